Source: an optimization exercise on an open RTL-to-GDS flow (aim: small area, a short achievable clock period and few clock cycles). Production flows keep margins and buffers that such runs may drop.
In this exercise RTL edits were held to simulation tests only and were not proved equivalent to the original.
Order is by start time. A run may have started before the one above it ended, and the first run may already hold edits.
Some runs may be left out. An edit can pass the tests and still lose a function that they never use.

==> design/flow/design.v <==
package mltd_pkg;
	localparam int MAX_TASKS_DEF = 32;
	localparam int LEVELS_DEF    = 3;
	localparam int TASK_W  = 16;
	localparam int KEY_W   = 38;
	localparam int BURST_W = 8;
	localparam int TIME_W  = 31;
	localparam int CMD_W   = 3;
	localparam logic signed [KEY_W-1:0] EXPIRED_KEY = 38'sh1F_FFFF_FFFF;
	localparam logic [15:0] LFSR_TAPS = 16'hB400;
	localparam logic [CMD_W-1:0] CMD_TIMER   = 3'd0;
	localparam logic [CMD_W-1:0] CMD_ARRIVAL = 3'd1;
	localparam logic [CMD_W-1:0] CMD_FINISH  = 3'd2;
	localparam logic [CMD_W-1:0] CMD_IO_REQ  = 3'd3;
	localparam logic [CMD_W-1:0] CMD_IO_END  = 3'd4;
	localparam logic [CMD_W-1:0] CMD_DECIDE  = 3'd5;
	localparam logic [2:0] REG_LEVEL_ZERO = 3'd0;
	localparam logic [2:0] REG_LEVEL_ONE  = 3'd1;
	localparam logic [2:0] REG_PERIOD     = 3'd2;
	localparam logic [2:0] REG_HIGH_WGT   = 3'd3;
	localparam logic [2:0] REG_LOW_WGT    = 3'd4;
	localparam logic [2:0] REG_SEED       = 3'd5;
	typedef struct packed {
		logic                     in_io;
		logic [TASK_W-1:0]        task_id;
		logic signed [KEY_W-1:0]  key;
		logic [BURST_W-1:0]       bursts;
	} entry_t;
	function automatic logic [15:0] lfsr_next(input logic [15:0] v);
		logic [15:0] n;
		n = v >> 1;
		if (v[0]) begin
			n = n ^ LFSR_TAPS;
		end
		if (n == 16'd0) begin
			n = 16'd1;
		end
		lfsr_next = n;
	endfunction
	function automatic logic [15:0] seed_of(input logic [15:0] s);
		seed_of = (s == 16'd0) ? 16'd1 : s;
	endfunction
endpackage
module mltd_smod #(
	parameter int DW = 32,
	parameter int VW = 16
) (
	input  logic          clk,
	input  logic          arst_n,
	input  logic          start,
	input  logic [DW-1:0] dividend,
	input  logic [VW-1:0] divisor,
	output logic          done,
	output logic [VW-1:0] rem
);
	localparam int CNW = $clog2(DW + 1);
	logic [DW-1:0]  sh_q;
	logic [VW-1:0]  r_q;
	logic [CNW-1:0] cnt_q;
	logic           run_q;
	logic           done_q;
	logic [VW:0]    t_w;
	logic [VW:0]    nxt_w;
	assign t_w   = {r_q, sh_q[DW-1]};
	assign nxt_w = (t_w >= {1'b0, divisor}) ? (t_w - {1'b0, divisor}) : t_w;
	always_ff @(posedge clk or negedge arst_n) begin
		if (!arst_n) begin
			run_q  <= 1'b0;
			done_q <= 1'b0;
			cnt_q  <= '0;
		end else begin
			done_q <= 1'b0;
			if (start) begin
				sh_q  <= dividend;
				r_q   <= '0;
				cnt_q <= CNW'(DW);
				run_q <= 1'b1;
			end else if (run_q) begin
				sh_q  <= sh_q << 1;
				r_q   <= nxt_w[VW-1:0];
				cnt_q <= cnt_q - 1'b1;
				if (cnt_q == CNW'(1)) begin
					run_q  <= 1'b0;
					done_q <= 1'b1;
				end
			end
		end
	end
	assign done = done_q;
	assign rem  = r_q;
endmodule
module mltd_table #(
	parameter int DEPTH = mltd_pkg::MAX_TASKS_DEF,
	parameter int AW = $clog2(DEPTH)
) (
	input  logic                  clk,
	input  logic                  we,
	input  logic [AW-1:0]         waddr,
	input  mltd_pkg::entry_t      wdata,
	input  logic [AW-1:0]         raddr,
	output mltd_pkg::entry_t      rdata
);
	logic [62:0] mem [DEPTH];
	always_ff @(posedge clk) begin
		if (we) begin
			mem[waddr] <= wdata;
		end
		rdata <= mem[raddr];
	end
endmodule
module multilevel_deadline_task_dispatcher #(
	parameter int MAX_TASKS = mltd_pkg::MAX_TASKS_DEF,
	parameter int LEVELS    = mltd_pkg::LEVELS_DEF
) (
	input  logic         clk,
	input  logic         arst_n,
	input  logic         s_tvalid,
	output logic         s_tready,
	input  logic [127:0] s_tdata,
	input  logic [2:0]   s_tuser,
	output logic         m_tvalid,
	input  logic         m_tready,
	output logic [39:0]  m_tdata,
	input  logic         psel,
	input  logic         penable,
	input  logic         pwrite,
	input  logic [4:0]   paddr,
	input  logic [31:0]  pwdata,
	output logic [31:0]  prdata,
	output logic         pready
);
	localparam int IW  = $clog2(MAX_TASKS);
	localparam int CW  = IW + 1;
	localparam int LVW = $clog2(LEVELS);
	localparam int RS  = 16 + $clog2(LEVELS);
	localparam logic [16:0] RM = 17'((1 << RS) / LEVELS + 1);
	localparam logic [LVW-1:0] LV_ONE = LVW'((1 < LEVELS - 1) ? 1 : LEVELS - 1);
	localparam logic [LVW-1:0] LV_TOP = LVW'(LEVELS - 1);
	localparam int KW = mltd_pkg::KEY_W;
	localparam int TW = mltd_pkg::TASK_W;
	typedef enum logic [2:0] {
		ST_IDLE, ST_MODT, ST_MODW, ST_SCAN, ST_WRITE, ST_DSTEP, ST_DWAIT, ST_RESULT
	} state_t;
	state_t state_q;
	logic [7:0]  lz_q, l1_q;
	logic [15:0] period_q, seed_q;
	logic [3:0]  hw_q, lw_q;
	logic [2:0]  cmd_q;
	logic        hp_q;
	logic [30:0] arr_q, dl_q, now_q;
	logic [15:0] id_q, busy_q;
	logic [31:0] tick_q;
	logic [15:0] lfsr_q;
	logic        ovf_q;
	logic [MAX_TASKS-1:0] valid_q;
	logic [CW-1:0] rd_q;
	logic          v_s1;
	logic [IW-1:0] idx_s1;
	logic          clr_q;
	logic          free_fnd_q, cm_fnd_q, im_fnd_q, bio_fnd_q;
	logic [IW-1:0] free_idx_q, cm_idx_q, im_idx_q;
	logic [7:0]    cm_b_q, im_b_q;
	logic signed [KW-1:0] bio_key_q;
	logic [TW-1:0] bio_task_q;
	logic                 lb_vld_q  [LEVELS];
	logic signed [KW-1:0] lb_key_q  [LEVELS];
	logic [TW-1:0]        lb_task_q [LEVELS];
	logic [15:0] draws_q;
	logic [15:0] cpu_res_q;
	logic        m_tvalid_q;
	logic [39:0] m_tdata_q;
	logic               mem_we;
	logic [IW-1:0]      mem_waddr;
	mltd_pkg::entry_t   mem_wdata;
	mltd_pkg::entry_t   mem_rdata;
	logic        tmod_done;
	logic [15:0] tmod_rem;
	logic [35:0]    rprod_w;
	logic [15:0]    rq_w;
	logic [15:0]    rrem_w;
	logic [LVW-1:0] lvl_w;
	logic signed [31:0] diff_w;
	logic [3:0]         wgt_w;
	logic signed [36:0] prod_w;
	logic signed [KW-1:0] key_w;
	logic          s_acc;
	logic          cfg_wr;
	logic          e_vld;
	logic [LVW-1:0] e_lvl;
	logic [7:0]    e_b;
	logic          any_cpu;
	logic [TW-1:0] fb_task;
	logic [7:0]    sat_b;
	assign s_tready = (state_q == ST_IDLE);
	assign s_acc    = s_tvalid && s_tready;
	assign pready   = 1'b1;
	assign cfg_wr   = psel && penable && pwrite;
	assign diff_w = $signed({1'b0, dl_q}) - $signed({1'b0, arr_q});
	assign wgt_w  = hp_q ? hw_q : lw_q;
	assign prod_w = diff_w * $signed({1'b0, wgt_w});
	assign key_w  = (now_q > dl_q) ? mltd_pkg::EXPIRED_KEY : {prod_w[36], prod_w};
	assign rprod_w = 36'(lfsr_q) * 36'(RM);
	assign rq_w    = rprod_w[RS +: 16];
	assign rrem_w  = lfsr_q - rq_w * 16'(LEVELS);
	assign lvl_w   = rrem_w[LVW-1:0];
	assign e_vld = valid_q[idx_s1];
	assign e_b   = clr_q ? 8'd0 : mem_rdata.bursts;
	assign sat_b = (cm_b_q == 8'hFF) ? cm_b_q : cm_b_q + 8'd1;
	always_comb begin
		if (e_b <= lz_q) begin
			e_lvl = '0;
		end else if (e_b <= l1_q) begin
			e_lvl = LV_ONE;
		end else begin
			e_lvl = LV_TOP;
		end
	end
	always_comb begin
		any_cpu = 1'b0;
		fb_task = '0;
		for (int l = LEVELS - 1; l >= 0; l--) begin
			if (lb_vld_q[l]) begin
				any_cpu = 1'b1;
				fb_task = lb_task_q[l];
			end
		end
	end
	always_comb begin
		case (paddr[4:2])
			mltd_pkg::REG_LEVEL_ZERO: prdata = {24'd0, lz_q};
			mltd_pkg::REG_LEVEL_ONE:  prdata = {24'd0, l1_q};
			mltd_pkg::REG_PERIOD:     prdata = {16'd0, period_q};
			mltd_pkg::REG_HIGH_WGT:   prdata = {28'd0, hw_q};
			mltd_pkg::REG_LOW_WGT:    prdata = {28'd0, lw_q};
			mltd_pkg::REG_SEED:       prdata = {16'd0, seed_q};
			default:                  prdata = 32'd0;
		endcase
	end
	always_comb begin
		mem_we    = 1'b0;
		mem_waddr = idx_s1;
		mem_wdata = mem_rdata;
		mem_wdata.bursts = 8'd0;
		if (state_q == ST_SCAN && v_s1 && clr_q) begin
			mem_we = 1'b1;
		end else if (state_q == ST_WRITE) begin
			mem_wdata.task_id = id_q;
			mem_wdata.key     = key_w;
			mem_waddr         = free_idx_q;
			case (cmd_q)
				mltd_pkg::CMD_ARRIVAL: begin
					mem_we          = free_fnd_q;
					mem_wdata.in_io = 1'b0;
				end
				mltd_pkg::CMD_IO_REQ: begin
					mem_wdata.in_io = 1'b1;
					if (cm_fnd_q) begin
						mem_we           = 1'b1;
						mem_waddr        = cm_idx_q;
						mem_wdata.bursts = sat_b;
					end else begin
						mem_we           = free_fnd_q;
						mem_wdata.bursts = 8'd1;
					end
				end
				mltd_pkg::CMD_IO_END: begin
					mem_wdata.in_io = 1'b0;
					if (im_fnd_q) begin
						mem_we           = 1'b1;
						mem_waddr        = im_idx_q;
						mem_wdata.bursts = im_b_q;
					end else begin
						mem_we = free_fnd_q;
					end
				end
				default: begin
					mem_we = 1'b0;
				end
			endcase
		end
	end
	mltd_table #(.DEPTH(MAX_TASKS), .AW(IW)) u_table (
		.clk   (clk),
		.we    (mem_we),
		.waddr (mem_waddr),
		.wdata (mem_wdata),
		.raddr (rd_q[IW-1:0]),
		.rdata (mem_rdata)
	);
	mltd_smod #(.DW(32), .VW(16)) u_tmod (
		.clk      (clk),
		.arst_n   (arst_n),
		.start    (state_q == ST_MODT),
		.dividend (tick_q),
		.divisor  (period_q),
		.done     (tmod_done),
		.rem      (tmod_rem)
	);
	always_ff @(posedge clk or negedge arst_n) begin
		if (!arst_n) begin
			state_q    <= ST_IDLE;
			lz_q       <= 8'd3;
			l1_q       <= 8'd10;
			period_q   <= 16'd20;
			hw_q       <= 4'd4;
			lw_q       <= 4'd5;
			seed_q     <= 16'd1;
			tick_q     <= '0;
			lfsr_q     <= 16'd1;
			ovf_q      <= 1'b0;
			valid_q    <= '0;
			rd_q       <= '0;
			v_s1       <= 1'b0;
			clr_q      <= 1'b0;
			m_tvalid_q <= 1'b0;
			draws_q    <= '0;
		end else begin
			if (m_tvalid_q && m_tready && state_q != ST_RESULT) begin
				m_tvalid_q <= 1'b0;
			end
			if (cfg_wr) begin
				case (paddr[4:2])
					mltd_pkg::REG_LEVEL_ZERO: lz_q <= pwdata[7:0];
					mltd_pkg::REG_LEVEL_ONE:  l1_q <= pwdata[7:0];
					mltd_pkg::REG_PERIOD:     period_q <= pwdata[15:0];
					mltd_pkg::REG_HIGH_WGT:   hw_q <= pwdata[3:0];
					mltd_pkg::REG_LOW_WGT:    lw_q <= pwdata[3:0];
					mltd_pkg::REG_SEED: begin
						seed_q <= pwdata[15:0];
						lfsr_q <= mltd_pkg::seed_of(pwdata[15:0]);
					end
					default: begin
					end
				endcase
			end
			case (state_q)
				ST_IDLE: begin
					if (s_acc) begin
						cmd_q  <= s_tuser;
						hp_q   <= s_tdata[0];
						arr_q  <= s_tdata[31:1];
						dl_q   <= s_tdata[62:32];
						id_q   <= s_tdata[78:63];
						now_q  <= s_tdata[109:79];
						busy_q <= s_tdata[125:110];
						clr_q      <= 1'b0;
						rd_q       <= '0;
						v_s1       <= 1'b0;
						free_fnd_q <= 1'b0;
						cm_fnd_q   <= 1'b0;
						im_fnd_q   <= 1'b0;
						bio_fnd_q  <= 1'b0;
						for (int l = 0; l < LEVELS; l++) begin
							lb_vld_q[l] <= 1'b0;
						end
						case (s_tuser)
							mltd_pkg::CMD_TIMER: tick_q <= tick_q + 32'd1;
							mltd_pkg::CMD_ARRIVAL,
							mltd_pkg::CMD_FINISH,
							mltd_pkg::CMD_IO_REQ,
							mltd_pkg::CMD_IO_END: state_q <= ST_SCAN;
							mltd_pkg::CMD_DECIDE: state_q <= ST_MODT;
							default: state_q <= ST_IDLE;
						endcase
					end
				end
				ST_MODT: begin
					state_q <= ST_MODW;
				end
				ST_MODW: begin
					if (tmod_done) begin
						clr_q   <= (period_q != 16'd0) && (tmod_rem == 16'd0);
						state_q <= ST_SCAN;
					end
				end
				ST_SCAN: begin
					if (rd_q != CW'(MAX_TASKS)) begin
						rd_q   <= rd_q + 1'b1;
						v_s1   <= 1'b1;
						idx_s1 <= rd_q[IW-1:0];
					end else begin
						v_s1 <= 1'b0;
					end
					if (v_s1) begin
						if (!e_vld && !free_fnd_q) begin
							free_fnd_q <= 1'b1;
							free_idx_q <= idx_s1;
						end
						if (e_vld && mem_rdata.task_id == id_q) begin
							if (!mem_rdata.in_io && !cm_fnd_q) begin
								cm_fnd_q <= 1'b1;
								cm_idx_q <= idx_s1;
								cm_b_q   <= mem_rdata.bursts;
							end
							if (mem_rdata.in_io && !im_fnd_q) begin
								im_fnd_q <= 1'b1;
								im_idx_q <= idx_s1;
								im_b_q   <= mem_rdata.bursts;
							end
						end
						if (e_vld && mem_rdata.in_io &&
								(!bio_fnd_q || mem_rdata.key < bio_key_q)) begin
							bio_fnd_q  <= 1'b1;
							bio_key_q  <= mem_rdata.key;
							bio_task_q <= mem_rdata.task_id;
						end
						for (int l = 0; l < LEVELS; l++) begin
							if (e_vld && !mem_rdata.in_io && e_lvl == LVW'(l) &&
									(!lb_vld_q[l] || mem_rdata.key < lb_key_q[l])) begin
								lb_vld_q[l]  <= 1'b1;
								lb_key_q[l]  <= mem_rdata.key;
								lb_task_q[l] <= mem_rdata.task_id;
							end
						end
					end
					if (rd_q == CW'(MAX_TASKS) && !v_s1) begin
						if (cmd_q == mltd_pkg::CMD_DECIDE) begin
							cpu_res_q <= '0;
							draws_q   <= '0;
							state_q   <= any_cpu ? ST_DSTEP : ST_RESULT;
						end else begin
							state_q <= ST_WRITE;
						end
					end
				end
				ST_WRITE: begin
					case (cmd_q)
						mltd_pkg::CMD_FINISH: begin
							if (cm_fnd_q) begin
								valid_q[cm_idx_q] <= 1'b0;
							end
							if (im_fnd_q) begin
								valid_q[im_idx_q] <= 1'b0;
							end
						end
						mltd_pkg::CMD_ARRIVAL: begin
							if (free_fnd_q) begin
								valid_q[free_idx_q] <= 1'b1;
							end else begin
								ovf_q <= 1'b1;
							end
						end
						mltd_pkg::CMD_IO_REQ: begin
							if (!cm_fnd_q) begin
								if (free_fnd_q) begin
									valid_q[free_idx_q] <= 1'b1;
								end else begin
									ovf_q <= 1'b1;
								end
							end
						end
						mltd_pkg::CMD_IO_END: begin
							if (!im_fnd_q) begin
								if (free_fnd_q) begin
									valid_q[free_idx_q] <= 1'b1;
								end else begin
									ovf_q <= 1'b1;
								end
							end
						end
						default: begin
						end
					endcase
					state_q <= ST_IDLE;
				end
				ST_DSTEP: begin
					lfsr_q  <= mltd_pkg::lfsr_next(lfsr_q);
					state_q <= ST_DWAIT;
				end
				ST_DWAIT: begin
					if (lb_vld_q[lvl_w]) begin
						cpu_res_q <= lb_task_q[lvl_w];
						state_q   <= ST_RESULT;
					end else if (draws_q == 16'hFFFE) begin
						cpu_res_q <= fb_task;
						state_q   <= ST_RESULT;
					end else begin
						draws_q <= draws_q + 16'd1;
						state_q <= ST_DSTEP;
					end
				end
				ST_RESULT: begin
					if (!m_tvalid_q || m_tready) begin
						m_tvalid_q <= 1'b1;
						m_tdata_q  <= {7'd0, ovf_q,
							(busy_q != 16'd0) ? busy_q : (bio_fnd_q ? bio_task_q : 16'd0),
							cpu_res_q};
						state_q <= ST_IDLE;
					end
				end
				default: begin
					state_q <= ST_IDLE;
				end
			endcase
		end
	end
	assign m_tvalid = m_tvalid_q;
	assign m_tdata  = m_tdata_q;
endmodule
==> design/flow/run.sh <==
#!/bin/bash
# synth_recipe.tcl (not shown) runs the flow's synth.tcl, then flattens the netlist and writes it again
# the make line also repeats each setting of config.mk as NAME=value (left out here)
make -C /OpenROAD-flow-scripts/flow DESIGN_CONFIG=/design/flow/config.mk WORK_HOME=/design/flow/orfs CLKGATE_MAP_FILE= SYNTH_SCRIPT=/design/flow/synth_recipe.tcl finish
==> design/flow/config.mk <==
export PLATFORM = sky130hd
export DESIGN_NAME = multilevel_deadline_task_dispatcher
export DESIGN_NICKNAME = multilevel_deadline_task_dispatcher
export VERILOG_FILES = /design/flow/design.v
export SDC_FILE = /design/flow/constraint.sdc
export NUM_CORES = 4
export LEC_CHECK = 0
export CAP_MARGIN = 20
export CORE_MARGIN = 2
export CORE_UTILIZATION = 45
export PLACE_DENSITY = 0.6
export SLEW_MARGIN = 20
==> design/flow/constraint.sdc <==
create_clock -name core_clock -period 10.0 [get_ports {clk}]
set_input_delay 2.0000 -clock core_clock [delete_from_list [all_inputs] [get_ports {clk}]]
set_output_delay 2.0000 -clock core_clock [all_outputs]
set_load 0.01 [all_outputs]
==> impl_metrics.toml, run 1 <==
[sta]
finalClockSkew_ns = 0.0654
final-hold-violation-count = 0
slew_violations = 0
setup_viol_count_final = 0
hold_ws_ns = 0.429
finalCriticalPeriod_ns = 8.89
timing.fmax_ghz = 0.113
fin_crit_sh_pct = 88.9
setup-tns-final_ns = 0
grt_setup_unrepaired = "no"
maxSlewHeadroom_pct = 22.9
timing_worst_slew_pin_value_ns = 1.16

[global_route]
global_route_wire_length_before_repair_microns = 432000
grt_start_max_net_pins = 151
remaining_global_route_overflow = 0
antenna_violations_before_repair = 13
grt.total_usage_pct = 21.7
first_global_vias = 64400

[yosys]
yosysWarningCount = 6
synthesis.area_per_instance_sq_um = 17.3
synth_top_area_share_pct = 63.2
synth.yosys.seq_area_share_pct = 67.9
edff_count_synth = 2501
netlist_top_cells_area = "sky130_fd_sc_hd__edfxtp_1 63%, sky130_fd_sc_hd__mux4_2 12%, sky130_fd_sc_hd__ha_1 4.3%"
area_leader_netlist = "sky130_fd_sc_hd__edfxtp_1"
ys_seq_elements = 2737
synth_async_sr_flop_share_pct = 6.32
number_of_instances_in_the_synthesized_netlist = 6889
synth_cell_types = 85
post_synth_instance_area_sq_um = 119000
dominantRegCellSynth = "sky130_fd_sc_hd__edfxtp_1"

[floorplanning]
die_area_sq_um = 268000
placement_rows = 188
die_x_microns = 518
core_area_sq_um = 263000
effective_utilization_at_floorplan_pct = 45.3
floorplan.die.height_microns = 518
io_pins = 250

[run]
max_cap_violations = 0

[clock_network]
numCtsBuffers = 304
cts-hold-fix-buffers = 0
cts.reportedPaths.clkPinSlew_ns = 0.06
cts_root_buffer = "sky130_fd_sc_hd__clkbuf_16"
clock_latency_ns = 0.93
cts_tree = "built"
post-cts-setup-buffer-count = 0
post_cts.resized_instances = 0
cts_sinks = 2737
ctsHtreeMaxLevel = 5
ctsLongestPathBuffers = 4

[placed_design]
io_buffer_count = 205
dp.final_hpwl_microns = 173000
finalWeightedCongestion = 0.869

[detailed_routing]
via_count_normalized_by_instance_count = 5.75
postRouteAntennaNets = 0
vias = 63400
drt_first_iter_violations = 6394
drt_drc_violations_left = 0
wire_per_inst_microns = 26.6
drt_pre_antenna_iters = 6
wirelength_microns = 293000

[layout]
fin_nets = 7997
area_growth_syn_to_layout_pct = 13.7
commonest_cells_after_routing_fill_and_taps_aside = "2501 x sky130_fd_sc_hd__edfxtp_1, 641 x sky130_fd_sc_hd__mux4_2, 542 x sky130_fd_sc_hd__inv_1, 412 x sky130_fd_sc_hd__ha_1, 326 x sky130_fd_sc_hd__nor2_1"
drive_above_1_share_pct = 19.0
layout_commonest_cell = "sky130_fd_sc_hd__edfxtp_1"

[worst_setup_path]
crit_path_top_delay_cell = "sky130_fd_sc_hd__ha_1"
cp.arrival_ns = 9.44
critical_path.most_common_cell = "sky130_fd_sc_hd__ha_1"
timing.setup.critical_path_class = "flip-flop to flip-flop"
largest_driver_fanout_on_the_critical_path = 17
worst_path_largest_cell_delay_ns = 0.69
worst_setup_path_start_kind = "flip-flop"
worstPathRequired_ns = 10.55
cp-end-kind = "flip-flop"

[hold_path]
holdCritPathClass = "flip-flop to flip-flop"

[outcome]
status = "no timing/DRC/antenna violations"
## stage by stage
step                instances  cell area [sq um]  setup WS (ns)  util, %
floorplan                6911             119000           1.66        -
global placement        10500             126000          0.904     47.9
detailed placement      10500             126000          0.988     47.9
CTS                     11000             135000          0.968     51.5
global route            11000             135000          0.374     51.5
finish                  11000             135000           1.11     51.5
## path summary, 6_finish.rpt
check,startpoint,to,slack [ns],cells after the start
setup / recovery,lfsr_q[10],cpu_res_q[8],1.11,31
hold / removal,cpu_res_q[1],m_tdata_q[1],0.43,0
setup reg to reg,lfsr_q[10],cpu_res_q[8],1.11,31
hold reg to reg,cpu_res_q[1],m_tdata_q[1],0.43,0
max in group asynchronous,arst_n,draws_q[2],7.85,2
min in group asynchronous,arst_n,u_tmod.done_q,1.05,1
## final cells by class
type | count | area, sq um
Timing Repair Buffer | 348 | 3180
Clock buffer | 401 | 8290
Clock inverter | 127 | 1010
Sequential cell | 2737 | 80700
Inverter | 543 | 2040
Fill cell | 21100 | 127000
Tap cell | 3515 | 4400
Antenna cell | 3 | 7.51
Multi-Input combinational cell | 3358 | 35500
## cell usage after synthesis (all sizes together) (56+ instances only)
library cell / count
a21o: 96
inv: 543
edfxtp: 2501
nor2: 368
o21ai: 193
buf: 70
mux4: 641
a21oi: 221
nand3: 60
dfxtp: 63
ha: 412
fa: 118
xor2: 76
dfrtp: 162
mux2: 116
nand4: 56
nand2: 292
xnor2: 92
clkbuf: 203
## cell families after synthesis
kind of cell	Yosys count	share of synthesized area, %
compound gates	788	4.22
xor+xnor	168	1.24
fa+ha+maj	530	6.32
buf+inv	816	2.67
flops	2737	67.9
mux	782	13.5
other cells	2	0.00632
simple gates	1066	4.19
## worst max-delay path, delay by kind of cell, from the launching register on
| family | cells | cell delay (ns) |
|---|---|---|
| AO/OA/AOI/OAI | 7 | 1.91 |
| AND/OR/NAND/NOR | 4 | 0.57 |
| adder cells (fa/ha/maj) | 10 | 4.03 |
| XOR/XNOR | 6 | 1.23 |
| flip-flops | 1 | 0.58 |
| buffers and inverters | 4 | 0.21 |
## sequential cells by signal (all words and copies together) (netlist names), 31 cells and up
register,cells
u_table.mem,2016
lb_key_q,114
u_table.rdata,63
lb_task_q,48
bio_key_q,38
m_tdata_q,33
tick_q,32
u_tmod.sh_q,32
valid_q,32
arr_q,31
dl_q,31
now_q,31
## metal layers
layer,track usage (%),vias up,share of wire [%]
met5,0,-,0
met4,4.53,0,1.7
met3,3.71,364,6.8
met2,34.9,2078,48
met1,31.3,33500,44
li1,-,27500,-
Testbench counts, summed over its fixed seeds: cycles 187,876.
Power of run 1 is not shown: the default activity estimate is doubtful for this run.
==> run 2, diff against run 1 <==
==> design/flow/design.v (replaced) <==
package mltd_pkg;
	localparam int MAX_TASKS_DEF = 32;
	localparam int LEVELS_DEF    = 3;
	localparam int TASK_W  = 16;
	localparam int KEY_W   = 38;
	localparam int BURST_W = 8;
	localparam int TIME_W  = 31;
	localparam int CMD_W   = 3;
	localparam logic signed [KEY_W-1:0] EXPIRED_KEY = 38'sh1F_FFFF_FFFF;
	localparam logic [15:0] LFSR_TAPS = 16'hB400;
	localparam logic [CMD_W-1:0] CMD_TIMER   = 3'd0;
	localparam logic [CMD_W-1:0] CMD_ARRIVAL = 3'd1;
	localparam logic [CMD_W-1:0] CMD_FINISH  = 3'd2;
	localparam logic [CMD_W-1:0] CMD_IO_REQ  = 3'd3;
	localparam logic [CMD_W-1:0] CMD_IO_END  = 3'd4;
	localparam logic [CMD_W-1:0] CMD_DECIDE  = 3'd5;
	localparam logic [2:0] REG_LEVEL_ZERO = 3'd0;
	localparam logic [2:0] REG_LEVEL_ONE  = 3'd1;
	localparam logic [2:0] REG_PERIOD     = 3'd2;
	localparam logic [2:0] REG_HIGH_WGT   = 3'd3;
	localparam logic [2:0] REG_LOW_WGT    = 3'd4;
	localparam logic [2:0] REG_SEED       = 3'd5;
	typedef struct packed {
		logic                     in_io;
		logic [TASK_W-1:0]        task_id;
		logic signed [KEY_W-1:0]  key;
		logic [BURST_W-1:0]       bursts;
	} entry_t;
	function automatic logic [15:0] lfsr_next(input logic [15:0] v);
		logic [15:0] n;
		n = v >> 1;
		if (v[0]) begin
			n = n ^ LFSR_TAPS;
		end
		if (n == 16'd0) begin
			n = 16'd1;
		end
		lfsr_next = n;
	endfunction
	function automatic logic [15:0] seed_of(input logic [15:0] s);
		seed_of = (s == 16'd0) ? 16'd1 : s;
	endfunction
endpackage
module mltd_cmp #(
	parameter int W = 36
) (
	input  logic [W-1:0] a,
	input  logic [W-1:0] b,
	output logic         lt,
	output logic         eq
);
	logic [63:0] l0, e0;
	logic [31:0] l1, e1;
	logic [15:0] l2, e2;
	logic [7:0]  l3, e3;
	logic [3:0]  l4, e4;
	logic [1:0]  l5, e5;
	always_comb begin
		l0 = '0;
		e0 = '1;
		for (int i = 0; i < W; i++) begin
			l0[i] = ~a[i] & b[i];
			e0[i] = ~(l0[i] | (a[i] & ~b[i]));
		end
		for (int i = 0; i < 32; i++) begin
			l1[i] = l0[2*i+1] | (e0[2*i+1] & l0[2*i]);
			e1[i] = e0[2*i+1] & e0[2*i];
		end
		for (int i = 0; i < 16; i++) begin
			l2[i] = l1[2*i+1] | (e1[2*i+1] & l1[2*i]);
			e2[i] = e1[2*i+1] & e1[2*i];
		end
		for (int i = 0; i < 8; i++) begin
			l3[i] = l2[2*i+1] | (e2[2*i+1] & l2[2*i]);
			e3[i] = e2[2*i+1] & e2[2*i];
		end
		for (int i = 0; i < 4; i++) begin
			l4[i] = l3[2*i+1] | (e3[2*i+1] & l3[2*i]);
			e4[i] = e3[2*i+1] & e3[2*i];
		end
		for (int i = 0; i < 2; i++) begin
			l5[i] = l4[2*i+1] | (e4[2*i+1] & l4[2*i]);
			e5[i] = e4[2*i+1] & e4[2*i];
		end
		lt = l5[1] | (e5[1] & l5[0]);
		eq = e5[1] & e5[0];
	end
endmodule
module multilevel_deadline_task_dispatcher #(
	parameter int MAX_TASKS = mltd_pkg::MAX_TASKS_DEF,
	parameter int LEVELS    = mltd_pkg::LEVELS_DEF
) (
	input  logic         clk,
	input  logic         arst_n,
	input  logic         s_tvalid,
	output logic         s_tready,
	input  logic [127:0] s_tdata,
	input  logic [2:0]   s_tuser,
	output logic         m_tvalid,
	input  logic         m_tready,
	output logic [39:0]  m_tdata,
	input  logic         psel,
	input  logic         penable,
	input  logic         pwrite,
	input  logic [4:0]   paddr,
	input  logic [31:0]  pwdata,
	output logic [31:0]  prdata,
	output logic         pready
);
	localparam int N  = 32;
	localparam int KW = 36;
	localparam int TW = 16;
	localparam int U  = 16;
	localparam int Q  = 4;
	localparam logic [KW-1:0] EXP_KEY = '1;
	function automatic logic [N-1:0] first_one(input logic [N-1:0] x);
		logic [N-1:0] p;
		p = x;
		for (int s = 1; s < N; s = s * 2) begin
			p = p | (p << s);
		end
		first_one = x & ~(p << 1);
	endfunction
	function automatic logic [1:0] add3(input logic [1:0] a, input logic [1:0] b);
		case ({a, b})
			4'b00_00: add3 = 2'd0;
			4'b00_01: add3 = 2'd1;
			4'b00_10: add3 = 2'd2;
			4'b01_00: add3 = 2'd1;
			4'b01_01: add3 = 2'd2;
			4'b01_10: add3 = 2'd0;
			4'b10_00: add3 = 2'd2;
			4'b10_01: add3 = 2'd0;
			4'b10_10: add3 = 2'd1;
			default:  add3 = 2'd0;
		endcase
	endfunction
	function automatic logic [1:0] mod3(input logic [15:0] v);
		logic [1:0] r0, r1, r2, r3, r4, r5, r6, r7;
		r0 = (v[1:0]   == 2'd3) ? 2'd0 : v[1:0];
		r1 = (v[3:2]   == 2'd3) ? 2'd0 : v[3:2];
		r2 = (v[5:4]   == 2'd3) ? 2'd0 : v[5:4];
		r3 = (v[7:6]   == 2'd3) ? 2'd0 : v[7:6];
		r4 = (v[9:8]   == 2'd3) ? 2'd0 : v[9:8];
		r5 = (v[11:10] == 2'd3) ? 2'd0 : v[11:10];
		r6 = (v[13:12] == 2'd3) ? 2'd0 : v[13:12];
		r7 = (v[15:14] == 2'd3) ? 2'd0 : v[15:14];
		mod3 = add3(add3(add3(r0, r1), add3(r2, r3)), add3(add3(r4, r5), add3(r6, r7)));
	endfunction
	function automatic logic [15:0] lfsr_step(input logic [15:0] v);
		lfsr_step = (v >> 1) ^ (v[0] ? mltd_pkg::LFSR_TAPS : 16'd0);
	endfunction
	logic [7:0]  lz_q, l1_q;
	logic [15:0] period_q, seed_q;
	logic [3:0]  hw_q, lw_q;
	logic        cfg_wr;
	assign pready = 1'b1;
	assign cfg_wr = psel && penable && pwrite;
	always_comb begin
		case (paddr[4:2])
			3'd0:    prdata = {24'd0, lz_q};
			3'd1:    prdata = {24'd0, l1_q};
			3'd2:    prdata = {16'd0, period_q};
			3'd3:    prdata = {28'd0, hw_q};
			3'd4:    prdata = {28'd0, lw_q};
			3'd5:    prdata = {16'd0, seed_q};
			default: prdata = 32'd0;
		endcase
	end
	logic [31:0] tick_q;
	logic [15:0] tmod_q;
	logic        busy_q;
	logic [4:0]  cnt_q;
	logic [15:0] lfsr_q;
	logic        ovf_q;
	logic [2:0]  dcnt_q;
	logic [N-1:0]  v_q;
	logic [N-1:0]  io_q;
	logic [TW-1:0] tid_q [N];
	logic [KW-1:0] key_q [N];
	logic [7:0]    b_q   [N];
	logic [N-1:0]  f0_q;
	logic [N-1:0]  f1_q;
	logic [N*N-1:0] bm_q;
	logic        r0_v;
	logic [2:0]  r0_cmd;
	logic        r0_hp;
	logic [31:0] r0_diff;
	logic        r0_exp;
	logic [15:0] r0_id;
	logic [15:0] r0_busy;
	logic          r1_v;
	logic [2:0]    r1_cmd;
	logic [KW-1:0] r1_key;
	logic [15:0]   r1_id;
	logic [15:0]   r1_busy;
	logic         d2_v;
	logic [N-1:0] d2_cc;
	logic [N-1:0] d2_ic;
	logic         d2_ovf;
	logic [15:0]  d2_busy;
	logic          o_v;
	logic [32:0]   qd_q [Q];
	logic [3:0]  wgt;
	logic [35:0] dext;
	logic [35:0] prod;
	logic [35:0] key_s;
	assign wgt   = r0_hp ? hw_q : lw_q;
	assign dext  = {{4{r0_diff[31]}}, r0_diff};
	assign prod  = (wgt[0] ? dext : 36'd0) + (wgt[1] ? {dext[34:0], 1'b0} : 36'd0) +
		(wgt[2] ? {dext[33:0], 2'b0} : 36'd0) + (wgt[3] ? {dext[32:0], 3'b0} : 36'd0);
	assign key_s = r0_exp ? EXP_KEY : {~prod[35], prod[34:0]};
	logic is_arr, is_fin, is_req, is_end, is_dec, is_tim;
	assign is_tim = r1_v && (r1_cmd == mltd_pkg::CMD_TIMER);
	assign is_arr = r1_v && (r1_cmd == mltd_pkg::CMD_ARRIVAL);
	assign is_fin = r1_v && (r1_cmd == mltd_pkg::CMD_FINISH);
	assign is_req = r1_v && (r1_cmd == mltd_pkg::CMD_IO_REQ);
	assign is_end = r1_v && (r1_cmd == mltd_pkg::CMD_IO_END);
	assign is_dec = r1_v && (r1_cmd == mltd_pkg::CMD_DECIDE);
	logic [N-1:0] eq, cm, im, fr, cm1, im1, fr1;
	logic         any_cm, any_im, any_fr;
	always_comb begin
		for (int i = 0; i < N; i++) begin
			eq[i] = (tid_q[i] == r1_id);
		end
	end
	assign cm  = v_q & ~io_q & eq;
	assign im  = v_q & io_q & eq;
	assign fr  = ~v_q;
	assign cm1 = first_one(cm);
	assign im1 = first_one(im);
	assign fr1 = first_one(fr);
	assign any_cm = |cm;
	assign any_im = |im;
	assign any_fr = |fr;
	logic [N-1:0] walk, bsel;
	logic [7:0]   b_sel, sat_b;
	always_comb begin
		walk = '0;
		walk[cnt_q] = busy_q;
		bsel = busy_q ? walk : cm1;
		b_sel = '0;
		for (int i = 0; i < N; i++) begin
			b_sel = b_sel | (bsel[i] ? b_q[i] : 8'd0);
		end
	end
	assign sat_b = (b_sel == 8'hFF) ? 8'hFF : b_sel + 8'd1;
	logic lz_lt, lz_eq, l1_lt, l1_eq;
	mltd_cmp #(.W(8)) u_cmp_lz (.a(b_sel), .b(lz_q), .lt(lz_lt), .eq(lz_eq));
	mltd_cmp #(.W(8)) u_cmp_l1 (.a(b_sel), .b(l1_q), .lt(l1_lt), .eq(l1_eq));
	logic need_new, clr;
	assign need_new = is_arr || (is_req && !any_cm) || (is_end && !any_im);
	assign clr = is_dec && (period_q != 16'd0) && (tmod_q == 16'd0);
	logic [N-1:0] wk, wb, wf, vset, vclr;
	assign vset = need_new ? fr1 : '0;
	assign wk   = vset | (is_req ? cm1 : '0) | (is_end ? im1 : '0);
	assign wb   = vset | (is_req ? cm1 : '0) | {N{clr}};
	assign wf   = wb | walk;
	assign vclr = is_fin ? (cm1 | im1) : '0;
	logic [7:0] b_new;
	logic       f0_new, f1_new;
	assign b_new = clr ? 8'd0 : (is_req ? (any_cm ? sat_b : 8'd1) : 8'd0);
	always_comb begin
		if (busy_q) begin
			f0_new = lz_lt || lz_eq;
			f1_new = l1_lt || l1_eq;
		end else if (is_req && !clr) begin
			if (any_cm) begin
				f0_new = lz_lt || (lz_eq && b_sel == 8'hFF);
				f1_new = l1_lt || (l1_eq && b_sel == 8'hFF);
			end else begin
				f0_new = lz_q != 8'd0;
				f1_new = l1_q != 8'd0;
			end
		end else begin
			f0_new = 1'b1;
			f1_new = 1'b1;
		end
	end
	logic [N-1:0] k_lt, k_eq;
	for (genvar i = 0; i < N; i++) begin : g_kcmp
		mltd_cmp #(.W(KW)) u_cmp (.a(key_q[i]), .b(r1_key), .lt(k_lt[i]), .eq(k_eq[i]));
	end
	logic [N-1:0] cpu, lv0, lv1, lv2;
	logic [2:0]   mask;
	assign cpu  = v_q & ~io_q;
	assign lv0  = f0_q | {N{clr}};
	assign lv1  = ~lv0 & f1_q;
	assign lv2  = ~lv0 & ~f1_q;
	assign mask = {|(cpu & lv2), |(cpu & lv1), |(cpu & lv0)};
	logic [16*(U+1)-1:0] ls;
	logic [2*(U+1)-1:0]  lv;
	logic [2:0]          seen;
	logic                lot_safe;
	logic                hit;
	logic [1:0]          chosen;
	logic [15:0]         lfsr_new;
	always_comb begin
		ls[15:0] = lfsr_q;
		lv[1:0]  = 2'd0;
		for (int k = 1; k <= U; k++) begin
			ls[16*k +: 16] = lfsr_step(ls[16*(k-1) +: 16]);
			lv[2*k +: 2]   = mod3(ls[16*k +: 16]);
		end
		seen = '0;
		for (int k = 1; k <= U; k++) begin
			seen = seen | ((lv[2*k +: 2] == 2'd0) ? 3'b001 :
				(lv[2*k +: 2] == 2'd1) ? 3'b010 : 3'b100);
		end
		lot_safe = &seen;
		hit      = 1'b0;
		chosen   = 2'd0;
		lfsr_new = ls[16*U +: 16];
		for (int k = U; k >= 1; k--) begin
			if ((lv[2*k +: 2] == 2'd0 && mask[0]) || (lv[2*k +: 2] == 2'd1 && mask[1]) ||
					(lv[2*k +: 2] == 2'd2 && mask[2])) begin
				hit      = 1'b1;
				chosen   = lv[2*k +: 2];
				lfsr_new = ls[16*k +: 16];
			end
		end
	end
	logic stall;
	assign stall = is_dec && (|mask) && !hit;
	logic [N-1:0] cc_n;
	assign cc_n = cpu & ((chosen == 2'd0) ? lv0 : (chosen == 2'd1) ? lv1 : lv2);
	assign s_tready = !busy_q && (dcnt_q != 3'(Q)) &&
		!(r1_v && (r1_cmd == mltd_pkg::CMD_DECIDE) && !lot_safe);
	logic s_acc, m_pop;
	assign s_acc = s_tvalid && s_tready;
	assign m_pop = o_v && m_tready;
	always_ff @(posedge clk or negedge arst_n) begin
		if (!arst_n) begin
			r0_v <= 1'b0;
			r1_v <= 1'b0;
		end else begin
			if (s_tready) begin
				r0_v <= s_tvalid;
			end else if (!stall) begin
				r0_v <= 1'b0;
			end
			if (!stall) begin
				r1_v <= r0_v;
			end
		end
	end
	always_ff @(posedge clk) begin
		if (s_tready) begin
			r0_cmd  <= s_tuser;
			r0_hp   <= s_tdata[0];
			r0_diff <= {1'b0, s_tdata[62:32]} - {1'b0, s_tdata[31:1]};
			r0_exp  <= s_tdata[109:79] > s_tdata[62:32];
			r0_id   <= s_tdata[78:63];
			r0_busy <= s_tdata[125:110];
		end
		if (!stall) begin
			r1_cmd  <= r0_cmd;
			r1_key  <= key_s;
			r1_id   <= r0_id;
			r1_busy <= r0_busy;
		end
	end
	always_ff @(posedge clk or negedge arst_n) begin
		if (!arst_n) begin
			v_q <= '0;
		end else begin
			v_q <= (v_q | vset) & ~vclr;
		end
	end
	always_ff @(posedge clk) begin
		for (int i = 0; i < N; i++) begin
			if (wk[i]) begin
				io_q[i]  <= is_req;
				tid_q[i] <= r1_id;
				key_q[i] <= r1_key;
			end
			if (wb[i]) begin
				b_q[i] <= b_new;
			end
			if (wf[i]) begin
				f0_q[i] <= f0_new;
				f1_q[i] <= f1_new;
			end
		end
		for (int i = 0; i < N; i++) begin
			for (int j = i + 1; j < N; j++) begin
				if (wk[i]) begin
					bm_q[i*N+j] <= !k_lt[j];
				end else if (wk[j]) begin
					bm_q[i*N+j] <= k_lt[i] || k_eq[i];
				end
			end
		end
	end
	logic [16:0] div_t;
	assign div_t = {tmod_q, tick_q[cnt_q]};
	always_ff @(posedge clk or negedge arst_n) begin
		if (!arst_n) begin
			lz_q     <= 8'd3;
			l1_q     <= 8'd10;
			period_q <= 16'd20;
			hw_q     <= 4'd4;
			lw_q     <= 4'd5;
			seed_q   <= 16'd1;
			tick_q   <= '0;
			tmod_q   <= '0;
			busy_q   <= 1'b0;
			cnt_q    <= '0;
			lfsr_q   <= 16'd1;
			ovf_q    <= 1'b0;
			dcnt_q   <= '0;
		end else begin
			if (is_tim) begin
				tick_q <= tick_q + 32'd1;
				if (tick_q == 32'hFFFF_FFFF || tmod_q + 16'd1 == period_q) begin
					tmod_q <= '0;
				end else begin
					tmod_q <= tmod_q + 16'd1;
				end
			end
			if (busy_q) begin
				tmod_q <= (div_t >= {1'b0, period_q}) ? 16'(div_t - {1'b0, period_q}) :
					div_t[15:0];
				cnt_q  <= cnt_q - 5'd1;
				if (cnt_q == 5'd0) begin
					busy_q <= 1'b0;
				end
			end
			if (is_dec && (|mask)) begin
				lfsr_q <= lfsr_new;
			end
			if (need_new && !any_fr) begin
				ovf_q <= 1'b1;
			end
			if (cfg_wr) begin
				case (paddr[4:2])
					3'd0: lz_q <= pwdata[7:0];
					3'd1: l1_q <= pwdata[7:0];
					3'd2: period_q <= pwdata[15:0];
					3'd3: hw_q <= pwdata[3:0];
					3'd4: lw_q <= pwdata[3:0];
					3'd5: begin
						seed_q <= pwdata[15:0];
						lfsr_q <= mltd_pkg::seed_of(pwdata[15:0]);
					end
					default: begin
					end
				endcase
				if (paddr[4:2] == 3'd0 || paddr[4:2] == 3'd1 || paddr[4:2] == 3'd2) begin
					tmod_q <= '0;
					busy_q <= 1'b1;
					cnt_q  <= 5'd31;
				end
			end
			dcnt_q <= dcnt_q + 3'((s_acc && s_tuser == mltd_pkg::CMD_DECIDE) ? 1 : 0) -
				3'(m_pop ? 1 : 0);
		end
	end
	always_ff @(posedge clk or negedge arst_n) begin
		if (!arst_n) begin
			d2_v <= 1'b0;
		end else begin
			d2_v <= is_dec && !stall;
		end
	end
	always_ff @(posedge clk) begin
		d2_cc   <= cc_n;
		d2_ic   <= v_q & io_q;
		d2_ovf  <= ovf_q;
		d2_busy <= r1_busy;
	end
	logic [N-1:0]  win_c, win_i;
	logic [TW-1:0] tid_c, tid_i;
	always_comb begin
		for (int i = 0; i < N; i++) begin
			win_c[i] = d2_cc[i];
			win_i[i] = d2_ic[i];
			for (int j = 0; j < N; j++) begin
				if (j < i) begin
					win_c[i] = win_c[i] && (!d2_cc[j] || !bm_q[j*N+i]);
					win_i[i] = win_i[i] && (!d2_ic[j] || !bm_q[j*N+i]);
				end else if (j > i) begin
					win_c[i] = win_c[i] && (!d2_cc[j] || bm_q[i*N+j]);
					win_i[i] = win_i[i] && (!d2_ic[j] || bm_q[i*N+j]);
				end
			end
		end
		tid_c = '0;
		tid_i = '0;
		for (int i = 0; i < N; i++) begin
			tid_c = tid_c | (win_c[i] ? tid_q[i] : 16'd0);
			tid_i = tid_i | (win_i[i] ? tid_q[i] : 16'd0);
		end
	end
	logic [32:0] res;
	assign res = {d2_ovf, (d2_busy != 16'd0) ? d2_busy : tid_i, tid_c};
	logic [2:0] qn_q, qn_pop, qn_nxt;
	assign qn_pop = qn_q - 3'(m_pop ? 1 : 0);
	assign qn_nxt = qn_pop + 3'(d2_v ? 1 : 0);
	always_ff @(posedge clk or negedge arst_n) begin
		if (!arst_n) begin
			qn_q <= '0;
			o_v  <= 1'b0;
		end else begin
			qn_q <= qn_nxt;
			o_v  <= qn_nxt != 3'd0;
		end
	end
	always_ff @(posedge clk) begin
		for (int k = 0; k < Q; k++) begin
			if (d2_v && qn_pop == 3'(k)) begin
				qd_q[k] <= res;
			end else if (m_pop && k < Q - 1) begin
				qd_q[k] <= qd_q[(k < Q - 1) ? k + 1 : k];
			end
		end
	end
	assign m_tvalid = o_v;
	assign m_tdata  = {7'd0, qd_q[0]};
endmodule
--- a/design/flow/config.mk
+++ b/design/flow/config.mk
@@ -7,6 +7,6 @@
 export LEC_CHECK = 0
 export CAP_MARGIN = 20
 export CORE_MARGIN = 2
-export CORE_UTILIZATION = 45
-export PLACE_DENSITY = 0.6
+export CORE_UTILIZATION = 30
+export PLACE_DENSITY = 0.45
 export SLEW_MARGIN = 20
==> impl_metrics.toml, run 2 <==
[layout]
flip_flop_and_latch_area_sq_um = 89500
final_instance_area_sq_um = 207000
drive_above_1_share_pct = 10.3
area_growth_syn_to_layout_pct = 15.6
commonest_cells_after_routing_fill_and_taps_aside = "2784 x sky130_fd_sc_hd__edfxtp_1, 1603 x sky130_fd_sc_hd__inv_1, 1389 x sky130_fd_sc_hd__ha_1, 1343 x sky130_fd_sc_hd__nand2_1, 1103 x sky130_fd_sc_hd__a21oi_1"
fin_nets = 18900
layout.cells.non_filler = 25500
largest_reg_flops = 1152
multiInputGateArea_sq_um = 81200
fillerInstances = 59600
largest_register = "key_q"
layout_top_registers = "key_q (1152), tid_q (512), bm_q (496)"
layout_commonest_cell = "sky130_fd_sc_hd__edfxtp_1"

[worst_setup_path]
reg2reg_setup_slack_ns = 1.16
worst_path_largest_cell_delay_ns = 0.54
rr_worst_depth = 17
critical_path.top_delay_family = "compound AO/OA/AOI/OAI gates"
worst_setup_path_start_kind = "flip-flop"
largest_driver_fanout_on_the_critical_path = 6
timing.setup.critical_path_class = "flip-flop to output pin"
rr_endpoint = "tid_q[2][3]"
cp.arrival_ns = 7.71
crit_path_top_delay_cell = "sky130_fd_sc_hd__clkdlybuf4s50_1"
cp-end-kind = "output pin"
worstPathCellList = "xnor2_1, buf_4, xnor2_1, inv_1, ha_1, or3b_2, a21oi_1, nor3_1, o32ai_2, nor3_1, o41ai_1, a31oi_2, nor2_1, o211ai_1, or4_1, nor4_1, a31oi_1, o41a_1, o21ai_0, buf_4, inv_6, clkdlybuf4s50_1"
worstPathRequired_ns = 8.00
path_buf_inv = 5
r2r-start = "r1_id[12]"

[clock_network]
cts.reportedPaths.clkPinSlew_ns = 0.07
ctsLongestPathBuffers = 4
cts_root_buffer = "sky130_fd_sc_hd__clkbuf_16"
cts_tree = "built"
clock_latency_ns = 1.12
ctsHtreeMaxLevel = 5
numCtsBuffers = 371
cts_sinks = 3034

[yosys]
synth_async_sr_flop_share_pct = 5.57
dominantRegCellSynth = "sky130_fd_sc_hd__edfxtp_1"
synthTopCellsByCount = "2784 x sky130_fd_sc_hd__edfxtp_1, 1654 x sky130_fd_sc_hd__inv_1, 1394 x sky130_fd_sc_hd__ha_1"
number_of_instances_in_the_synthesized_netlist = 16700
synth_top_area_share_pct = 46.7
synth.yosys.seq_area_share_pct = 50.0
yosysWarningCount = 11
synthesis.area_per_instance_sq_um = 10.7
post_synth_instance_area_sq_um = 179000
area_leader_netlist = "sky130_fd_sc_hd__edfxtp_1"
synth_cell_types = 115
synth_most_common_cell = "sky130_fd_sc_hd__edfxtp_1"
ys_seq_elements = 3034
netlist_top_cells_area = "sky130_fd_sc_hd__edfxtp_1 47%, sky130_fd_sc_hd__ha_1 9.7%, sky130_fd_sc_hd__inv_1 3.5%"
edff_count_synth = 2784

[floorplanning]
io_pins = 250
die_x_microns = 777
die_area_sq_um = 603000
floorplan.die.height_microns = 777
placement_rows = 283
effective_utilization_at_floorplan_pct = 30.1
core_area_sq_um = 594000

[detailed_routing]
drt_drc_violations_left = 0
wirelength_microns = 1060000
wire_per_inst_microns = 41.6
via_count_normalized_by_instance_count = 6.14
drt_pre_antenna_iters = 9
postRouteAntennaNets = 0
vias = 156000
drt_first_iter_violations = 22500

[sta]
setup_slack_ns = 0.287
final-hold-violation-count = 0
timing_worst_slew_pin_value_ns = 1.35
finalCriticalPeriod_ns = 9.71
maxSlewHeadroom_pct = 9.50
finalClockSkew_ns = 0.167
fin_crit_sh_pct = 97.1
grt_setup_unrepaired = "no"
setup_viol_count_final = 0
timing.fmax_ghz = 0.103
setup-tns-final_ns = 0
slew_violations = 0

[hold_path]
min_delay_path_depth = 0
holdPathEnd = "d2_busy[1]"
hold_start = "r1_busy[1]"
holdCritPathClass = "flip-flop to flip-flop"

[global_route]
first_global_vias = 144000
global_route_wire_length_before_repair_microns = 1380000
grt.total_usage_pct = 33.9
remaining_global_route_overflow = 0
grt_start_max_net_pins = 91
antenna_violations_before_repair = 152

[placed_design]
place.detailed.instances = 24700
place_worst_setup_slack_ns = 0.884
finalWeightedCongestion = 1.09
dpl-instance-area_sq_um = 194000
dp.final_hpwl_microns = 741000
io_buffer_count = 205

[outcome]
status = "no timing/DRC/antenna violations"

[run]
max_cap_violations = 0
-- run 2: timing repair --
item / 4_1_cts / 5_1_grt
endpoints found under the setup margin: 1 / 1
pin swaps: 0 / 1
resized for setup: 5 / 33
cloned: 0 / 0
hold buffers: 0 / 0
setup buffers: 0 / 1
-- run 2: layer usage --
layer / part of all wire (%) / wire length, microns / global-route usage [%]
met5: 0.051 / 542 / 0.284
met4: 7.7 / 81200 / 21.6
met3: 10 / 109000 / 10.3
met2: 41 / 438000 / 49.0
met1: 41 / 432000 / 43.9
-- run 2: logic make-up after synthesis --
| family | after synthesis | synth area share (%) |
|---|---|---|
| xor gates and xnor gates | 769 | 3.84 |
| DFF | 3034 | 50.0 |
| muxes | 233 | 1.45 |
| AOI/OAI and AO/OA | 4393 | 16.5 |
| adders and majority gates | 1462 | 10.5 |
| other | 2 | 0.00419 |
| and+or+nand+nor | 4336 | 12.3 |
| buffers and inverters | 2510 | 5.46 |
-- run 2: worst max-delay path by stage --
stage / from / to / slack [ns] / depth (start not counted)
floorplan: lfsr_q[7] / s_tready / 1.68 / 22
global placement: lfsr_q[0] / s_tready / 0.84 / 20
detailed placement: lfsr_q[0] / s_tready / 0.88 / 20
CTS: lfsr_q[7] / s_tready / 0.05 / 20
global route: lfsr_q[0] / s_tready / 0.02 / 22
finish: lfsr_q[3] / s_tready / 0.29 / 22
-- run 2: through the flow --
step / hold slack, ns / utilization (%)
finish: 0.326 / 34.8
detailed placement: 0.327 / 32.7
CTS: 0.334 / 34.7
floorplan: 0.323 / -
global placement: 0.326 / 32.7
global route: 0.337 / 34.8
-- run 2: layout make-up --
class | count | share of cell area (%)
flip-flops and latches | 3034 | 43.3
multi-input cells | 11200 | 39.2
clock inverters | 218 | 1.06
diodes | 133 | 0.161
well taps | 7837 | 4.74
clock buffers | 458 | 4.76
inverters | 1695 | 3.11
repair buffers | 894 | 3.67
Testbench counts for the RTL of run 2, summed over its fixed seeds: cycles 5,652.
Power of run 2 is not shown: the default activity estimate is doubtful for this run.
==> run 3, diff against run 2 <==
--- a/design/flow/design.v
+++ b/design/flow/design.v
@@ -112,6 +112,7 @@
 	localparam int TW = 16;
 	localparam int U  = 16;
 	localparam int Q  = 4;
+	localparam int K  = 2;
 	localparam logic [KW-1:0] EXP_KEY = '1;
 	function automatic logic [N-1:0] first_one(input logic [N-1:0] x);
 		logic [N-1:0] p;
@@ -135,17 +136,16 @@
 			default:  add3 = 2'd0;
 		endcase
 	endfunction
+	function automatic logic [1:0] mod3_4(input logic [3:0] v);
+		case (v)
+			4'd0, 4'd3, 4'd6, 4'd9, 4'd12, 4'd15: mod3_4 = 2'd0;
+			4'd1, 4'd4, 4'd7, 4'd10, 4'd13:       mod3_4 = 2'd1;
+			default:                              mod3_4 = 2'd2;
+		endcase
+	endfunction
 	function automatic logic [1:0] mod3(input logic [15:0] v);
-		logic [1:0] r0, r1, r2, r3, r4, r5, r6, r7;
-		r0 = (v[1:0]   == 2'd3) ? 2'd0 : v[1:0];
-		r1 = (v[3:2]   == 2'd3) ? 2'd0 : v[3:2];
-		r2 = (v[5:4]   == 2'd3) ? 2'd0 : v[5:4];
-		r3 = (v[7:6]   == 2'd3) ? 2'd0 : v[7:6];
-		r4 = (v[9:8]   == 2'd3) ? 2'd0 : v[9:8];
-		r5 = (v[11:10] == 2'd3) ? 2'd0 : v[11:10];
-		r6 = (v[13:12] == 2'd3) ? 2'd0 : v[13:12];
-		r7 = (v[15:14] == 2'd3) ? 2'd0 : v[15:14];
-		mod3 = add3(add3(add3(r0, r1), add3(r2, r3)), add3(add3(r4, r5), add3(r6, r7)));
+		mod3 = add3(add3(mod3_4(v[3:0]), mod3_4(v[7:4])),
+			add3(mod3_4(v[11:8]), mod3_4(v[15:12])));
 	endfunction
 	function automatic logic [15:0] lfsr_step(input logic [15:0] v);
 		lfsr_step = (v >> 1) ^ (v[0] ? mltd_pkg::LFSR_TAPS : 16'd0);
@@ -174,6 +174,7 @@
 	logic [15:0] lfsr_q;
 	logic        ovf_q;
 	logic [2:0]  dcnt_q;
+	logic        rdy_q;
 	logic [N-1:0]  v_q;
 	logic [N-1:0]  io_q;
 	logic [TW-1:0] tid_q [N];
@@ -182,6 +183,7 @@
 	logic [N-1:0]  f0_q;
 	logic [N-1:0]  f1_q;
 	logic [N*N-1:0] bm_q;
+	logic [N-1:0]   eq_q;
 	logic        r0_v;
 	logic [2:0]  r0_cmd;
 	logic        r0_hp;
@@ -217,15 +219,10 @@
 	assign is_req = r1_v && (r1_cmd == mltd_pkg::CMD_IO_REQ);
 	assign is_end = r1_v && (r1_cmd == mltd_pkg::CMD_IO_END);
 	assign is_dec = r1_v && (r1_cmd == mltd_pkg::CMD_DECIDE);
-	logic [N-1:0] eq, cm, im, fr, cm1, im1, fr1;
+	logic [N-1:0] cm, im, fr, cm1, im1, fr1;
 	logic         any_cm, any_im, any_fr;
-	always_comb begin
-		for (int i = 0; i < N; i++) begin
-			eq[i] = (tid_q[i] == r1_id);
-		end
-	end
-	assign cm  = v_q & ~io_q & eq;
-	assign im  = v_q & io_q & eq;
+	assign cm  = v_q & ~io_q & eq_q;
+	assign im  = v_q & io_q & eq_q;
 	assign fr  = ~v_q;
 	assign cm1 = first_one(cm);
 	assign im1 = first_one(im);
@@ -288,35 +285,40 @@
 	assign lv1  = ~lv0 & f1_q;
 	assign lv2  = ~lv0 & ~f1_q;
 	assign mask = {|(cpu & lv2), |(cpu & lv1), |(cpu & lv0)};
-	logic [16*(U+1)-1:0] ls;
-	logic [2*(U+1)-1:0]  lv;
-	logic [2:0]          seen;
-	logic                lot_safe;
-	logic                hit;
-	logic [1:0]          chosen;
-	logic [15:0]         lfsr_new;
+	logic [16*(U+K+1)-1:0] ls;
+	logic [2*(U+K+1)-1:0]  lv;
+	logic [K:0]            safe;
+	logic [3*(K+1)-1:0]    seen;
+	logic                  hit;
+	logic [1:0]            chosen;
+	logic [15:0]           lfsr_new;
+	logic                  safe_new;
 	always_comb begin
 		ls[15:0] = lfsr_q;
 		lv[1:0]  = 2'd0;
-		for (int k = 1; k <= U; k++) begin
+		for (int k = 1; k <= U + K; k++) begin
 			ls[16*k +: 16] = lfsr_step(ls[16*(k-1) +: 16]);
 			lv[2*k +: 2]   = mod3(ls[16*k +: 16]);
 		end
-		seen = '0;
-		for (int k = 1; k <= U; k++) begin
-			seen = seen | ((lv[2*k +: 2] == 2'd0) ? 3'b001 :
-				(lv[2*k +: 2] == 2'd1) ? 3'b010 : 3'b100);
+		for (int k = 0; k <= K; k++) begin
+			seen[3*k +: 3] = '0;
+			for (int m = k + 1; m <= k + U; m++) begin
+				seen[3*k +: 3] = seen[3*k +: 3] | ((lv[2*m +: 2] == 2'd0) ? 3'b001 :
+					(lv[2*m +: 2] == 2'd1) ? 3'b010 : 3'b100);
+			end
+			safe[k] = &seen[3*k +: 3];
 		end
-		lot_safe = &seen;
 		hit      = 1'b0;
 		chosen   = 2'd0;
 		lfsr_new = ls[16*U +: 16];
+		safe_new = 1'b0;
 		for (int k = U; k >= 1; k--) begin
 			if ((lv[2*k +: 2] == 2'd0 && mask[0]) || (lv[2*k +: 2] == 2'd1 && mask[1]) ||
 					(lv[2*k +: 2] == 2'd2 && mask[2])) begin
 				hit      = 1'b1;
 				chosen   = lv[2*k +: 2];
 				lfsr_new = ls[16*k +: 16];
+				safe_new = (k <= K) ? safe[(k <= K) ? k : 0] : 1'b0;
 			end
 		end
 	end
@@ -324,8 +326,7 @@
 	assign stall = is_dec && (|mask) && !hit;
 	logic [N-1:0] cc_n;
 	assign cc_n = cpu & ((chosen == 2'd0) ? lv0 : (chosen == 2'd1) ? lv1 : lv2);
-	assign s_tready = !busy_q && (dcnt_q != 3'(Q)) &&
-		!(r1_v && (r1_cmd == mltd_pkg::CMD_DECIDE) && !lot_safe);
+	assign s_tready = rdy_q;
 	logic s_acc, m_pop;
 	assign s_acc = s_tvalid && s_tready;
 	assign m_pop = o_v && m_tready;
@@ -344,6 +345,21 @@
 			end
 		end
 	end
+	logic       r1_dec_nxt, lot_safe_nxt, busy_nxt;
+	logic [2:0] dcnt_nxt;
+	assign r1_dec_nxt   = stall || (r0_v && r0_cmd == mltd_pkg::CMD_DECIDE);
+	assign lot_safe_nxt = (is_dec && (|mask)) ? safe_new : safe[0];
+	assign busy_nxt     = (busy_q && cnt_q != 5'd0) || (cfg_wr && (paddr[4:2] == 3'd0 ||
+		paddr[4:2] == 3'd1 || paddr[4:2] == 3'd2));
+	assign dcnt_nxt     = dcnt_q + 3'((s_acc && s_tuser == mltd_pkg::CMD_DECIDE) ? 1 : 0) -
+		3'(m_pop ? 1 : 0);
+	always_ff @(posedge clk or negedge arst_n) begin
+		if (!arst_n) begin
+			rdy_q <= 1'b1;
+		end else begin
+			rdy_q <= !busy_nxt && (dcnt_nxt != 3'(Q)) && !(r1_dec_nxt && !lot_safe_nxt);
+		end
+	end
 	always_ff @(posedge clk) begin
 		if (s_tready) begin
 			r0_cmd  <= s_tuser;
@@ -353,12 +369,15 @@
 			r0_id   <= s_tdata[78:63];
 			r0_busy <= s_tdata[125:110];
 		end
+		r1_key <= key_s;
+		r1_id  <= r0_id;
 		if (!stall) begin
 			r1_cmd  <= r0_cmd;
-			r1_key  <= key_s;
-			r1_id   <= r0_id;
 			r1_busy <= r0_busy;
 		end
+		for (int i = 0; i < N; i++) begin
+			eq_q[i] <= wk[i] ? (r1_id == r0_id) : (tid_q[i] == r0_id);
+		end
 	end
 	always_ff @(posedge clk or negedge arst_n) begin
 		if (!arst_n) begin
@@ -452,8 +471,7 @@
 					cnt_q  <= 5'd31;
 				end
 			end
-			dcnt_q <= dcnt_q + 3'((s_acc && s_tuser == mltd_pkg::CMD_DECIDE) ? 1 : 0) -
-				3'(m_pop ? 1 : 0);
+			dcnt_q <= dcnt_nxt;
 		end
 	end
 	always_ff @(posedge clk or negedge arst_n) begin
--- a/design/flow/config.mk
+++ b/design/flow/config.mk
@@ -5,8 +5,10 @@
 export SDC_FILE = /design/flow/constraint.sdc
 export NUM_CORES = 4
 export LEC_CHECK = 0
+export ABC_CLOCK_PERIOD_IN_PS = 5000
 export CAP_MARGIN = 20
 export CORE_MARGIN = 2
 export CORE_UTILIZATION = 30
 export PLACE_DENSITY = 0.45
+export SETUP_SLACK_MARGIN = 4.5
 export SLEW_MARGIN = 20
==> impl_metrics.toml, run 3 <==
[clock_network]
cts_root_buffer = "sky130_fd_sc_hd__clkbuf_16"
clock_latency_ns = 1.08
ctsLongestPathBuffers = 4
numCtsBuffers = 376
cts_tree = "built"
cts_sinks = 3067
cts-hold-fix-buffers = 0
ctsHtreeMaxLevel = 5
cts.reportedPaths.clkPinSlew_ns = 0.06

[floorplanning]
placement_rows = 285
core_area_sq_um = 602000
io_pins = 250
effective_utilization_at_floorplan_pct = 30.1
floorplan.die.height_microns = 781
die_x_microns = 781
die_area_sq_um = 609000

[outcome]
check.faults = "antenna rules"
status = "finished with violations"

[layout]
drive_above_1_share_pct = 16.6
layout_top_registers = "key_q (1152), tid_q (512), bm_q (496)"
multiInputGateArea_sq_um = 87500
largest_reg_flops = 1152
layout.cells.non_filler = 26300
layout_commonest_cell = "sky130_fd_sc_hd__edfxtp_1"
largest_register = "key_q"
flip_flop_and_latch_area_sq_um = 89800
area_growth_syn_to_layout_pct = 21.6
fin_nets = 19500
fillerInstances = 59700
commonest_cells_after_routing_fill_and_taps_aside = "2732 x sky130_fd_sc_hd__edfxtp_1, 1561 x sky130_fd_sc_hd__inv_1, 1340 x sky130_fd_sc_hd__nand2_1, 1339 x sky130_fd_sc_hd__ha_1, 1057 x sky130_fd_sc_hd__a21oi_1"
postLayoutCoreUtil_pct = 36.6

[worst_setup_path]
worstPathCellList = "buf_4, clkinv_1, buf_4, o22ai_1, a221oi_1, nand4_1, nor3_2, buf_4, a22o_1, a221oi_1, nand3_1, or4_1, mux2_2"
rr_worst_depth = 13
reg2reg_setup_slack_ns = 4.16
worst_setup_path_start_kind = "flip-flop"
cp-end-kind = "flip-flop"
critical_path.top_delay_family = "buffers and inverters"
worst-path-stages = 13
timing.setup.critical_path_class = "flip-flop to flip-flop"
critPathCapture = "qd_q[0][7]"
cp.arrival_ns = 6.62
largest_driver_fanout_on_the_critical_path = 19
r2r-start = "d2_cc[14]"
crit_path_top_delay_cell = "sky130_fd_sc_hd__or4_1"
rr_endpoint = "qd_q[0][7]"
worst_path_largest_cell_delay_ns = 0.92
critical_path.most_common_cell = "sky130_fd_sc_hd__buf_4"
worstPathRequired_ns = 10.79
setup.worst_path.start = "d2_cc[14]"
path_buf_inv = 4

[global_route]
grt.total_usage_pct = 34.2
remaining_global_route_overflow = 0
grt_start_max_net_pins = 79
first_global_vias = 150000
antenna_violations_before_repair = 163
global_route_wire_length_before_repair_microns = 1420000

[yosys]
edff_count_synth = 2732
synth_cell_types = 122
yosysWarningCount = 11
netlist_top_cells_area = "sky130_fd_sc_hd__edfxtp_1 45%, sky130_fd_sc_hd__ha_1 9.5%, sky130_fd_sc_hd__inv_1 3.4%"
synth_async_sr_flop_share_pct = 5.54
synth_top_area_share_pct = 45.3
area_leader_netlist = "sky130_fd_sc_hd__edfxtp_1"
number_of_instances_in_the_synthesized_netlist = 16900
synth.yosys.seq_area_share_pct = 49.5
synth_most_common_cell = "sky130_fd_sc_hd__edfxtp_1"
ys_seq_elements = 3067
post_synth_instance_area_sq_um = 181000
synthesis.area_per_instance_sq_um = 10.7
synthTopCellsByCount = "2732 x sky130_fd_sc_hd__edfxtp_1, 1624 x sky130_fd_sc_hd__inv_1, 1384 x sky130_fd_sc_hd__nand2_1"
dominantRegCellSynth = "sky130_fd_sc_hd__edfxtp_1"

[placed_design]
finalWeightedCongestion = 1.07
place.detailed.instances = 24900
dp.final_hpwl_microns = 737000
io_buffer_count = 205

[detailed_routing]
drt_pre_antenna_iters = 14
via_count_normalized_by_instance_count = 6.16
postRouteAntennaNets = 1
wire_per_inst_microns = 41.3
drt_drc_violations_left = 0
wirelength_microns = 1090000
vias = 162000
drt_first_iter_violations = 23000

[run]
max_cap_violations = 0

[sta]
finalClockSkew_ns = 0.0890
maxSlewHeadroom_pct = 4.76
timing.fmax_ghz = 0.171
slew_violations = 0
setup-tns-final_ns = 0
setup_viol_count_final = 0
finalCriticalPeriod_ns = 5.84
fin_crit_sh_pct = 58.4
grt_setup_unrepaired = "yes"
timing_worst_slew_pin_value_ns = 1.42
final-hold-violation-count = 0

[hold_path]
holdCritPathClass = "flip-flop to flip-flop"
==> run 3: changes by cell type after synthesis, sizes merged, moves of 55 or more <==
| cell | delta |
|---|---|
| a211oi | -55 |
| nor2 | -65 |
| nand4 | +58 |
| xor2 | -286 |
| mux2 | +66 |
| clkbuf | +63 |
| dfxtp | +84 |
| xnor2 | +277 |
==> run 3: worst min-delay path by stage <==
stage                           from    endpoint  slack (ns)  cells after the start
final                     r1_busy[6]  d2_busy[6]        0.34                      0
after global placement    r1_busy[9]  d2_busy[9]        0.33                      0
after detailed placement  r1_busy[6]  d2_busy[6]        0.33                      0
after global routing      r1_busy[6]  d2_busy[6]        0.34                      0
after CTS                 r1_busy[6]  d2_busy[6]        0.34                      0
after floorplan           r1_busy[0]  d2_busy[0]        0.32                      0
==> run 3: cell type report <==
class | instances | share of cell area, %
diodes | 137 | 0.156
repair buffers | 1374 | 6.03
multi-input cells | 11300 | 39.8
clock buffers | 489 | 4.60
repair inverters | 5 | 0.0245
flip-flops and latches | 3067 | 40.8
clock inverters | 198 | 0.888
well taps | 8036 | 4.57
inverters | 1680 | 3.11
==> run 3: worst reg2reg max path, delay by kind of cell, from the launching register on <==
kind                   cells  cell delay, ns
buffers and inverters      4            2.32
muxes                      1            0.45
and+or+nand+nor            4            1.30
DFF                        1            0.39
AOI/OAI and AO/OA          4            1.18
==> run 3: stage by stage <==
stage | hold slack (ns) | instance area (sq um) | worst slack [ns]
finish | 0.336 | 220000 | 4.16
global route | 0.337 | 220000 | 4.10
CTS | 0.340 | 216000 | 4.32
detailed placement | 0.327 | 196000 | 1.91
global placement | 0.325 | 196000 | 1.91
floorplan | 0.323 | 181000 | 4.23
==> run 3: cells by family after synthesis <==
kind of cell	synth area share [%]
AO/OA/AOI/OAI	16.6
flip-flops	49.5
multiplexers	1.97
buffers and inverters	5.37
adder cells (fa/ha/maj)	10.3
XOR/XNOR	4.10
other	0.00415
AND/OR/NAND/NOR	12.1
==> run 3: metal layers <==
| layer | vias to the layer above | global-route usage [%] | wire, microns |
|---|---|---|---|
| met4 | 68 | 22.0 | 87800 |
| met3 | 3552 | 11.0 | 118000 |
| met5 | - | 0.204 | 689 |
| li1 | 65700 | - | - |
| met1 | 81500 | 43.7 | 434000 |
| met2 | 11300 | 49.7 | 448000 |
==> run 3: repair_timing <==
action | CTS | global route
resized for setup | 806 | 501
setup endpoints to repair | 3444 | 1973
pin swaps | 178 | 206
gates cloned | 25 | 9
setup buffers | 347 | 169
Testbench counts for the RTL of run 3, summed over its fixed seeds: cycles 5,705.
Power of run 3 is not shown: the default activity estimate is doubtful for this run.
==> run 4, diff against run 3 <==
--- a/design/flow/design.v
+++ b/design/flow/design.v
@@ -86,6 +86,40 @@
 		eq = e5[1] & e5[0];
 	end
 endmodule
+module mltd_add #(
+	parameter int W = 36
+) (
+	input  logic [W-1:0] a,
+	input  logic [W-1:0] b,
+	input  logic         ci,
+	output logic [W-1:0] s
+);
+	logic [W-1:0] p0, g0;
+	logic [W-1:0] gg [7];
+	logic [W-1:0] pp [7];
+	always_comb begin
+		p0 = a ^ b;
+		g0 = a & b;
+		gg[0] = g0;
+		pp[0] = p0;
+		gg[0][0] = g0[0] | (p0[0] & ci);
+		for (int l = 1; l < 7; l++) begin
+			for (int i = 0; i < W; i++) begin
+				if (i >= (1 << (l - 1))) begin
+					gg[l][i] = gg[l-1][i] | (pp[l-1][i] & gg[l-1][i - (1 << (l - 1))]);
+					pp[l][i] = pp[l-1][i] & pp[l-1][i - (1 << (l - 1))];
+				end else begin
+					gg[l][i] = gg[l-1][i];
+					pp[l][i] = pp[l-1][i];
+				end
+			end
+		end
+		s[0] = p0[0] ^ ci;
+		for (int i = 1; i < W; i++) begin
+			s[i] = p0[i] ^ gg[6][i-1];
+		end
+	end
+endmodule
 module multilevel_deadline_task_dispatcher #(
 	parameter int MAX_TASKS = mltd_pkg::MAX_TASKS_DEF,
 	parameter int LEVELS    = mltd_pkg::LEVELS_DEF
@@ -188,6 +222,9 @@
 	logic [2:0]  r0_cmd;
 	logic        r0_hp;
 	logic [31:0] r0_diff;
+	logic [31:0] diff_in;
+	mltd_add #(.W(32)) u_add_diff (.a({1'b0, s_tdata[62:32]}), .b(~{1'b0, s_tdata[31:1]}),
+		.ci(1'b1), .s(diff_in));
 	logic        r0_exp;
 	logic [15:0] r0_id;
 	logic [15:0] r0_busy;
@@ -209,8 +246,19 @@
 	logic [35:0] key_s;
 	assign wgt   = r0_hp ? hw_q : lw_q;
 	assign dext  = {{4{r0_diff[31]}}, r0_diff};
-	assign prod  = (wgt[0] ? dext : 36'd0) + (wgt[1] ? {dext[34:0], 1'b0} : 36'd0) +
-		(wgt[2] ? {dext[33:0], 2'b0} : 36'd0) + (wgt[3] ? {dext[32:0], 3'b0} : 36'd0);
+	logic [35:0] pp0, pp1, pp2, pp3, cs1, cc1, cs2, cc2;
+	assign pp0 = wgt[0] ? dext : 36'd0;
+	assign pp1 = wgt[1] ? {dext[34:0], 1'b0} : 36'd0;
+	assign pp2 = wgt[2] ? {dext[33:0], 2'b0} : 36'd0;
+	assign pp3 = wgt[3] ? {dext[32:0], 3'b0} : 36'd0;
+	assign cs1 = pp0 ^ pp1 ^ pp2;
+	logic [35:0] mj1, mj2;
+	assign mj1 = (pp0 & pp1) | (pp0 & pp2) | (pp1 & pp2);
+	assign cc1 = {mj1[34:0], 1'b0};
+	assign cs2 = cs1 ^ cc1 ^ pp3;
+	assign mj2 = (cs1 & cc1) | (cs1 & pp3) | (cc1 & pp3);
+	assign cc2 = {mj2[34:0], 1'b0};
+	mltd_add #(.W(36)) u_add_key (.a(cs2), .b(cc2), .ci(1'b0), .s(prod));
 	assign key_s = r0_exp ? EXP_KEY : {~prod[35], prod[34:0]};
 	logic is_arr, is_fin, is_req, is_end, is_dec, is_tim;
 	assign is_tim = r1_v && (r1_cmd == mltd_pkg::CMD_TIMER);
@@ -364,7 +412,7 @@
 		if (s_tready) begin
 			r0_cmd  <= s_tuser;
 			r0_hp   <= s_tdata[0];
-			r0_diff <= {1'b0, s_tdata[62:32]} - {1'b0, s_tdata[31:1]};
+			r0_diff <= diff_in;
 			r0_exp  <= s_tdata[109:79] > s_tdata[62:32];
 			r0_id   <= s_tdata[78:63];
 			r0_busy <= s_tdata[125:110];
@@ -411,8 +459,15 @@
 			end
 		end
 	end
-	logic [16:0] div_t;
+	logic [16:0] div_t, div_d;
+	logic        div_lt, div_eq;
+	logic [31:0] tick_inc;
+	logic [15:0] tmod_inc;
 	assign div_t = {tmod_q, tick_q[cnt_q]};
+	mltd_cmp #(.W(17)) u_cmp_div (.a(div_t), .b({1'b0, period_q}), .lt(div_lt), .eq(div_eq));
+	mltd_add #(.W(17)) u_add_div (.a(div_t), .b(~{1'b0, period_q}), .ci(1'b1), .s(div_d));
+	mltd_add #(.W(32)) u_add_tick (.a(tick_q), .b(32'd0), .ci(1'b1), .s(tick_inc));
+	mltd_add #(.W(16)) u_add_tmod (.a(tmod_q), .b(16'd0), .ci(1'b1), .s(tmod_inc));
 	always_ff @(posedge clk or negedge arst_n) begin
 		if (!arst_n) begin
 			lz_q     <= 8'd3;
@@ -430,16 +485,15 @@
 			dcnt_q   <= '0;
 		end else begin
 			if (is_tim) begin
-				tick_q <= tick_q + 32'd1;
-				if (tick_q == 32'hFFFF_FFFF || tmod_q + 16'd1 == period_q) begin
+				tick_q <= tick_inc;
+				if (tick_q == 32'hFFFF_FFFF || tmod_inc == period_q) begin
 					tmod_q <= '0;
 				end else begin
-					tmod_q <= tmod_q + 16'd1;
+					tmod_q <= tmod_inc;
 				end
 			end
 			if (busy_q) begin
-				tmod_q <= (div_t >= {1'b0, period_q}) ? 16'(div_t - {1'b0, period_q}) :
-					div_t[15:0];
+				tmod_q <= div_lt ? div_t[15:0] : div_d[15:0];
 				cnt_q  <= cnt_q - 5'd1;
 				if (cnt_q == 5'd0) begin
 					busy_q <= 1'b0;
@@ -487,22 +541,27 @@
 		d2_ovf  <= ovf_q;
 		d2_busy <= r1_busy;
 	end
-	logic [N-1:0]  win_c, win_i;
-	logic [TW-1:0] tid_c, tid_i;
+	logic [N*N-1:0] same;
+	logic [N-1:0]   win, win_c, win_i;
+	logic [TW-1:0]  tid_c, tid_i;
 	always_comb begin
 		for (int i = 0; i < N; i++) begin
-			win_c[i] = d2_cc[i];
-			win_i[i] = d2_ic[i];
+			for (int j = i + 1; j < N; j++) begin
+				same[i*N+j] = (d2_cc[i] && d2_cc[j]) || (d2_ic[i] && d2_ic[j]);
+			end
+		end
+		for (int i = 0; i < N; i++) begin
+			win[i] = 1'b1;
 			for (int j = 0; j < N; j++) begin
 				if (j < i) begin
-					win_c[i] = win_c[i] && (!d2_cc[j] || !bm_q[j*N+i]);
-					win_i[i] = win_i[i] && (!d2_ic[j] || !bm_q[j*N+i]);
+					win[i] = win[i] && (!same[j*N+i] || !bm_q[j*N+i]);
 				end else if (j > i) begin
-					win_c[i] = win_c[i] && (!d2_cc[j] || bm_q[i*N+j]);
-					win_i[i] = win_i[i] && (!d2_ic[j] || bm_q[i*N+j]);
+					win[i] = win[i] && (!same[i*N+j] || bm_q[i*N+j]);
 				end
 			end
 		end
+		win_c = win & d2_cc;
+		win_i = win & d2_ic;
 		tid_c = '0;
 		tid_i = '0;
 		for (int i = 0; i < N; i++) begin
==> impl_metrics.toml, run 4 <==
[outcome]
status = "no timing/DRC/antenna violations"

[clock_network]
cts_sinks = 3067
ctsLongestPathBuffers = 4
cts_tree = "built"
cts.reportedPaths.clkPinSlew_ns = 0.06
numCtsBuffers = 372
cts-hold-fix-buffers = 0
clock_latency_ns = 1.09
cts_root_buffer = "sky130_fd_sc_hd__clkbuf_16"
ctsHtreeMaxLevel = 5

[worst_setup_path]
rr_worst_depth = 13
largest_driver_fanout_on_the_critical_path = 32
worstPathRequired_ns = 10.74
timing.setup.critical_path_class = "flip-flop to flip-flop"
reg2reg_setup_slack_ns = 4.08
worst_setup_path_start_kind = "flip-flop"
cp.arrival_ns = 6.67
setup.worst_path.start = "d2_ic[27]"
rr_endpoint = "qd_q[0][6]"
cp-end-kind = "flip-flop"
r2r-start = "d2_ic[27]"

[yosys]
edff_count_synth = 2732
synth_most_common_cell = "sky130_fd_sc_hd__edfxtp_1"
yosysWarningCount = 24
number_of_instances_in_the_synthesized_netlist = 17000
dominantRegCellSynth = "sky130_fd_sc_hd__edfxtp_1"
synth_async_sr_flop_share_pct = 5.54
synthTopCellsByCount = "2732 x sky130_fd_sc_hd__edfxtp_1, 1826 x sky130_fd_sc_hd__inv_1, 1393 x sky130_fd_sc_hd__ha_1"
synth_top_area_share_pct = 45.3
area_leader_netlist = "sky130_fd_sc_hd__edfxtp_1"
ys_seq_elements = 3067
netlist_top_cells_area = "sky130_fd_sc_hd__edfxtp_1 45%, sky130_fd_sc_hd__ha_1 9.6%, sky130_fd_sc_hd__inv_1 3.8%"
post_synth_instance_area_sq_um = 181000
synth.yosys.seq_area_share_pct = 49.5
synthesis.area_per_instance_sq_um = 10.7
synth_cell_types = 131

[global_route]
grt.total_usage_pct = 27.2
global_route_wire_length_before_repair_microns = 1170000
first_global_vias = 142000
remaining_global_route_overflow = 0
grt_start_max_net_pins = 72
antenna_violations_before_repair = 78

[placed_design]
io_buffer_count = 205
finalWeightedCongestion = 1.10
dp.final_hpwl_microns = 569000

[hold_path]
holdPathEnd = "d2_busy[9]"
holdCritPathClass = "flip-flop to flip-flop"
min_delay_path_depth = 0
hold_start = "r1_busy[9]"

[floorplanning]
die_area_sq_um = 610000
placement_rows = 285
io_pins = 250
core_area_sq_um = 602000
die_x_microns = 781
effective_utilization_at_floorplan_pct = 30.1
floorplan.die.height_microns = 781

[layout]
commonest_cells_after_routing_fill_and_taps_aside = "2732 x sky130_fd_sc_hd__edfxtp_1, 1781 x sky130_fd_sc_hd__inv_1, 1345 x sky130_fd_sc_hd__ha_1, 1179 x sky130_fd_sc_hd__nand2_1, 880 x sky130_fd_sc_hd__a21oi_1"
layout_top_registers = "key_q (1152), tid_q (512), bm_q (496)"
area_growth_syn_to_layout_pct = 21.5
drive_above_1_share_pct = 16.1
flip_flop_and_latch_area_sq_um = 89800
fillerInstances = 59700
multiInputGateArea_sq_um = 87300
layout_commonest_cell = "sky130_fd_sc_hd__edfxtp_1"
fin_nets = 19500
largest_reg_flops = 1152
largest_register = "key_q"

[sta]
finalCriticalPeriod_ns = 5.92
timing.fmax_ghz = 0.169
grt_setup_unrepaired = "yes"
finalClockSkew_ns = 0.131
fin_crit_sh_pct = 59.2
timing_worst_slew_pin_value_ns = 1.46
maxSlewHeadroom_pct = 2.08
slew_violations = 0
setup_viol_count_final = 0
final-hold-violation-count = 0
setup-tns-final_ns = 0

[detailed_routing]
drt_first_iter_violations = 22700
wire_per_inst_microns = 33.2
drt_drc_violations_left = 0
drt_pre_antenna_iters = 10
via_count_normalized_by_instance_count = 5.89
vias = 155000
postRouteAntennaNets = 0
wirelength_microns = 871000

[run]
max_cap_violations = 0
## run 4: cell types whose count changed in the layout (fill, tap and decap cells not counted), moves of 74 or more
| cell | delta |
|---|---|
| sky130_fd_sc_hd__a22oi_1 | +334 |
| sky130_fd_sc_hd__a221oi_1 | -294 |
| sky130_fd_sc_hd__inv_1 | +220 |
| sky130_fd_sc_hd__a21oi_1 | -177 |
| sky130_fd_sc_hd__nor2b_1 | +168 |
| sky130_fd_sc_hd__nand2_1 | -161 |
| sky130_fd_sc_hd__o21ai_0 | +147 |
| sky130_fd_sc_hd__o22ai_1 | -103 |
| sky130_fd_sc_hd__mux2_2 | -86 |
| sky130_fd_sc_hd__nand2b_1 | +84 |
| sky130_fd_sc_hd__o2111ai_1 | -75 |
| sky130_fd_sc_hd__a22o_1 | +74 |
## run 4: stage by stage
stage	cells	setup slack, ns	utilization, %	hold slack [ns]	cell area (sq um)
2_1_floorplan	17000	4.23	-	0.323	181000
3_3_place_gp	24900	1.98	32.5	0.327	195000
3_5_place_dp	24900	1.92	32.5	0.328	196000
4_1_cts	26000	4.25	35.8	0.339	215000
5_1_grt	26200	4.05	36.5	0.349	220000
6_report	26300	4.08	36.6	0.338	220000
## run 4: worst max-delay path by stage
stage | slack (ns) | cells past startpoint | end
finish | 4.08 | 13 | qd_q[0][6]
global route | 4.05 | 23 | d2_cc[0]
CTS | 4.25 | 22 | d2_cc[11]
detailed placement | 1.92 | 22 | d2_cc[0]
global placement | 1.98 | 22 | d2_cc[0]
floorplan | 4.23 | 23 | rdy_q
## run 4: layout make-up
cell class / instances / area share [%]
flip-flops and latches: 3067 / 40.8
repair inverters: 6 / 0.0199
repair buffers: 1329 / 5.87
inverters: 1856 / 3.38
clock buffers: 470 / 4.47
well taps: 8036 / 4.57
diodes: 77 / 0.0876
multi-input cells: 11200 / 39.7
clock inverters: 209 / 1.11
## run 4: metal layers
| metal | part of all wire [%] | wire, microns | global-route usage (%) | vias to the layer above |
|---|---|---|---|---|
| met5 | 0.12 | 1040 | 0.305 | - |
| met4 | 8.1 | 70400 | 16.8 | 44 |
| met3 | 12 | 104000 | 10.3 | 3296 |
| met2 | 41 | 358000 | 39.6 | 10400 |
| met1 | 39 | 337000 | 34.1 | 76000 |
| li1 | - | - | - | 65000 |
## run 4: repair_timing
item | 4_1_cts | 5_1_grt
gates cloned | 33 | 10
endpoints found under the setup margin | 3134 | 2450
pin swaps | 246 | 244
gates resized for setup | 911 | 512
endpoints found under the hold margin | 0 | 0
setup buffers | 344 | 198
## run 4: worst max-delay path: stages (launching register included)
cell and delay (ns):
sky130_fd_sc_hd__dfxtp_2 0.33, sky130_fd_sc_hd__buf_4 0.65, sky130_fd_sc_hd__a22oi_1 0.51, sky130_fd_sc_hd__o22ai_1 0.82
sky130_fd_sc_hd__a211o_1 0.26, sky130_fd_sc_hd__a2111oi_0 0.13, sky130_fd_sc_hd__and3_1 0.34, sky130_fd_sc_hd__and2_2 0.27
sky130_fd_sc_hd__buf_4 0.31, sky130_fd_sc_hd__a22o_1 0.31, sky130_fd_sc_hd__a221oi_1 0.23, sky130_fd_sc_hd__nand4_1 0.17
sky130_fd_sc_hd__nor3_2 0.80, sky130_fd_sc_hd__o21ai_0 0.35
## run 4: kinds of logic after synthesis
| kind of cell | count (synthesis) | synth area share [%] |
|---|---|---|
| AOI/OAI and AO/OA | 4382 | 16.4 |
| xor gates and xnor gates | 781 | 4.16 |
| adders and majority gates | 1461 | 10.4 |
| buffers and inverters | 2741 | 5.80 |
| DFF | 3067 | 49.5 |
| muxes | 228 | 1.41 |
| other | 2 | 0.00415 |
| and+or+nand+nor | 4328 | 12.4 |
Testbench counts for the RTL of run 4, summed over its fixed seeds: cycles 5,705.
Power of run 4 is not shown: the default activity estimate is doubtful for this run.
==> run 5, diff against run 4 <==
--- a/design/flow/design.v
+++ b/design/flow/design.v
@@ -204,6 +204,7 @@
 	logic [31:0] tick_q;
 	logic [15:0] tmod_q;
 	logic        busy_q;
+	logic        pre_q;
 	logic [4:0]  cnt_q;
 	logic [15:0] lfsr_q;
 	logic        ovf_q;
@@ -279,49 +280,59 @@
 	assign any_im = |im;
 	assign any_fr = |fr;
 	logic [N-1:0] walk, bsel;
-	logic [7:0]   b_sel, sat_b;
+	logic [7:0]   b_sel, cmp_in, sat_p;
+	logic         pend_v_q, cfg_v_q;
+	logic [N-1:0] pend_oh_q, cfg_oh_q;
+	logic [7:0]   pend_b_q, cfg_b_q;
 	always_comb begin
 		walk = '0;
-		walk[cnt_q] = busy_q;
-		bsel = busy_q ? walk : cm1;
+		walk[cnt_q] = busy_q && !pre_q;
+		bsel = (busy_q && !pre_q) ? walk : cm1;
 		b_sel = '0;
 		for (int i = 0; i < N; i++) begin
 			b_sel = b_sel | (bsel[i] ? b_q[i] : 8'd0);
 		end
 	end
-	assign sat_b = (b_sel == 8'hFF) ? 8'hFF : b_sel + 8'd1;
+	assign cmp_in = cfg_v_q ? cfg_b_q : pend_b_q;
+	assign sat_p  = (pend_b_q == 8'hFF) ? 8'hFF : pend_b_q + 8'd1;
 	logic lz_lt, lz_eq, l1_lt, l1_eq;
-	mltd_cmp #(.W(8)) u_cmp_lz (.a(b_sel), .b(lz_q), .lt(lz_lt), .eq(lz_eq));
-	mltd_cmp #(.W(8)) u_cmp_l1 (.a(b_sel), .b(l1_q), .lt(l1_lt), .eq(l1_eq));
+	mltd_cmp #(.W(8)) u_cmp_lz (.a(cmp_in), .b(lz_q), .lt(lz_lt), .eq(lz_eq));
+	mltd_cmp #(.W(8)) u_cmp_l1 (.a(cmp_in), .b(l1_q), .lt(l1_lt), .eq(l1_eq));
 	logic need_new, clr;
 	assign need_new = is_arr || (is_req && !any_cm) || (is_end && !any_im);
 	assign clr = is_dec && (period_q != 16'd0) && (tmod_q == 16'd0);
-	logic [N-1:0] wk, wb, wf, vset, vclr;
+	logic [N-1:0] wk, wb, wf, vset, vclr, pend, cfgw;
 	assign vset = need_new ? fr1 : '0;
 	assign wk   = vset | (is_req ? cm1 : '0) | (is_end ? im1 : '0);
-	assign wb   = vset | (is_req ? cm1 : '0) | {N{clr}};
-	assign wf   = wb | walk;
+	assign pend = pend_v_q ? pend_oh_q : '0;
+	assign cfgw = cfg_v_q ? cfg_oh_q : '0;
+	assign wb   = vset | pend | {N{clr}};
+	assign wf   = wb | cfgw;
 	assign vclr = is_fin ? (cm1 | im1) : '0;
-	logic [7:0] b_new;
-	logic       f0_new, f1_new;
-	assign b_new = clr ? 8'd0 : (is_req ? (any_cm ? sat_b : 8'd1) : 8'd0);
-	always_comb begin
-		if (busy_q) begin
-			f0_new = lz_lt || lz_eq;
-			f1_new = l1_lt || l1_eq;
-		end else if (is_req && !clr) begin
-			if (any_cm) begin
-				f0_new = lz_lt || (lz_eq && b_sel == 8'hFF);
-				f1_new = l1_lt || (l1_eq && b_sel == 8'hFF);
-			end else begin
-				f0_new = lz_q != 8'd0;
-				f1_new = l1_q != 8'd0;
-			end
+	logic [7:0] b_nw;
+	logic       f0_nw, f1_nw, f0_pd, f1_pd, f0_cf, f1_cf;
+	assign b_nw  = is_req ? 8'd1 : 8'd0;
+	assign f0_nw = is_req ? (lz_q != 8'd0) : 1'b1;
+	assign f1_nw = is_req ? (l1_q != 8'd0) : 1'b1;
+	assign f0_pd = lz_lt || (lz_eq && pend_b_q == 8'hFF);
+	assign f1_pd = l1_lt || (l1_eq && pend_b_q == 8'hFF);
+	assign f0_cf = lz_lt || lz_eq;
+	assign f1_cf = l1_lt || l1_eq;
+	always_ff @(posedge clk or negedge arst_n) begin
+		if (!arst_n) begin
+			pend_v_q <= 1'b0;
+			cfg_v_q  <= 1'b0;
 		end else begin
-			f0_new = 1'b1;
-			f1_new = 1'b1;
+			pend_v_q <= is_req && any_cm;
+			cfg_v_q  <= busy_q && !pre_q;
 		end
 	end
+	always_ff @(posedge clk) begin
+		pend_oh_q <= cm1;
+		pend_b_q  <= b_sel;
+		cfg_oh_q  <= walk;
+		cfg_b_q   <= b_sel;
+	end
 	logic [N-1:0] k_lt, k_eq;
 	for (genvar i = 0; i < N; i++) begin : g_kcmp
 		mltd_cmp #(.W(KW)) u_cmp (.a(key_q[i]), .b(r1_key), .lt(k_lt[i]), .eq(k_eq[i]));
@@ -442,11 +453,22 @@
 				key_q[i] <= r1_key;
 			end
 			if (wb[i]) begin
-				b_q[i] <= b_new;
+				b_q[i] <= clr ? 8'd0 : (pend[i] ? sat_p : b_nw);
 			end
 			if (wf[i]) begin
-				f0_q[i] <= f0_new;
-				f1_q[i] <= f1_new;
+				if (cfg_v_q) begin
+					f0_q[i] <= f0_cf;
+					f1_q[i] <= f1_cf;
+				end else if (clr) begin
+					f0_q[i] <= 1'b1;
+					f1_q[i] <= 1'b1;
+				end else if (pend[i]) begin
+					f0_q[i] <= f0_pd;
+					f1_q[i] <= f1_pd;
+				end else begin
+					f0_q[i] <= f0_nw;
+					f1_q[i] <= f1_nw;
+				end
 			end
 		end
 		for (int i = 0; i < N; i++) begin
@@ -479,6 +501,7 @@
 			tick_q   <= '0;
 			tmod_q   <= '0;
 			busy_q   <= 1'b0;
+			pre_q    <= 1'b0;
 			cnt_q    <= '0;
 			lfsr_q   <= 16'd1;
 			ovf_q    <= 1'b0;
@@ -492,7 +515,8 @@
 					tmod_q <= tmod_inc;
 				end
 			end
-			if (busy_q) begin
+			pre_q <= 1'b0;
+			if (busy_q && !pre_q) begin
 				tmod_q <= div_lt ? div_t[15:0] : div_d[15:0];
 				cnt_q  <= cnt_q - 5'd1;
 				if (cnt_q == 5'd0) begin
@@ -522,6 +546,7 @@
 				if (paddr[4:2] == 3'd0 || paddr[4:2] == 3'd1 || paddr[4:2] == 3'd2) begin
 					tmod_q <= '0;
 					busy_q <= 1'b1;
+					pre_q  <= 1'b1;
 					cnt_q  <= 5'd31;
 				end
 			end
--- a/design/flow/config.mk
+++ b/design/flow/config.mk
@@ -5,10 +5,10 @@
 export SDC_FILE = /design/flow/constraint.sdc
 export NUM_CORES = 4
 export LEC_CHECK = 0
-export ABC_CLOCK_PERIOD_IN_PS = 5000
+export ABC_CLOCK_PERIOD_IN_PS = 5500
 export CAP_MARGIN = 20
 export CORE_MARGIN = 2
 export CORE_UTILIZATION = 30
 export PLACE_DENSITY = 0.45
-export SETUP_SLACK_MARGIN = 4.5
+export SETUP_SLACK_MARGIN = 4.0
 export SLEW_MARGIN = 20
==> impl_metrics.toml, run 5 <==
[layout]
largest_register = "key_q"
layout_commonest_cell = "sky130_fd_sc_hd__edfxtp_1"
area_growth_syn_to_layout_pct = 17.7
final_instance_area_sq_um = 218000
postLayoutCoreUtil_pct = 35.4
flip_flop_and_latch_area_sq_um = 91300
commonest_cells_after_routing_fill_and_taps_aside = "2732 x sky130_fd_sc_hd__edfxtp_1, 1792 x sky130_fd_sc_hd__inv_1, 1369 x sky130_fd_sc_hd__ha_1, 1233 x sky130_fd_sc_hd__nand2_1, 1062 x sky130_fd_sc_hd__a21oi_1"
layout_top_registers = "key_q (1152), tid_q (512), bm_q (496)"
fillerInstances = 61300
multiInputGateArea_sq_um = 86800
fin_nets = 19900
drive_above_1_share_pct = 11.8
largest_reg_flops = 1152

[global_route]
grt.total_usage_pct = 28.0
grt_start_max_net_pins = 94
remaining_global_route_overflow = 0
first_global_vias = 145000
antenna_violations_before_repair = 75
global_route_wire_length_before_repair_microns = 1220000

[sta]
finalCriticalPeriod_ns = 6.29
timing.fmax_ghz = 0.159
slew_violations = 4
fin_crit_sh_pct = 62.9
timing_worst_slew_pin_value_ns = 1.64
maxSlewHeadroom_pct = -9.29
final-hold-violation-count = 0
finalClockSkew_ns = 0.196
grt_setup_unrepaired = "yes"
setup-tns-final_ns = 0
setup_viol_count_final = 0

[clock_network]
clock_latency_ns = 1.13
cts_root_buffer = "sky130_fd_sc_hd__clkbuf_16"
cts_sinks = 3142
numCtsBuffers = 385
cts.reportedPaths.clkPinSlew_ns = 0.06
cts_tree = "built"
cts-hold-fix-buffers = 0
ctsLongestPathBuffers = 4
ctsHtreeMaxLevel = 5

[worst_setup_path]
worst_path_largest_cell_delay_ns = 0.86
rr_endpoint = "qd_q[0][22]"
cp-end-kind = "flip-flop"
worstPathRequired_ns = 10.95
worstPathCellList = "buf_4, inv_1, o22ai_1, a211oi_1, nand4b_1, nand4b_1, or4_1, nor2_4, buf_4, a22o_1, a221oi_1, nand3_1, nor3_1, a21oi_1, mux2_2"
rr_worst_depth = 15
crit_path_top_delay_cell = "sky130_fd_sc_hd__or4_1"
largest_driver_fanout_on_the_critical_path = 22
path_buf_inv = 3
reg2reg_setup_slack_ns = 3.71
critical_path.top_delay_family = "simple AND/OR/NAND/NOR gates"
r2r-start = "d2_ic[19]"
worst_setup_path_start_kind = "flip-flop"
cp.arrival_ns = 7.24
timing.setup.critical_path_class = "flip-flop to flip-flop"
worst-path-stages = 15

[hold_path]
min_delay_path_depth = 0
holdPathEnd = "d2_busy[8]"
holdCritPathClass = "flip-flop to flip-flop"
hold_start = "r1_busy[8]"

[yosys]
post_synth_instance_area_sq_um = 185000
synth_cell_types = 121
yosysWarningCount = 24
area_leader_netlist = "sky130_fd_sc_hd__edfxtp_1"
dominantRegCellSynth = "sky130_fd_sc_hd__edfxtp_1"
number_of_instances_in_the_synthesized_netlist = 17800
edff_count_synth = 2732
synth_async_sr_flop_share_pct = 5.51
synth.yosys.seq_area_share_pct = 49.2
ys_seq_elements = 3142
synthesis.area_per_instance_sq_um = 10.4
netlist_top_cells_area = "sky130_fd_sc_hd__edfxtp_1 44%, sky130_fd_sc_hd__ha_1 9.4%, sky130_fd_sc_hd__inv_1 3.7%"
synthTopCellsByCount = "2732 x sky130_fd_sc_hd__edfxtp_1, 1832 x sky130_fd_sc_hd__inv_1, 1393 x sky130_fd_sc_hd__ha_1"
synth_top_area_share_pct = 44.3
synth_most_common_cell = "sky130_fd_sc_hd__edfxtp_1"

[outcome]
status = "finished with violations"
check.faults = "slew limit"

[detailed_routing]
vias = 155000
postRouteAntennaNets = 0
drt_drc_violations_left = 0
wire_per_inst_microns = 34.1
via_count_normalized_by_instance_count = 5.81
wirelength_microns = 910000
drt_first_iter_violations = 21400
drt_pre_antenna_iters = 9

[floorplanning]
effective_utilization_at_floorplan_pct = 30.1
floorplan.die.height_microns = 790
core_area_sq_um = 615000
placement_rows = 288
die_x_microns = 790
io_pins = 250
die_area_sq_um = 624000

[placed_design]
dpl-instance-area_sq_um = 200000
dp.final_hpwl_microns = 621000
finalWeightedCongestion = 1.05
io_buffer_count = 205

[run]
max_cap_violations = 0
## run 5: cell types whose count changed after synthesis, moves of 28 or more
cell,before,now
sky130_fd_sc_hd__a21oi_1,935,1081
sky130_fd_sc_hd__nor3b_1,28,72
sky130_fd_sc_hd__o31ai_1,55,20
sky130_fd_sc_hd__clkbuf_1,717,770
sky130_fd_sc_hd__a22o_1,288,250
sky130_fd_sc_hd__dfxtp_1,165,237
sky130_fd_sc_hd__nor2_1,520,941
sky130_fd_sc_hd__a21o_1,244,272
sky130_fd_sc_hd__nand2_1,1200,1238
sky130_fd_sc_hd__o22ai_1,282,349
## run 5: worst max-delay path by stage
| stage | startpoint | endpoint | slack [ns] |
|---|---|---|---|
| 2_1_floorplan | lfsr_q[1] | d2_cc[11] | 4.03 |
| 3_3_place_gp | lfsr_q[2] | d2_cc[24] | 1.96 |
| 3_5_place_dp | lfsr_q[2] | d2_cc[17] | 2.03 |
| 4_1_cts | lfsr_q[9] | d2_cc[13] | 3.99 |
| 5_1_grt | v_q[2] | bm_q[599] | 3.92 |
| 6_report | d2_ic[19] | qd_q[0][22] | 3.71 |
## run 5: kinds of logic after synthesis
kind of cell / Yosys count / share of synthesized area [%]
AND/OR/NAND/NOR: 4764 / 13.1
AO/OA/AOI/OAI: 4566 / 16.4
flip-flops: 3142 / 49.2
buffers and inverters: 2820 / 5.84
adder cells (fa/ha/maj): 1461 / 10.1
XOR/XNOR: 775 / 3.98
multiplexers: 226 / 1.32
other: 2 / 0.00406
## run 5: metrics by stage
| step | std cells | hold WS, ns | worst slack, ns |
|---|---|---|---|
| after global placement | 25700 | 0.329 | 1.96 |
| after CTS | 26500 | 0.342 | 3.99 |
| final | 26700 | 0.340 | 3.71 |
| after detailed placement | 25700 | 0.328 | 2.03 |
| after global routing | 26700 | 0.344 | 3.92 |
| after floorplan | 17800 | 0.323 | 4.03 |
## run 5: worst register-to-register path: stages, from the launching register on
cell,delay [ns]
sky130_fd_sc_hd__dfxtp_1,0.30
sky130_fd_sc_hd__buf_4,0.26
sky130_fd_sc_hd__inv_1,0.69
sky130_fd_sc_hd__o22ai_1,0.25
sky130_fd_sc_hd__a211oi_1,0.51
sky130_fd_sc_hd__nand4b_1,0.56
sky130_fd_sc_hd__nand4b_1,0.47
sky130_fd_sc_hd__or4_1,0.86
sky130_fd_sc_hd__nor2_4,0.41
sky130_fd_sc_hd__buf_4,0.33
sky130_fd_sc_hd__a22o_1,0.20
sky130_fd_sc_hd__a221oi_1,0.05
sky130_fd_sc_hd__nand3_1,0.12
sky130_fd_sc_hd__nor3_1,0.06
sky130_fd_sc_hd__a21oi_1,0.73
sky130_fd_sc_hd__mux2_2,0.31
## run 5: final cells by class
class | instances | area share, %
flip-flops and latches | 3142 | 41.9
multi-input cells | 11800 | 39.9
clock buffers | 528 | 4.88
well taps | 8120 | 4.66
repair buffers | 1008 | 4.28
inverters | 1864 | 3.36
clock inverters | 188 | 0.983
diodes | 38 | 0.0436
repair inverters | 3 | 0.0132
## run 5: what timing repair did
action,CTS,global route
setup buffers,94,101
pin swaps,56,80
endpoints found under the setup margin,2384,1447
resized for setup,337,302
cloned,6,17
## run 5: metal layers
metal  vias up  wire length (microns)  track usage, %
li1      66600                      -               -
met1     76900                 364000            36.3
met2      9207                 382000            41.5
met3      2456                  95800            7.74
met4        40                  68500            16.5
met5         -                    323          0.0839
Testbench counts for the RTL of run 5, summed over its fixed seeds: cycles 5,705.
Power of run 5 is not shown: the default activity estimate is doubtful for this run.

[separate check: timing with driven ports]
How much do the figures lean on ideal ports? The routed layouts below were timed once more, with nothing changed but the port constraints.
Step 1 (the two cells are an assumption about what drives the block):
set clk [get_ports {clk}]
set_driving_cell -lib_cell sky130_fd_sc_hd__clkbuf_16 $clk
set_driving_cell -lib_cell sky130_fd_sc_hd__buf_2 [delete_from_list [all_inputs] $clk]
Step 2, shift: input delay + t, output delay - t, t = (earliest + latest rising clock arrival at the registers) / 2. This alone moves slack from input paths to output paths.
Three values: no drivers, after step 1, after step 2; two values: the first two.
| run | t (ns) | slack for setup (ns) | hold WS [ns] | worst setup path at the end | slew at the worst register clock pin (ns) |
|---|---|---|---|---|---|
| run 1 | 1.004 | 1.112 / 1.112 / 1.112 | 0.429 / 0.429 / 0.429 | register to register | 0.07 / 0.07 |
| run 2 | 1.166 | 0.287 / 0.156 / 1.163 | 0.326 / 0.326 / 0.326 | register to register | 0.08 / 0.08 |
| run 3 | 1.172 | 4.163 / 4.163 / 3.711 | 0.336 / 0.336 / 0.336 | input to register | 0.07 / 0.07 |
| run 4 | 1.157 | 4.076 / 4.076 / 3.771 | 0.338 / 0.338 / 0.338 | input to register | 0.07 / 0.07 |
| run 5 | 1.158 | 3.705 / 3.705 / 3.250 | 0.340 / 0.340 / 0.340 | input to register | 0.08 / 0.08 |
The setup slack of run 5, which loses most, moves by 0.000 ns with the drivers and by -0.455 ns with both steps.
